This is an optimization exercise on Yosys and OpenROAD, whose aim is small area, not a production implementation. Where RTL was checked, it was by simulation tests only, not by an equivalence proof against the original. Order is by start time. A run may have started before the one above it ended, and the first run may already hold edits. Not every run is shown, and edits may drop behaviour that the tests do not exercise. Function not checked in runs 3 to 5: the RTL went through the layout flow alone. Power and IR drop assume default switching activity. No driver is modelled on the clock port, so clocking that relies on it looks cheaper here than on a real chip.

==> design.v <==
`timescale 1ns / 1ps
package srrw_pkg;
   localparam int SLOTS        = 31;
   localparam int WINDOW       = 5;
   localparam int PACKET_BYTES = 1024;
   localparam int SEQ_W    = 16;
   localparam int HANDLE_W = 32;
   localparam int LEN_W    = 10;
   localparam int HEAD_W   = 24;
   localparam int KIND_W   = 2;
   localparam int SLOT_W = $clog2(SLOTS);
   localparam int BLK_W  = SEQ_W - $clog2(PACKET_BYTES);
   localparam int CNT_W  = $clog2(WINDOW + 1);
   localparam int QDEPTH = 2;
   localparam int QPTR_W = $clog2(QDEPTH);
   localparam int QCNT_W = $clog2(QDEPTH + 1);
   localparam logic [HEAD_W-1:0] FIN_WORD = 24'h46494E;
   localparam logic [KIND_W-1:0] KIND_ACK = 2'd0;
   localparam logic [KIND_W-1:0] KIND_REL = 2'd1;
   localparam logic [KIND_W-1:0] KIND_FIN = 2'd2;
   localparam int D_SLOT   = 0;
   localparam int D_LEN    = D_SLOT + SLOT_W;
   localparam int D_HANDLE = D_LEN + LEN_W;
   localparam int D_SEQ    = D_HANDLE + HANDLE_W;
   localparam int D_FIN    = D_SEQ + SEQ_W;
   localparam int DESC_W   = D_FIN + 1;
   localparam int QS_EMPTY = 0;
   localparam int QS_FULL  = 1;
   function automatic logic [SLOT_W-1:0] slot_of(input logic [SEQ_W-1:0] seq);
      logic [BLK_W-1:0] r;
      r = seq[SEQ_W-1 -: BLK_W];
      for (int k = BLK_W - 1; k >= 0; k--) begin
         if (32'(r) >= (SLOTS << k)) begin
            r = r - BLK_W'(SLOTS << k);
         end
      end
      slot_of = SLOT_W'(r);
   endfunction
   function automatic logic [SLOT_W-1:0] next_slot(input logic [SLOT_W-1:0] s);
      next_slot = (s == SLOT_W'(SLOTS - 1)) ? '0 : s + SLOT_W'(1);
   endfunction
endpackage
`timescale 1ns / 1ps
module srrw_front (
   input  logic                clock,
   input  logic                reset,
   input  logic                req_valid,
   output logic                req_stall,
   input  logic [srrw_pkg::SEQ_W-1:0]    req_seq_value,
   input  logic [srrw_pkg::HANDLE_W-1:0] req_payload_handle,
   input  logic [srrw_pkg::LEN_W-1:0]    req_payload_len,
   input  logic [srrw_pkg::HEAD_W-1:0]   req_head_bytes,
   input  logic [1:0]      q_status,
   output logic                push,
   output logic [srrw_pkg::DESC_W-1:0]       push_data
);
   logic started_ff, started_in;
   logic finished_ff, finished_in;
   logic accept, is_fin;
   assign req_stall = q_status[srrw_pkg::QS_FULL];
   assign accept    = req_valid && !req_stall;
   assign is_fin    = started_ff && (req_head_bytes == srrw_pkg::FIN_WORD);
   assign push      = accept && !finished_ff;
   assign push_data[srrw_pkg::D_FIN] = is_fin;
   assign push_data[srrw_pkg::D_SEQ +: srrw_pkg::SEQ_W]    = req_seq_value;
   assign push_data[srrw_pkg::D_HANDLE +: srrw_pkg::HANDLE_W] = req_payload_handle;
   assign push_data[srrw_pkg::D_LEN +: srrw_pkg::LEN_W]    = req_payload_len;
   assign push_data[srrw_pkg::D_SLOT +: srrw_pkg::SLOT_W]   = srrw_pkg::slot_of(req_seq_value);
   always_comb begin
      started_in  = started_ff;
      finished_in = finished_ff;
      if (push) begin
         started_in = 1'b1;
         if (is_fin) begin
            finished_in = 1'b1;
         end
      end
   end
   always_ff @(posedge clock) begin
      if (reset) begin
         started_ff  <= 1'b0;
         finished_ff <= 1'b0;
      end else begin
         started_ff  <= started_in;
         finished_ff <= finished_in;
      end
   end
endmodule
`timescale 1ns / 1ps
module srrw_queue (
   input  logic           clock,
   input  logic           reset,
   input  logic           push,
   input  logic [srrw_pkg::DESC_W-1:0]  push_data,
   input  logic           pop,
   output logic [srrw_pkg::DESC_W-1:0]  pop_data,
   output logic [1:0] status
);
   logic [srrw_pkg::DESC_W-1:0]     entry_ff [srrw_pkg::QDEPTH];
   logic [srrw_pkg::QPTR_W-1:0] wr_ptr_ff, wr_ptr_in;
   logic [srrw_pkg::QPTR_W-1:0] rd_ptr_ff, rd_ptr_in;
   logic [srrw_pkg::QCNT_W-1:0] count_ff, count_in;
   logic              do_push, do_pop;
   assign status[srrw_pkg::QS_FULL]  = (count_ff == srrw_pkg::QCNT_W'(srrw_pkg::QDEPTH));
   assign status[srrw_pkg::QS_EMPTY] = (count_ff == '0);
   assign do_push  = push && !status[srrw_pkg::QS_FULL];
   assign do_pop   = pop && !status[srrw_pkg::QS_EMPTY];
   assign pop_data = entry_ff[rd_ptr_ff];
   always_comb begin
      wr_ptr_in = wr_ptr_ff;
      rd_ptr_in = rd_ptr_ff;
      count_in  = count_ff;
      if (do_push) begin
         wr_ptr_in = (wr_ptr_ff == srrw_pkg::QPTR_W'(srrw_pkg::QDEPTH - 1)) ? '0 : wr_ptr_ff + srrw_pkg::QPTR_W'(1);
      end
      if (do_pop) begin
         rd_ptr_in = (rd_ptr_ff == srrw_pkg::QPTR_W'(srrw_pkg::QDEPTH - 1)) ? '0 : rd_ptr_ff + srrw_pkg::QPTR_W'(1);
      end
      if (do_push && !do_pop) begin
         count_in = count_ff + srrw_pkg::QCNT_W'(1);
      end else if (do_pop && !do_push) begin
         count_in = count_ff - srrw_pkg::QCNT_W'(1);
      end
   end
   always_ff @(posedge clock) begin
      if (reset) begin
         wr_ptr_ff <= '0;
         rd_ptr_ff <= '0;
         count_ff  <= '0;
      end else begin
         wr_ptr_ff <= wr_ptr_in;
         rd_ptr_ff <= rd_ptr_in;
         count_ff  <= count_in;
      end
   end
   always_ff @(posedge clock) begin
      if (do_push) begin
         entry_ff[wr_ptr_ff] <= push_data;
      end
   end
endmodule
`timescale 1ns / 1ps
module srrw_back (
   input  logic                clock,
   input  logic                reset,
   input  logic [1:0]      q_status,
   input  logic [srrw_pkg::DESC_W-1:0]       q_data,
   output logic                pop,
   output logic                rsp_valid,
   input  logic                rsp_stall,
   output logic [srrw_pkg::KIND_W-1:0]   rsp_kind,
   output logic [srrw_pkg::SEQ_W-1:0]    rsp_ack_seq,
   output logic [srrw_pkg::HANDLE_W-1:0] rsp_out_handle,
   output logic [srrw_pkg::LEN_W-1:0]    rsp_out_len,
   output logic                rsp_last
);
   localparam logic ST_IDLE = 1'b0;
   localparam logic ST_REL  = 1'b1;
   logic                state_ff, state_in;
   logic [srrw_pkg::SLOT_W-1:0]   expected_ff, expected_in;
   logic [srrw_pkg::SLOT_W-1:0]   idx_ff, idx_in;
   logic [srrw_pkg::CNT_W-1:0]    cnt_ff, cnt_in;
   logic [srrw_pkg::SLOTS-1:0]    pending_ff;
   logic [srrw_pkg::HANDLE_W-1:0] store_handle [srrw_pkg::SLOTS];
   logic [srrw_pkg::LEN_W-1:0]    store_len [srrw_pkg::SLOTS];
   logic                valid_ff, valid_in;
   logic [srrw_pkg::KIND_W-1:0]   kind_ff, kind_in;
   logic [srrw_pkg::SEQ_W-1:0]    seq_ff, seq_in;
   logic [srrw_pkg::HANDLE_W-1:0] handle_ff, handle_in;
   logic [srrw_pkg::LEN_W-1:0]    len_ff, len_in;
   logic                last_ff, last_in;
   logic              out_free, wr_en, pend_set, pend_clr;
   logic [srrw_pkg::SLOT_W-1:0] nxt;
   logic [srrw_pkg::CNT_W-1:0]  cnt_nx;
   assign out_free = !valid_ff || !rsp_stall;
   assign nxt      = srrw_pkg::next_slot(idx_ff);
   assign cnt_nx   = cnt_ff + srrw_pkg::CNT_W'(1);
   always_comb begin
      state_in    = state_ff;
      expected_in = expected_ff;
      idx_in      = idx_ff;
      cnt_in      = cnt_ff;
      valid_in    = valid_ff && rsp_stall;
      kind_in     = kind_ff;
      seq_in      = seq_ff;
      handle_in   = handle_ff;
      len_in      = len_ff;
      last_in     = last_ff;
      pop         = 1'b0;
      wr_en       = 1'b0;
      pend_set    = 1'b0;
      pend_clr    = 1'b0;
      unique case (state_ff)
         ST_IDLE: begin
            if (!q_status[srrw_pkg::QS_EMPTY] && out_free) begin
               pop       = 1'b1;
               valid_in  = 1'b1;
               seq_in    = '0;
               handle_in = '0;
               len_in    = '0;
               if (q_data[srrw_pkg::D_FIN]) begin
                  kind_in = srrw_pkg::KIND_FIN;
                  last_in = 1'b1;
               end else begin
                  kind_in = srrw_pkg::KIND_ACK;
                  seq_in  = q_data[srrw_pkg::D_SEQ +: srrw_pkg::SEQ_W];
                  wr_en   = 1'b1;
                  if (q_data[srrw_pkg::D_SLOT +: srrw_pkg::SLOT_W] == expected_ff) begin
                     last_in  = 1'b0;
                     state_in = ST_REL;
                     idx_in   = q_data[srrw_pkg::D_SLOT +: srrw_pkg::SLOT_W];
                     cnt_in   = '0;
                  end else begin
                     last_in  = 1'b1;
                     pend_set = 1'b1;
                  end
               end
            end
         end
         ST_REL: begin
            if (out_free) begin
               valid_in  = 1'b1;
               kind_in   = srrw_pkg::KIND_REL;
               seq_in    = '0;
               handle_in = store_handle[idx_ff];
               len_in    = store_len[idx_ff];
               pend_clr  = 1'b1;
               cnt_in    = cnt_nx;
               idx_in    = nxt;
               if (cnt_nx == srrw_pkg::CNT_W'(srrw_pkg::WINDOW) || !pending_ff[nxt]) begin
                  last_in     = 1'b1;
                  expected_in = nxt;
                  state_in    = ST_IDLE;
               end else begin
                  last_in = 1'b0;
               end
            end
         end
         default: begin
            state_in = ST_IDLE;
         end
      endcase
   end
   always_ff @(posedge clock) begin
      if (reset) begin
         state_ff    <= ST_IDLE;
         expected_ff <= '0;
         idx_ff      <= '0;
         cnt_ff      <= '0;
         valid_ff    <= 1'b0;
         pending_ff  <= '0;
      end else begin
         state_ff    <= state_in;
         expected_ff <= expected_in;
         idx_ff      <= idx_in;
         cnt_ff      <= cnt_in;
         valid_ff    <= valid_in;
         if (pend_set) begin
            pending_ff[q_data[srrw_pkg::D_SLOT +: srrw_pkg::SLOT_W]] <= 1'b1;
         end
         if (pend_clr) begin
            pending_ff[idx_ff] <= 1'b0;
         end
      end
   end
   always_ff @(posedge clock) begin
      kind_ff   <= kind_in;
      seq_ff    <= seq_in;
      handle_ff <= handle_in;
      len_ff    <= len_in;
      last_ff   <= last_in;
      if (wr_en) begin
         store_handle[q_data[srrw_pkg::D_SLOT +: srrw_pkg::SLOT_W]] <= q_data[srrw_pkg::D_HANDLE +: srrw_pkg::HANDLE_W];
         store_len[q_data[srrw_pkg::D_SLOT +: srrw_pkg::SLOT_W]]    <= q_data[srrw_pkg::D_LEN +: srrw_pkg::LEN_W];
      end
   end
   assign rsp_valid      = valid_ff;
   assign rsp_kind       = kind_ff;
   assign rsp_ack_seq    = seq_ff;
   assign rsp_out_handle = handle_ff;
   assign rsp_out_len    = len_ff;
   assign rsp_last       = last_ff;
endmodule
`timescale 1ns / 1ps
module selective_repeat_receive_window (
   input  logic                clock,
   input  logic                reset,
   input  logic                req_valid,
   output logic                req_stall,
   input  logic [srrw_pkg::SEQ_W-1:0]    req_seq_value,
   input  logic [srrw_pkg::HANDLE_W-1:0] req_payload_handle,
   input  logic [srrw_pkg::LEN_W-1:0]    req_payload_len,
   input  logic [srrw_pkg::HEAD_W-1:0]   req_head_bytes,
   output logic                rsp_valid,
   input  logic                rsp_stall,
   output logic [srrw_pkg::KIND_W-1:0]   rsp_kind,
   output logic [srrw_pkg::SEQ_W-1:0]    rsp_ack_seq,
   output logic [srrw_pkg::HANDLE_W-1:0] rsp_out_handle,
   output logic [srrw_pkg::LEN_W-1:0]    rsp_out_len,
   output logic                rsp_last
);
   logic [1:0] q_status;
   logic [srrw_pkg::DESC_W-1:0]  push_data, pop_data;
   logic           push, pop;
   srrw_front u_front (
      .clock              (clock),
      .reset              (reset),
      .req_valid          (req_valid),
      .req_stall          (req_stall),
      .req_seq_value      (req_seq_value),
      .req_payload_handle (req_payload_handle),
      .req_payload_len    (req_payload_len),
      .req_head_bytes     (req_head_bytes),
      .q_status           (q_status),
      .push               (push),
      .push_data          (push_data)
   );
   srrw_queue u_queue (
      .clock     (clock),
      .reset     (reset),
      .push      (push),
      .push_data (push_data),
      .pop       (pop),
      .pop_data  (pop_data),
      .status    (q_status)
   );
   srrw_back u_back (
      .clock          (clock),
      .reset          (reset),
      .q_status       (q_status),
      .q_data         (pop_data),
      .pop            (pop),
      .rsp_valid      (rsp_valid),
      .rsp_stall      (rsp_stall),
      .rsp_kind       (rsp_kind),
      .rsp_ack_seq    (rsp_ack_seq),
      .rsp_out_handle (rsp_out_handle),
      .rsp_out_len    (rsp_out_len),
      .rsp_last       (rsp_last)
   );
endmodule
==> run.sh <==
#!/bin/bash
# synth_recipe.tcl (not shown) runs the flow's synth.tcl, then flattens the netlist and writes it again
# the make line also repeats each setting of config.mk as NAME=value (left out here)
make -C /OpenROAD-flow-scripts/flow DESIGN_CONFIG=/design/flow/config.mk WORK_HOME=/design/flow/orfs CLKGATE_MAP_FILE= SYNTH_SCRIPT=/design/flow/synth_recipe.tcl finish
==> config.mk <==
export PLATFORM = sky130hd
export DESIGN_NAME = selective_repeat_receive_window
export DESIGN_NICKNAME = selective_repeat_receive_window
export VERILOG_FILES = /design/flow/design.v
export SDC_FILE = /design/flow/constraint.sdc
export NUM_CORES = 4
export LEC_CHECK = 0
export CAP_MARGIN = 20
export CORE_MARGIN = 2
export CORE_UTILIZATION = 40
export SLEW_MARGIN = 20
==> constraint.sdc <==
create_clock -name core_clock -period 5.0 [get_ports {clock}]
set_input_delay 1.0000 -clock core_clock [delete_from_list [all_inputs] [get_ports {clock}]]
set_output_delay 1.0000 -clock core_clock [all_outputs]
set_load 0.01 [all_outputs]
==> results.txt, run 1 <==
critical-path cell list ha_1, nand4_1, nand2_1, a211oi_1, nor4_1, a21oi_1, and2_4, mux2_2; die height 391 microns; top cells by count, synth edfxtp_1, mux4_2, nor2_1; Slew Viols, Final 0; async set-reset flop share out of synthesis 0%; Post-synth EDFFs 1491; dominant synthesized flop cell edfxtp_1; # setup viols final 0; Worst Path Arrival approximately 4.2 ns; drt first pass iters 5; Setup crit end kind register; Layout Utilization 46.8%; Hold Buf Count CTS 0; synthesized flop and latch total roughly 1500; Synth top area share about three quarters; Max H-tree Level 4; required time of the critical path around 5.5 ns; ant diodes 0; CP max-delay cell dfxtp_1; PostCTS Resize Cnt 0; Pleak 20.7 nW; # Max-Cap Violations 0; synthesized area per cell ~22 sq um; fmax about 0.27 GHz; Global Route met1 Usage a little over a quarter; Routed WL between 100 and 150 mm; Multi-input gate area around 13000 sq um; # IOs approximately 150; fin cells just over 5000; clk root buf clkbuf_16; Reg clk slew, reported paths approximately 0.06 ns; Synth Cell Area 59800 sq um; Final Skew 0.0278 ns; most common cell in the netlist edfxtp_1; WS Path Type register to register; Storage cell area approximately 46000 sq um; width of the die just under 400 microns; Max IR drop VDD roughly 0.29 mV; Tightest Pin Transition roughly 0.99 ns; placed cell areas ~64000 sq um; Routed Antenna Nets 0; Yosys cell types 73; Tmin final ~3.7 ns; final hold vios 0; sequential share of the synthesized area a little under 80%; Pwr per Cell Area approximately 460 nW/um^2; fin crit share 73.8%; Initial Util between 40% and 50%; via count ~29000; Core Region roughly 150000 sq um; clock sinks 1549; Post-CTS Setup Inserts 0; CP max FO 12; worst hold slack between 0.5 and 0.6 ns; GRT Max-Usage Layer met2; DP Cell Count approximately 4800; cell taking the most area after synthesis edfxtp_1; global-route met3 utilization between 3 and 4%; Area Overhead vs Synth 15.9%; worst-skew pair later-pin latency 0.78 ns; pin count of the biggest net entering global routing 110; Final Instance Area just under 70000 sq um; Critical path buffers and inverters 0; initial antenna violation count 5; Die Footprint between 150000 and 200000 sq um; layout cell share with drive strength beyond 1 approximately 26%; GR Overflow Total 0; GP Congestion just over 0.8; TritonCTS clock tree built; Gate Count Post-Synth ~2800; final net count roughly 3100; hpwl dp roughly 87 mm; Num CTS Buffers 160; Syn Nets about 2900; YS warnings 3; vias in the first global route between 20000 and 30000; Hold Path Class register to register; Tot GR Track Use 18.6%; post-route setup TNS 0 ns; input/output buffers 148; element type at the critical path start register; status timing/DRC/antenna clean; via/cell ratio ~5.7; met2 usage 29.3%; DRC Markers 0; Cell Rows 141; fill count approximately 12000; RSZ-0062 raised after global routing no; relative slew slack 34.3%; CTS Buffer Depth 3; crit-path max cell delay ~0.64 ns; CP top delay family simple AND/OR/NAND/NOR gates; top post-synthesis cells by area edfxtp_1, mux4_2, mux2i_1; WL per Instance approximately 28 microns; initial drt markers 3385; first-pass GRT wire length just over 200 mm
stage by stage:
step,power [mW],setup slack (ns)
2_1_floorplan,18.5,0.818
3_3_place_gp,20.5,1.03
3_5_place_dp,20.7,0.991
4_1_cts,32.1,1.34
5_1_grt,32.8,1.17
6_report,31.7,1.31
area by class of cell:
type	count	area share (%)
repair buffers	238	3.50
flip-flops and latches	1549	66.3
inverters	13	0.0740
clock inverters	84	1.09
clock buffers	204	6.11
well taps	1930	3.48
multi-input cells	1061	19.4
path summary, 6_finish.rpt:
check,from,depth (start not counted),end,slack (ns)
min,u_front.started_ff,2,u_front.started_ff,0.50
max,u_back.idx_ff[1],8,u_back.last_ff,1.31
min reg2reg,u_front.started_ff,2,u_front.started_ff,0.50
max reg2reg,u_back.idx_ff[1],8,u_back.last_ff,1.31
placed cells by master (no fill, tap or decap), types with 20 or more instances in the layout:
cell type | synthesis | final
edfxtp_1 | 1491 | 1491
mux4_2 | 378 | 378
clkbuf_16 | 0 | 163
clkdlybuf4s50_1 | 0 | 147
mux2i_1 | 119 | 119
nor2_1 | 127 | 96
nand2_1 | 90 | 90
buf_4 | 1 | 68
o21ai_0 | 55 | 55
dfxtp_1 | 58 | 52
mux2_2 | 46 | 46
a21oi_1 | 46 | 46
clkbuf_1 | 72 | 41
a211oi_1 | 32 | 32
clkinv_1 | 2 | 31
nor2_4 | 0 | 31
nand3_1 | 25 | 25
buf_12 | 1 | 22
clkinv_2 | 0 | 20
state kept, by name, summed over array words and instances, names as in the netlist, 5 cells and up, named ones only:
register and cells:
u_back.store_handle 992, u_back.store_len 310, u_queue.entry_ff 128, u_back.handle_ff 32, u_back.pending_ff 31, u_back.seq_ff 16
u_back.len_ff 10, u_back.expected_ff 5, u_back.idx_ff 5
worst reg2reg max path: cells and delay by family (launching register included):
kind | cells | cell delay [ns]
and+or+nand+nor | 4 | 1.91
DFF | 1 | 0.64
adders and majority gates | 1 | 0.38
muxes | 1 | 0.27
AOI/OAI and AO/OA | 2 | 0.24
metal layers:
metal / vias to the layer above / part of all wire (%) / wire [microns]
met5: - / 0 / 0
met4: 0 / 1.5 / 2160
met3: 166 / 7.2 / 10200
met2: 1098 / 48 / 68000
met1: 15500 / 43 / 61700
li1: 12000 / - / -
logic make-up after synthesis:
group / count (synthesis) / share of synthesized area [%]
adder cells (fa/ha/maj): 15 / 0.314
buffers and inverters: 153 / 1.10
XOR/XNOR: 20 / 0.318
multiplexers: 548 / 17.2
AO/OA/AOI/OAI: 171 / 1.86
flip-flops: 1549 / 76.8
AND/OR/NAND/NOR: 307 / 2.35
power by group:
part	internal [mW]	total, mW	switching (mW)
registers	16.1	16.3	0.248
clock network	6.52	11.3	4.83
logic	1.21	4.09	2.88
total	23.8	31.7	7.95
==> run 2: changes to the inputs <==
==> design.v (replaced) <==
`timescale 1ns / 1ps
package srrw_pkg;
   localparam int SLOTS  = 31;
   localparam int WINDOW = 5;
   localparam logic [23:0] FIN_WORD = 24'h46494E;
   localparam logic [1:0] KIND_ACK = 2'd0;
   localparam logic [1:0] KIND_REL = 2'd1;
   localparam logic [1:0] KIND_FIN = 2'd2;
endpackage
`timescale 1ns / 1ps
`timescale 1ns / 1ps
`timescale 1ns / 1ps
`timescale 1ns / 1ps
module selective_repeat_receive_window (
   input  logic        clock,
   input  logic        reset,
   input  logic        req_valid,
   output logic        req_stall,
   input  logic [15:0] req_seq_value,
   input  logic [31:0] req_payload_handle,
   input  logic [9:0]  req_payload_len,
   input  logic [23:0] req_head_bytes,
   output logic        rsp_valid,
   input  logic        rsp_stall,
   output logic [1:0]  rsp_kind,
   output logic [15:0] rsp_ack_seq,
   output logic [31:0] rsp_out_handle,
   output logic [9:0]  rsp_out_len,
   output logic        rsp_last
);
   localparam int DW = 42;             
   logic [DW:0]   ring [31];
   logic [DW:0]   ring_in;
   logic [4:0]    c, c_next, e;
   logic          scrub, opened, finished, run;
   logic [2:0]    cnt;
   logic          ov, olast;
   logic [1:0]    okind;
   logic [15:0]   oseq;
   logic [DW-1:0] odata;
   logic [5:0]    blk;
   logic [5:0]    blk_m;
   logic [4:0]    slot;
   logic          out_free, is_fin, hit, acc, wr, at_e, rel, rel_last, ld_fin;
   assign c_next   = (c == 5'd30) ? 5'd0 : c + 5'd1;
   assign out_free = !ov || !rsp_stall;
   assign blk   = {1'b0, req_seq_value[14:10]} + {5'd0, req_seq_value[15]};
   assign blk_m = (blk >= 6'd31) ? blk - 6'd31 : blk;
   assign slot  = blk_m[4:0];
   assign is_fin    = opened && (req_head_bytes == srrw_pkg::FIN_WORD);
   assign hit       = (slot == c_next);
   assign req_stall = !(out_free && !run && !scrub && (finished || is_fin || hit));
   assign acc       = req_valid && !req_stall;
   assign wr        = acc && !finished && !is_fin;
   assign ld_fin    = acc && !finished && is_fin;
   assign at_e      = (c_next == e);
   assign rel       = run && out_free && (c == e);
   assign rel_last  = (cnt == 3'd4) || !ring[0][DW];
   always_comb begin
      ring_in = ring[0];
      if (scrub || (rel && !rel_last)) ring_in[DW] = 1'b0;
      if (wr) ring_in = {!at_e, req_payload_handle, req_payload_len};
   end
   always_ff @(posedge clock) begin
      for (int i = 0; i < 30; i++) ring[i] <= ring[i+1];
      ring[30] <= ring_in;
   end
   always_ff @(posedge clock) begin
      if (reset) begin
         c        <= '0;
         scrub    <= 1'b1;
         e        <= '0;
         opened   <= 1'b0;
         finished <= 1'b0;
         run      <= 1'b0;
         ov       <= 1'b0;
      end else begin
         c <= c_next;
         if (c == 5'd30) scrub <= 1'b0;
         ov <= ov && rsp_stall;
         if (wr) begin
            opened <= 1'b1;
            ov     <= 1'b1;
            if (at_e) begin
               run <= 1'b1;
            end
         end
         if (ld_fin) begin
            finished <= 1'b1;
            ov       <= 1'b1;
         end
         if (rel) begin
            ov <= 1'b1;
            e  <= c_next;
            if (rel_last) run <= 1'b0;
         end
      end
   end
   always_ff @(posedge clock) begin
      if (wr) begin
         cnt   <= '0;
         okind <= srrw_pkg::KIND_ACK;
         oseq  <= req_seq_value;
         odata <= '0;
         olast <= !at_e;
      end
      if (ld_fin) begin
         okind <= srrw_pkg::KIND_FIN;
         oseq  <= '0;
         odata <= '0;
         olast <= 1'b1;
      end
      if (rel) begin
         cnt   <= cnt + 3'd1;
         okind <= srrw_pkg::KIND_REL;
         oseq  <= '0;
         odata <= ring[30][DW-1:0];
         olast <= rel_last;
      end
   end
   assign rsp_valid      = ov;
   assign rsp_kind       = okind;
   assign rsp_ack_seq    = oseq;
   assign rsp_out_handle = odata[DW-1 -: 32];
   assign rsp_out_len    = odata[9:0];
   assign rsp_last       = olast;
endmodule
==> results.txt, run 2 <==
worst-skew pair later-pin latency 0.69 ns (-0.09 ns); pin count of the biggest net entering global routing 57 (-48%); element type at the critical path start input port; Setup crit end kind output pin; Cell Rows 102 (-28%); commonest non-fill, non-tap cells in the layout dfxtp_1, clkdlybuf4s50_1, clkbuf_16, edfxtp_1, and2_1; GRT Max-Usage Layer met2; RSZ-0062 raised after global routing no; sequential share of the synthesized area 92.7% (+16 points); Worst Path Arrival 3.85 ns (-0.37 ns); die height 282 microns (-28%); GR Overflow Total 0 (unchanged); vias in the first global route 12700 (-57%); TritonCTS clock tree built; relative slew slack 40.8% (+6.5 points); async set-reset flop share out of synthesis 0% (unchanged); DRC Markers 0 (unchanged); final hold vios 0 (unchanged); Post-synth EDFFs 46 (-97%); Tot GR Track Use 10.2% (-8.4 points); Pleak 15.3 nW (-26%); worst reg2reg path depth 11 (+3); Final Skew 0.0278 ns (-0.0000237 ns); Max H-tree Level 4 (unchanged); initial drt markers 570 (-83%); hpwl dp 20.5 mm (-77%); drt first pass iters 4 (-1); via count 12200 (-58%); Layout Utilization 49.7% (+2.9 points); fmax 0.206 GHz (-24%); Routed Antenna Nets 0 (unchanged); Multi-input gate area 2130 sq um (-84%); GP Congestion 0.788 (-2.2%); Initial Util 40.2% (-0.21 points); fill count 6363 (-47%); Num CTS Buffers 131 (-18%); Gate Count Post-Synth 1718 (-38%); width of the die 282 microns (-28%); flip-flop count of the largest register after layout 1333 (+34%); flop2flop setup slack 1.55 ns (+0.24 ns); met2 usage 14.2% (-15 points); YS warnings 2 (-1); Yosys cell types 53 (-27%); WS Path Type input port to output pin; Synth top area share 88.3% (+13 points); most common cell in the netlist dfxtp_1; global-route met3 utilization 3.52% (+0.047 points); input/output buffers 148 (unchanged); # IOs 149 (unchanged); via/cell ratio 3.88 (-32%); Hold Path Class register to register; Area Overhead vs Synth 23.6%; CTS Buffer Depth 3 (unchanged); clk root buf clkbuf_16; Reg clk slew, reported paths 0.06 ns (about the same); status timing/DRC/antenna clean; layout cell share with drive strength beyond 1 13.5% (-12 points); dominant synthesized flop cell dfxtp_1; top cells by count, synth dfxtp_1, edfxtp_1, and2_1, nand2_1, mux2_2; # Max-Cap Violations 0 (unchanged); Hold Path Depth 0 (-2); post-route setup TNS 0 ns (unchanged); cell taking the most area after synthesis dfxtp_1; Syn Nets 1811 (-37%); Tightest Pin Transition 0.886 ns (-0.0989 ns); initial antenna violation count 2 (-3); first-pass GRT wire length 64.4 mm (-69%); required time of the critical path 4.00 ns (-1.53 ns); Core Region 77100 sq um (-48%); Global Route met1 Usage 13.8% (-13 points); # setup viols final 0 (unchanged); CP max FO 5 (-7); Pwr per Cell Area 557 nW/um^2 (+22%); Tmin final 4.85 ns (+1.16 ns); Die Footprint 79700 sq um (-48%); placed cell areas 33800 sq um (-47%); Slew Viols, Final 0 (unchanged); Storage cell area 28700 sq um (-37%); WL per Instance 12.6 microns (-55%); synthesized area per cell 18.0 sq um (-17%); Max IR drop VDD 0.275 mV (-5.1%); top post-synthesis cells by area dfxtp_1, edfxtp_1, mux2_2; final net count 2094 (-33%); synthesized flop and latch total 1412 (-8.8%); fin crit share 97.1% (+23 points); Final Instance Area 38300 sq um (-45%); commonest non-fill, non-tap cell in the layout dfxtp_1; Routed WL 39.5 mm (-72%); Synth Cell Area 31000 sq um (-48%); clock sinks 1412 (-8.8%)
[run 2: through the flow]
step	hold WS [ns]	instances	total power, mW	setup slack (ns)
after floorplan	0.310	1718	11.7	0.370
after global placement	0.310	2907	11.8	-0.175
after detailed placement	0.312	2907	11.8	-0.301
after CTS	0.309	3139	21.6	0.00369
after global routing	0.312	3141	22.1	0.00286
final	0.311	3141	21.3	0.146
[run 2: final timing paths]
check / start / end
worst min-delay path: ring[7][15] / ring[6][15]
worst max register to register: c[1] / ring[30][13]
worst max-delay path: req_seq_value[10] / req_stall
worst min register to register: ring[7][15] / ring[6][15]
[run 2: layer usage]
metal / part of all wire (%) / up-vias
li1: - / 6083
met1: 50 / 5746
met2: 42 / 244
met3: 5.2 / 108
met4: 3.2 / 0
met5: 0 / -
[run 2: cell families after synthesis]
group                      after synthesis  share of synthesized area [%]
buffers and inverters                   29                          0.517
adders and majority gates                7                          0.283
xor gates and xnor gates                18                          0.557
DFF                                   1412                           92.7
and+or+nand+nor                        150                           2.78
AOI/OAI and AO/OA                       39                          0.925
muxes                                   63                           2.21
[run 2: critical path, stage by stage]
cell	delay [ns]
clkdlybuf4s50_1	0.43
ha_1	0.24
ha_1	0.30
ha_2	0.20
and4b_1	0.22
o21ai_1	0.24
nand2_1	0.13
and4_1	0.22
a211oi_2	0.19
buf_4	0.17
nor2_1	0.04
o31ai_1	0.26
buf_2	0.19
[run 2: layout make-up]
class	count	share of cell area [%]
sequential	1412	75.0
clock buffer	189	10.1
multi-input combinational	277	5.56
timing repair buffer	170	4.35
tap	1040	3.40
clock inverter	43	1.47
inverter	9	0.0882
antenna	1	0.00653
[run 2: what timing repair did]
item	CTS	global route
endpoints found under the hold margin	0	0
endpoints found under the setup margin	1	1
hold buffers	0	0
gates resized for setup	1	7
setup buffers	0	1
pin swaps	1	2
[run 2: report_power, final]
| part | leakage [nW] | internal (mW) | switching (mW) |
|---|---|---|---|
| Clock | 2.17 | 5.76 | 4.04 |
| Combinational | 1.65 | 0.119 | 0.0815 |
| Sequential | 11.5 | 11.3 | 0.00936 |
| Total | 15.3 | 17.2 | 4.13 |
==> run 3: changes to the inputs <==
--- a/design.v
+++ b/design.v
@@ -36,5 +36,3 @@
    logic [2:0]    cnt;
-   logic          ov, olast;
-   logic [1:0]    okind;
-   logic [15:0]   oseq;
+   logic          ov, olast, orel;
    logic [DW-1:0] odata;
@@ -100,20 +98,16 @@
       if (wr) begin
-         cnt   <= '0;
-         okind <= srrw_pkg::KIND_ACK;
-         oseq  <= req_seq_value;
-         odata <= '0;
-         olast <= !at_e;
+         cnt          <= '0;
+         orel         <= 1'b0;
+         odata[15:0]  <= req_seq_value;
+         olast        <= !at_e;
       end
       if (ld_fin) begin
-         okind <= srrw_pkg::KIND_FIN;
-         oseq  <= '0;
-         odata <= '0;
-         olast <= 1'b1;
+         orel         <= 1'b0;
+         olast        <= 1'b1;
       end
       if (rel) begin
-         cnt   <= cnt + 3'd1;
-         okind <= srrw_pkg::KIND_REL;
-         oseq  <= '0;
-         odata <= ring[30][DW-1:0];
-         olast <= rel_last;
+         cnt          <= cnt + 3'd1;
+         orel         <= 1'b1;
+         odata        <= ring[30][DW-1:0];
+         olast        <= rel_last;
       end
@@ -121,6 +115,6 @@
    assign rsp_valid      = ov;
-   assign rsp_kind       = okind;
-   assign rsp_ack_seq    = oseq;
-   assign rsp_out_handle = odata[DW-1 -: 32];
-   assign rsp_out_len    = odata[9:0];
+   assign rsp_kind       = {finished, orel};
+   assign rsp_ack_seq    = (orel || finished) ? 16'd0 : odata[15:0];
+   assign rsp_out_handle = orel ? odata[DW-1 -: 32] : 32'd0;
+   assign rsp_out_len    = orel ? odata[9:0] : 10'd0;
    assign rsp_last       = olast;
--- a/config.mk
+++ b/config.mk
@@ -9,3 +9,6 @@
 export CORE_MARGIN = 2
-export CORE_UTILIZATION = 40
+export CORE_UTILIZATION = 70
+export CTS_CLUSTER_DIAMETER = 80
+export CTS_CLUSTER_SIZE = 30
+export PLACE_DENSITY = 0.8
 export SLEW_MARGIN = 20
==> results.txt, run 3 <==
Area Overhead vs Synth 12.1%; CP max FO 3 (-2); Tmin final 4.93 ns (+0.0729 ns); most used cell along the critical path ha_2; fin crit share 98.5% (+1.5 points); Slew Viols, Final 0 (unchanged); layout cell share with drive strength beyond 1 7.92% (-5.6 points); worst-skew pair later-pin latency 0.63 ns (-0.06 ns); clock sinks 1395 (-1.2%); crit-path max cell delay 0.50 ns (+0.07 ns); CP max-delay cell or4b_4; relative slew slack 28.6% (-12 points); final hold vios 0 (unchanged); top post-synthesis cells by area dfxtp_1, edfxtp_1, mux2_2; final net count 1980 (-5.4%); die height 213 microns (-24%); input/output buffers 148 (unchanged); Core Region 43200 sq um (-44%); Critical path buffers and inverters 2 (-1); vias in the first global route 12000 (-5.5%); initial drt markers 509 (-11%); Post-synth EDFFs 46 (unchanged); Final Skew 0.0220 ns (-0.00586 ns); Reg clk slew, reported paths 0.10 ns (+0.04 ns); Cell Rows 76 (-25%); Worst Path Arrival 3.93 ns (+0.08 ns); GP Congestion 0.825 (+4.7%); CP top delay family simple AND/OR/NAND/NOR gates; hpwl dp 22.7 mm (+11%); flip-flop count of the largest register after layout 1333 (unchanged); dominant synthesized flop cell dfxtp_1; async set-reset flop share out of synthesis 0% (unchanged); # IOs 149 (unchanged); fin cells 2492 (-21%); Pleak 13.5 nW (-12%); most common cell in the netlist dfxtp_1; Setup crit end kind output pin; Multi-input gate area 2110 sq um (-0.88%); commonest non-fill, non-tap cell in the layout dfxtp_1; required time of the critical path 4.00 ns (about the same); Die Footprint 45400 sq um (-43%); Tightest Pin Transition 1.07 ns (+0.186 ns); WS Path Type input port to output pin; via count 11400 (-6.3%); first-pass GRT wire length 64.8 mm (+0.64%); drt first pass iters 4 (unchanged); Final Instance Area 34300 sq um (-10%); Initial Util 70.9% (+31 points); # Max-Cap Violations 0 (unchanged); Num CTS Buffers 52 (-60%); DRC Markers 0 (unchanged); worst slack, placed -0.453 ns (-0.152 ns); GR Overflow Total 0 (unchanged); worst hold slack 0.316 ns (+0.00457 ns); initial antenna violation count 0 (-2); WL per Instance 16.7 microns (+33%); post-route setup TNS 0 ns (unchanged); fill count 2286 (-64%); Synth Cell Area 30600 sq um (-1.2%); Final WS setup 0.0735 ns (-0.0729 ns); Routed Antenna Nets 0 (unchanged); Pwr per Cell Area 477 nW/um^2 (-14%); synthesized area per cell 18.1 sq um (+0.59%); Gate Count Post-Synth 1688 (-1.7%); via/cell ratio 4.58 (+18%); DP Cell Count 2418 (-17%); Hold Path Class register to register; Max IR drop VDD 0.380 mV (+38%); top cells by count, synth dfxtp_1, and2_1, mux2_2; element type at the critical path start input port; Storage cell area 28400 sq um (-1.2%); Routed WL 41.6 mm (+5.5%); # setup viols final 0 (unchanged); commonest non-fill, non-tap cells in the layout dfxtp_1, clkdlybuf4s50_1, and2_1, mux2_2, clkbuf_16; cell taking the most area after synthesis dfxtp_1; Post-CTS Setup Inserts 0 (unchanged); Yosys cell types 55 (+3.8%); critical-path cell list clkdlybuf4s50_1, ha_2, ha_1, ha_2, or4b_4, o21a_1, mux2i_2, a221oi_2, and3_2, a211o_1, nand2_1, buf_4; placed cell areas 32900 sq um (-2.9%); CTS Buffer Depth 3 (unchanged); Synth top area share 88.2% (about the same); ant diodes 0 (-1); clk root buf clkbuf_16; Max H-tree Level 2 (-2); sequential share of the synthesized area 92.7% (about the same); fmax 0.203 GHz (-1.5%); width of the die 213 microns (-24%); Syn Nets 1781 (-1.7%); pin count of the biggest net entering global routing 60 (+5.3%); RSZ-0062 raised after global routing no; YS warnings 2 (unchanged); synthesized flop and latch total 1395 (-1.2%); Tot GR Track Use 18.8% (+8.6 points); Hold Buf Count CTS 0 (unchanged); TritonCTS clock tree built; status timing/DRC/antenna clean
run 3: cell types whose count changed in the layout (fill, tap and decap cells not counted), moves of 7 or more:
cell	change
clkbuf_16	-80
clkbuf_8	-33
nand2_1	-28
dfxtp_1	-18
and2_1	+16
clkinv_2	-16
mux2i_1	-16
mux2_2	+15
nor3_1	-7
run 3: power breakdown:
group / internal [mW] / leakage [nW] / switching [mW]
Combinational: 0.103 / 1.51 / 0.0669
Sequential: 11.2 / 11.3 / 0.00567
Clock: 1.99 / 0.693 / 3.04
Total: 13.3 / 13.5 / 3.12
run 3: final cells by class:
cell class,count,area share [%]
clock buffers,72,4.07
inverters,5,0.0547
flip-flops and latches,1395,82.7
clock inverters,2,0.106
well taps,585,2.13
repair buffers,166,4.74
multi-input cells,267,6.15
run 3: cells by family (layout without fill, tap and decap cells):
family,after synthesis,after routing,synth area share [%]
DFF,1395,1395,92.7
and+or+nand+nor,143,143,2.82
muxes,63,63,2.30
AOI/OAI and AO/OA,35,35,0.862
buffers and inverters,26,245,0.482
xor gates and xnor gates,19,19,0.544
adders and majority gates,7,7,0.286
run 3: through the flow:
step / utilization (%) / power (mW)
floorplan: - / 11.5
global placement: 76.1 / 11.6
detailed placement: 76.1 / 11.6
CTS: 79.4 / 16.5
global route: 79.5 / 16.8
finish: 79.5 / 16.4
run 3: path summary, 6_finish.rpt:
| path | to | depth (start not counted) | from | slack, ns |
|---|---|---|---|---|
| min reg2reg | ring[28][36] | 0 | ring[29][36] | 0.32 |
| max | req_stall | 12 | req_seq_value[10] | 0.07 |
| max reg2reg | odata[3] | 10 | c[0] | 1.67 |
| min | ring[28][36] | 0 | ring[29][36] | 0.32 |
run 3: timing repair:
action	CTS	global route
pin swaps	0	1
endpoints found under the setup margin	1	1
gates cloned	0	0
resized for setup	6	6
run 3: per-layer routing:
metal  wire [microns]  global-route usage, %  share of wire, %  up-vias
li1                 -                      -                 -     5715
met1            20000                   26.6                48     5446
met2            18900                   30.0                46      181
met3             1610                   2.99               3.9       69
met4             1030                   6.35               2.5        0
met5                0                      0                 0        -
==> run 4: changes to the inputs <==
--- a/config.mk
+++ b/config.mk
@@ -10,4 +10,4 @@
 export CORE_UTILIZATION = 70
-export CTS_CLUSTER_DIAMETER = 80
-export CTS_CLUSTER_SIZE = 30
+export CTS_CLUSTER_DIAMETER = 60
+export CTS_CLUSTER_SIZE = 36
 export PLACE_DENSITY = 0.8
==> results.txt, run 4 <==
critical-path cell list clkdlybuf4s50_1, ha_2, ha_1, ha_2, or4b_4, o21a_4, mux2i_4, a221oi_2, and3_4, a211o_1, nand2_1, buf_4; cell taking the most area after synthesis dfxtp_1; via count 11500 (+0.38%); TritonCTS clock tree built; placed cell areas 32900 sq um (unchanged); WL per Instance 16.7 microns (about the same); Num CTS Buffers 49 (-5.8%); Tot GR Track Use 18.7% (-0.025 points); crit-path max cell delay 0.51 ns (about the same); Worst Path Arrival 3.94 ns (about the same); commonest non-fill, non-tap cell in the layout dfxtp_1; worst-skew pair later-pin latency 0.63 ns (about the same); Initial Util 70.9% (unchanged); YS warnings 2 (unchanged); commonest non-fill, non-tap cells in the layout dfxtp_1, clkdlybuf4s50_1, and2_1, mux2_2, clkbuf_16; worst slack, placed -0.453 ns (unchanged); initial drt markers 500 (-1.8%); Tightest Pin Transition 1.03 ns (-0.0376 ns); layout cell share with drive strength beyond 1 9.08% (+1.2 points); synthesized flop and latch total 1395 (unchanged); drt first pass iters 4 (unchanged); Slew Viols, Final 0 (unchanged); die height 213 microns (unchanged); Critical path buffers and inverters 2 (unchanged); Max H-tree Level 2 (unchanged); worst hold slack 0.314 ns (-0.00113 ns); Die Footprint 45400 sq um (unchanged); top post-synthesis cells by area dfxtp_1, edfxtp_1, mux2_2; via/cell ratio 4.58 (about the same); Syn Nets 1781 (unchanged); width of the die 213 microns (unchanged); fmax 0.202 GHz (-0.29%); fin crit share 98.8% (+0.29 points); Pwr per Cell Area 481 nW/um^2 (+0.89%); RSZ-0062 raised after global routing no; clk root buf clkbuf_16; CP max FO 3 (unchanged); fill count 2250 (-1.6%); Cell Rows 76 (unchanged); top cells by count, synth dfxtp_1, and2_1, mux2_2; async set-reset flop share out of synthesis 0% (unchanged); most used cell along the critical path ha_2; Final Instance Area 34500 sq um (+0.53%); clock sinks 1395 (unchanged); Power, Total 16.6 mW (+1.4%); dominant synthesized flop cell dfxtp_1; Area Overhead vs Synth 12.6%; Routed WL 41.8 mm (+0.36%); CP top delay family simple AND/OR/NAND/NOR gates; Setup crit end kind output pin; Pleak 13.6 nW (+0.64%); status timing/DRC/antenna clean; GR Overflow Total 0 (unchanged); ant diodes 0 (unchanged); first-pass GRT wire length 64.6 mm (-0.34%); Max IR drop VDD 0.493 mV (+30%); # setup viols final 0 (unchanged); most common cell in the netlist dfxtp_1; synthesized area per cell 18.1 sq um (unchanged); Yosys cell types 55 (unchanged); Core Region 43200 sq um (unchanged); Final WS setup 0.0591 ns (-0.0144 ns); # IOs 149 (unchanged); post-route setup TNS 0 ns (unchanged); Routed Antenna Nets 0 (unchanged); Post-synth EDFFs 46 (unchanged); relative slew slack 31.1% (+2.5 points); DRC Markers 0 (unchanged); Synth top area share 88.2% (unchanged); # Max-Cap Violations 0 (unchanged); Reg clk slew, reported paths 0.12 ns (+0.02 ns); initial antenna violation count 1 (+1); flop2flop setup slack 1.59 ns (-0.08 ns); Gate Count Post-Synth 1688 (unchanged); Tmin final 4.94 ns (+0.0144 ns); vias in the first global route 12000 (+0.51%); Hold Path Class register to register; WS Path Type input port to output pin; hpwl dp 22.7 mm (unchanged); element type at the critical path start input port; required time of the critical path 4.00 ns (about the same); input/output buffers 148 (unchanged); CTS Buffer Depth 3 (unchanged); flip-flop count of the largest register after layout 1333 (unchanged); sequential share of the synthesized area 92.7% (unchanged); final hold vios 0 (unchanged); Final Skew 0.0303 ns (+0.00831 ns); final net count 1977 (-0.15%); pin count of the biggest net entering global routing 60 (unchanged); GP Congestion 0.825 (unchanged); CP max-delay cell or4b_4; Synth Cell Area 30600 sq um (unchanged); Hold Buf Count CTS 0 (unchanged)
==> run 4: cell count changes in the layout (fill, tap and decap cells not counted), moves of 2 or more <==
cell,change
clkinv_8,+2
clkinv_2,+4
clkbuf_16,-2
clkinvlp_4,+2
inv_6,+6
clkbuf_1,-11
clkinv_4,+2
inv_8,+3
==> run 4: report_power, final <==
group          leakage [nW]  switching (mW)  internal (mW)
clock network         0.773            3.20           2.05
logic                  1.51          0.0699          0.106
registers              11.3         0.00568           11.2
==> run 4: area by class of cell <==
| class | count | area (sq um) | share of cell area, % |
|---|---|---|---|
| Clock buffer | 60 | 1320 | 3.83 |
| Clock inverter | 24 | 270 | 0.784 |
| Inverter | 5 | 18.8 | 0.0544 |
| Multi-Input combinational cell | 267 | 2130 | 6.19 |
| Sequential cell | 1395 | 28400 | 82.3 |
| Tap cell | 585 | 732 | 2.12 |
| Timing Repair Buffer | 166 | 1630 | 4.72 |
==> run 4: cells by family (layout without fill, tap and decap cells) <==
kind of cell             Yosys count  after routing  synth area share, %
adder cells (fa/ha/maj)            7              7                0.286
AO/OA/AOI/OAI                     35             35                0.862
multiplexers                      63             63                 2.30
XOR/XNOR                          19             19                0.544
flip-flops                      1395           1395                 92.7
AND/OR/NAND/NOR                  143            143                 2.82
buffers and inverters             26            255                0.482
==> run 4: layer usage <==
layer  up-vias  share of wire (%)  global-route usage, %
li1       5715                  -                      -
met1      5479                 48                   26.3
met2       184                 46                   30.0
met3        76                3.5                   3.43
met4         0                2.7                   6.11
met5         -                  0                      0
==> run 4: worst paths after layout <==
path,cells past startpoint,startpoint,endpoint
max reg2reg,10,c[0],odata[5]
min,0,ring[26][11],ring[25][11]
max,12,req_seq_value[10],req_stall
min reg2reg,0,ring[26][11],ring[25][11]
==> run 4: what timing repair did <==
action | CTS | global route
gates resized for setup | 7 | 9
pin swaps | 1 | 2
setup endpoints to repair | 1 | 1
setup buffers | 0 | 0
==> run 4: metrics by stage <==
step                      std cells  utilization (%)
after floorplan                1688                -
after global placement         2418             76.1
after detailed placement       2418             76.1
after CTS                      2502             79.8
after global routing           2502             79.9
final                          2502             79.9
==> run 5: changes to the inputs <==
==> flow/run.sh (new file) <==
#!/bin/bash
# Standard layout, with the port buffers built from the smallest buffer cell.
export BUFFER_PORTS_ARGS="-buffer_cell sky130_fd_sc_hd__buf_1"
bash standard.sh > standard.log 2>&1
==> standard.sh (new file) <==
#!/bin/bash
# synth_recipe.tcl (not shown) runs the flow's synth.tcl, then flattens the netlist and writes it again
# the make line also repeats each setting of config.mk as NAME=value (left out here)
make -C /OpenROAD-flow-scripts/flow DESIGN_CONFIG=/design/flow/config.mk WORK_HOME=/design/flow/orfs CLKGATE_MAP_FILE= SYNTH_SCRIPT=/design/flow/synth_recipe.tcl "${@:-finish}"
--- a/config.mk
+++ b/config.mk
@@ -10,4 +10,4 @@
 export CORE_UTILIZATION = 70
-export CTS_CLUSTER_DIAMETER = 60
-export CTS_CLUSTER_SIZE = 36
+export CTS_CLUSTER_DIAMETER = 80
+export CTS_CLUSTER_SIZE = 30
 export PLACE_DENSITY = 0.8
removed: run.sh
==> results.txt, run 5 <==
status timing/DRC/antenna clean; Hold Buf Count CTS 0 (unchanged); sequential share of the synthesized area 92.7% (unchanged); RR Startpoint c[0]; fin crit share 96.6% (-2.2 points); worst hold slack 0.325 ns (+0.0108 ns); initial drt markers 770 (+54%); die height 213 microns (unchanged); Die Footprint 45400 sq um (unchanged); WL per Instance 15.9 microns (-4.9%); Max H-tree Level 2 (unchanged); Synth Cell Area 30600 sq um (unchanged); fin cells 2478 (-0.96%); required time of the critical path 4.00 ns (about the same); WS Path Type input port to output pin; Routed WL 39.3 mm (-5.8%); hpwl dp 21.8 mm (-4.1%); GP Congestion 0.830 (+0.55%); dominant synthesized flop cell dfxtp_1; critical-path cell list buf_1, ha_1, ha_4, ha_1, or4b_4, o21a_1, mux2i_2, a221oi_2, and3_2, a211o_1, nand2_1, buf_1; final net count 1968 (-0.46%); cell taking the most area after synthesis dfxtp_1; Num CTS Buffers 52 (+6.1%); YS warnings 2 (unchanged); Pleak 13.1 nW (-4.0%); Hold Path Class register to register; Reg clk slew, reported paths 0.10 ns (-0.02 ns); fill count 2440 (+8.4%); synthesized flop and latch total 1395 (unchanged); fmax 0.207 GHz (+2.3%); width of the die 213 microns (unchanged); flop2flop setup slack 1.44 ns (-0.15 ns); CP max-delay cell or4b_4; Area Overhead vs Synth 8.66%; Initial Util 70.9% (unchanged); vias in the first global route 11600 (-3.5%); Gate Count Post-Synth 1688 (unchanged); input/output buffers 148 (unchanged); DRC Markers 0 (unchanged); # setup viols final 0 (unchanged); most common cell in the netlist dfxtp_1; Cell Rows 76 (unchanged); crit-path max cell delay 0.52 ns (about the same); Post-synth EDFFs 46 (unchanged); worst slack, placed 0.103 ns (+0.556 ns); async set-reset flop share out of synthesis 0% (unchanged); Routed Antenna Nets 0 (unchanged); Tightest Pin Transition 0.793 ns (-0.241 ns); CP max FO 6 (+3); CTS Buffer Depth 3 (unchanged); CP top delay family simple AND/OR/NAND/NOR gates; TritonCTS clock tree built; Max IR drop VDD 0.391 mV (-21%); Slew Viols, Final 0 (unchanged); DP Cell Count 2406 (-0.50%); clock sinks 1395 (unchanged); ant diodes 0 (unchanged); Syn Nets 1781 (unchanged); Tmin final 4.83 ns (-0.109 ns); relative slew slack 47.0% (+16 points); initial antenna violation count 2 (+1); Worst Path Arrival 3.83 ns (-0.11 ns); Tot GR Track Use 17.8% (-0.98 points); flip-flop count of the largest register after layout 1333 (unchanged); worst-skew pair later-pin latency 0.62 ns (about the same); first-pass GRT wire length 62.0 mm (-4.0%); post-route setup TNS 0 ns (unchanged); WHS Endpoint ring[12][18]; element type at the critical path start input port; commonest non-fill, non-tap cell in the layout dfxtp_1; Setup crit end kind output pin; drt first pass iters 5 (+1); # IOs 149 (unchanged); Pwr per Cell Area 489 nW/um^2 (+1.5%); # Max-Cap Violations 0 (unchanged); layout cell share with drive strength beyond 1 7.18% (-1.9 points); Yosys cell types 55 (unchanged); clk root buf clkbuf_16; Hold Path Depth 0 (unchanged); Synth top area share 88.2% (unchanged); Critical path buffers and inverters 2 (unchanged); top post-synthesis cells by area dfxtp_1, edfxtp_1, mux2_2; final hold vios 0 (unchanged); commonest non-fill, non-tap cells in the layout dfxtp_1, buf_1, and2_1, mux2_2, clkbuf_16; Hold Startpoint ring[13][18]; Final Skew 0.0211 ns (-0.00913 ns); pin count of the biggest net entering global routing 46 (-23%); synthesized area per cell 18.1 sq um (unchanged); via/cell ratio 4.57 (-0.16%); GR Overflow Total 0 (unchanged); Core Region 43200 sq um (unchanged); Final WS setup 0.168 ns (+0.109 ns); worst reg2reg path depth 9 (-1); Power, Total 16.3 mW (-2.1%); top cells by count, synth dfxtp_1, and2_1, mux2_2; RSZ-0062 raised after global routing no; via count 11300 (-1.1%); RR Endpoint odata[1]
[run 5: how the worst max path moves through the flow]
stage | start | to | slack [ns] | cells after the start
CTS | req_seq_value[10] | req_stall | 0.06 | 12
global route | req_seq_value[10] | req_stall | 0.06 | 12
global placement | req_seq_value[10] | req_stall | 0.25 | 12
detailed placement | req_seq_value[10] | req_stall | 0.10 | 12
floorplan | req_seq_value[10] | req_stall | 0.72 | 10
finish | req_seq_value[10] | req_stall | 0.17 | 12
[run 5: cell families after synthesis]
logic type               count (synthesis)  share of synthesized area (%)
buffers and inverters                   26                          0.482
AND/OR/NAND/NOR                        143                           2.82
AO/OA/AOI/OAI                           35                          0.862
flip-flops                            1395                           92.7
multiplexers                            63                           2.30
XOR/XNOR                                19                          0.544
adder cells (fa/ha/maj)                  7                          0.286
[run 5: layout make-up]
class                           instances  area (sq um)  share of cell area (%)
Tap cell                              585           732                    2.20
Sequential cell                      1395         28400                    85.3
Multi-Input combinational cell        267          2110                    6.34
Clock inverter                          2          18.8                  0.0564
Clock buffer                           70          1390                    4.18
Inverter                                5          18.8                  0.0564
Timing Repair Buffer                  154           613                    1.84
[run 5: repair_timing]
item	4_1_cts	5_1_grt
resized for setup	0	4
endpoints found under the setup margin	0	1
setup buffers	0	0
[run 5: report_power, final]
part           total, mW  internal (mW)  leakage, nW  switching [mW]
combinational      0.121         0.0524         1.06          0.0685
sequential          11.2           11.2         11.3         0.00575
clock               4.97           1.97        0.679            3.00
[run 5: per-layer routing]
metal	routed length, microns	track usage [%]	up-vias	share of wire, %
li1	-	-	5679	-
met3	1420	3.07	80	3.6
met1	19800	26.0	5368	50
met5	13	0	-	0.033
met2	17200	27.4	197	44
met4	937	5.84	2	2.4
[run 5: worst reg2reg max path: cells and delay by family, from the launching register on]
kind | cells | cell delay, ns
buf+inv | 1 | 0.09
xor+xnor | 1 | 0.29
simple gates | 3 | 1.13
compound gates | 3 | 0.95
flops | 1 | 0.48
fa+ha+maj | 1 | 0.27
[run 5: stage by stage]
step           util (%)  area (sq um)
4_1_cts            77.0         33300
5_1_grt            77.1         33300
3_5_place_dp       73.8         31800
3_3_place_gp       73.8         31800
6_report           77.1         33300
2_1_floorplan         -         30600
==> run 6: changes to the inputs <==
--- a/design.v
+++ b/design.v
@@ -38,5 +38,4 @@
    logic [DW-1:0] odata;
-   logic [5:0]    blk;
-   logic [5:0]    blk_m;
-   logic [4:0]    slot;
+   logic [4:0]    lo;
+   logic          hit_c, hit_n;
    logic          out_free, is_fin, hit, acc, wr, at_e, rel, rel_last, ld_fin;
@@ -44,7 +43,7 @@
    assign out_free = !ov || !rsp_stall;
-   assign blk   = {1'b0, req_seq_value[14:10]} + {5'd0, req_seq_value[15]};
-   assign blk_m = (blk >= 6'd31) ? blk - 6'd31 : blk;
-   assign slot  = blk_m[4:0];
+   assign lo    = req_seq_value[14:10];
+   assign hit_c = (lo == c) || (lo == 5'd31 && c == 5'd0);
+   assign hit_n = (lo == c_next) || (lo == 5'd31 && c == 5'd30);
    assign is_fin    = opened && (req_head_bytes == srrw_pkg::FIN_WORD);
-   assign hit       = (slot == c_next);
+   assign hit       = req_seq_value[15] ? hit_c : hit_n;
    assign req_stall = !(out_free && !run && !scrub && (finished || is_fin || hit));
==> results.txt, run 6 <==
dominant synthesized flop cell dfxtp_1; Hold Path Class register to register; Pint 13.2 mW (about the same); Final Instance Area 33100 sq um (-0.39%); die height 213 microns (-0.19%); worst slack, placed 0.905 ns (+0.802 ns); Num CTS Buffers 52 (unchanged); YS warnings 2 (unchanged); GR Overflow Total 0 (unchanged); via count 11300 (+0.035%); fin crit share 93.5% (-3.2 points); synthesized area per cell 18.2 sq um (+0.16%); Slew Viols, Final 0 (unchanged); # setup viols final 0 (unchanged); Die Footprint 45300 sq um (-0.37%); Max IR drop VDD 0.344 mV (-12%); Synth Cell Area 30500 sq um (-0.38%); combinational power share 0.8% (about the same); width of the die 213 microns (-0.19%); GP Congestion 0.827 (-0.39%); most common cell in the netlist dfxtp_1; Final Skew 0.0169 ns (-0.00427 ns); relative slew slack 25.4% (-22 points); Pleak 13.2 nW (+1.1%); via/cell ratio 4.59 (+0.40%); sequential share of the synthesized area 93.1% (+0.35 points); clock sinks 1395 (unchanged); commonest non-fill, non-tap cell in the layout dfxtp_1; top cells by count, synth dfxtp_1, and2_1, nand2_1; Layout Utilization 76.9% (-0.13 points); final hold vios 0 (unchanged); switching share of power 19.2% (+0.30 points); commonest non-fill, non-tap cells in the layout dfxtp_1, buf_1, and2_1, nand2_1, clkbuf_16; RSZ-0062 raised after global routing no; Max H-tree Level 2 (unchanged); Area Overhead vs Synth 8.65% (about the same); DRC Markers 0 (unchanged); WS Path Type register to output pin; Tightest Pin Transition 1.11 ns (+0.315 ns); cell taking the most area after synthesis dfxtp_1; Syn Nets 1770 (-0.62%); Yosys cell types 51 (-7.3%); Post-CTS Setup Inserts 0 (unchanged); pin count of the biggest net entering global routing 46 (unchanged); placed cell areas 31700 sq um (-0.39%); Pwr per Cell Area 493 nW/um^2 (+0.86%); hpwl dp 22.2 mm (+1.9%); layout cell share with drive strength beyond 1 5.95% (-1.2 points); clk root buf clkbuf_16; worst-skew pair later-pin latency 0.62 ns (about the same); flop2flop setup slack 0.80 ns (-0.64 ns); status timing/DRC/antenna clean; Net Switching 3.13 mW (+2.1%); Routed WL 41.4 mm (+5.3%); async set-reset flop share out of synthesis 0% (unchanged); Setup crit end kind output pin; Post-synth EDFFs 46 (unchanged); WL per Instance 16.8 microns (+5.7%); initial drt markers 839 (+9.0%); Final WS setup 0.326 ns (+0.158 ns); Cell Rows 76 (unchanged); input/output buffers 148 (unchanged); element type at the critical path start register; Synth top area share 88.5% (+0.33 points); initial antenna violation count 2 (unchanged); Core Region 43100 sq um (-0.22%); clock share of power 30.6% (about the same); Worst Path Arrival 3.67 ns (-0.16 ns); final net count 1957 (-0.56%); # Max-Cap Violations 0 (unchanged); fmax 0.214 GHz (+3.4%); PostCTS Resize Cnt 0 (unchanged); vias in the first global route 11900 (+2.6%); Gate Count Post-Synth 1679 (-0.53%); # IOs 149 (unchanged); Seq pwr share 68.6% (about the same); Tmin final 4.67 ns (-0.158 ns); Routed Antenna Nets 0 (unchanged); CTS Buffer Depth 3 (unchanged); drt first pass iters 5 (unchanged); required time of the critical path 4.00 ns (about the same); TritonCTS clock tree built; Reg clk slew, reported paths 0.11 ns (about the same); CP max FO 10 (+4); Hold Buf Count CTS 0 (unchanged); synthesized flop and latch total 1395 (unchanged); Initial Util 70.8% (-0.11 points); Tot GR Track Use 18.9% (+1.2 points); flip-flop count of the largest register after layout 1333 (unchanged); first-pass GRT wire length 64.9 mm (+4.7%); top post-synthesis cells by area dfxtp_1, edfxtp_1, mux2_4; post-route setup TNS 0 ns (unchanged)
-- run 6: cell count changes after synthesis, sizes merged, moves of 4 or more --
cell,before,now
nor2,20,10
nand2,16,58
nor4,1,5
mux2,58,42
and3,5,1
o21ai,6,2
nand3,12,4
mux2i,5,1
-- run 6: metrics by stage --
| stage | instances | hold slack (ns) | power (mW) |
|---|---|---|---|
| floorplan | 1679 | 0.310 | 11.5 |
| global placement | 2397 | 0.310 | 11.6 |
| detailed placement | 2397 | 0.312 | 11.6 |
| CTS | 2468 | 0.320 | 16.4 |
| global route | 2469 | 0.323 | 16.8 |
| finish | 2469 | 0.316 | 16.3 |
-- run 6: critical path, stage by stage, from the launching register on --
cell and delay [ns]:
dfxtp_1 0.61, inv_1 0.19, ha_1 0.44, nor4b_2 0.34, a31oi_1 0.08, o32a_1 0.39, nor4_4 0.59, o31ai_1 0.24
buf_1 0.17
-- run 6: cell families after synthesis --
family | Yosys count | synth area share (%)
simple gates | 159 | 2.87
compound gates | 29 | 0.755
buf+inv | 29 | 0.513
fa+ha+maj | 5 | 0.205
mux | 43 | 2.05
flops | 1395 | 93.1
xor+xnor | 19 | 0.546
-- run 6: routing by layer --
layer  wire, microns  global-route usage (%)  up-vias  part of all wire (%)
li1                -                       -     5615                     -
met5               0                       0        -                     0
met4            1190                    7.07        0                   2.9
met1           20000                    27.5     5398                    48
met3            1790                    3.46       87                   4.3
met2           18400                    28.9      230                    44
-- run 6: area by class of cell --
type	instances	area (sq um)
Multi-Input combinational cell	255	1960
Antenna cell	1	2.50
Tap cell	585	732
Sequential cell	1395	28400
Fill cell	2318	9940
Timing Repair Buffer	153	606
Clock inverter	3	33.8
Clock buffer	68	1380
Inverter	9	33.8
-- run 6: path summary, 6_finish.rpt --
check | endpoint | from | cells after the start
setup / recovery | req_stall | c[0] | 8
hold / removal | ring[25][37] | ring[26][37] | 0
setup reg to reg | odata[10] | c[0] | 8
hold reg to reg | ring[25][37] | ring[26][37] | 0
-- run 6: power by group through the flow --
stage,Clock [mW],Combinational (mW),Sequential (mW)
6_report,5.00,0.139,11.2
5_1_grt,5.46,0.150,11.2
2_1_floorplan,0,0.0877,11.4
4_1_cts,5.11,0.138,11.2
3_3_place_gp,0,0.128,11.5
3_5_place_dp,0,0.134,11.5
==> run 7: changes to the inputs <==
==> flow/run.sh (replaced) <==
#!/bin/bash
# Standard layout, with the port buffers built from the smallest buffer cell and
# non-critical gates downsized after global routing.
export BUFFER_PORTS_ARGS="-buffer_cell sky130_fd_sc_hd__buf_1"
export RECOVER_POWER=100
bash standard.sh > standard.log 2>&1
==> results.txt, run 7 <==
PostCTS Resize Cnt 0 (unchanged); Max H-tree Level 2 (unchanged); layout cell share with drive strength beyond 1 3.45% (-2.5 points); initial drt markers 689 (-18%); Pwr per Cell Area 496 nW/um^2 (+0.53%); status finished with violations; cell taking the most area after synthesis dfxtp_1; vias in the first global route 11900 (unchanged); final net count 1957 (unchanged); first-pass GRT wire length 64.9 mm (unchanged); Pleak 13.1 nW (-1.2%); worst-skew pair later-pin latency 0.62 ns (about the same); Hold Startpoint ring[26][37]; Reg clk slew, reported paths 0.11 ns (about the same); YS warnings 2 (unchanged); Core Region 43100 sq um (unchanged); global-route met3 utilization 3.46% (unchanged); die height 213 microns (unchanged); via count 11300 (-0.062%); Tmin final 4.76 ns (+0.0854 ns); Power, Total 16.3 mW (about the same); clock sinks 1395 (unchanged); Initial Util 70.8% (unchanged); # Max-Cap Violations 2 (+2); Layout Utilization 76.5% (-0.45 points); Final Skew 0.0163 ns (-0.000533 ns); GP Congestion 0.827 (unchanged); fmax 0.210 GHz (-1.8%); Routed Antenna Nets 0 (unchanged); RSZ-0062 raised after global routing no; Hold Path Class register to register; Die Footprint 45300 sq um (unchanged); Final Instance Area 32900 sq um (-0.59%); fill count 2379 (+2.6%); top cells by count, synth dfxtp_1, and2_1, nand2_1; dominant synthesized flop cell dfxtp_1; TritonCTS clock tree built; final hold vios 0 (unchanged); met2 usage 28.9% (unchanged); violated checks capacitance limit, slew limit; DRC Markers 0 (unchanged); Synth Cell Area 30500 sq um (unchanged); CTS Buffer Depth 3 (unchanged); Tot GR Track Use 18.9% (unchanged); Cell Rows 76 (unchanged); GRT Max-Usage Layer met2; via/cell ratio 4.59 (about the same); RR Startpoint c[0]; Routed WL 41.3 mm (-0.24%); # setup viols final 0 (unchanged); # IOs 149 (unchanged); critical path launch point c[0]; Hold Buf Count CTS 0 (unchanged); synthesized area per cell 18.2 sq um (unchanged); width of the die 213 microns (unchanged); GR Overflow Total 0 (unchanged); element type at the critical path start register; initial antenna violation count 1 (-1); drt first pass iters 5 (unchanged); Synth top area share 88.5% (unchanged); input/output buffers 148 (unchanged); Area Overhead vs Synth 8.01%; placed cell areas 31700 sq um (unchanged); sequential share of the synthesized area 93.1% (unchanged); Global Route met1 Usage 27.5% (unchanged); WL per Instance 16.7 microns (-0.24%); worst hold slack 0.316 ns (-0.000519 ns); fin crit share 95.2% (+1.7 points); required time of the critical path 4.00 ns (about the same); Yosys cell types 51 (unchanged); Setup crit end kind output pin; synthesized flop and latch total 1395 (unchanged); commonest non-fill, non-tap cells in the layout dfxtp_1, buf_1, nand2_1, clkbuf_16, edfxtp_1; Num CTS Buffers 52 (unchanged); Tightest Pin Transition 1.95 ns (+0.841 ns); Gate Count Post-Synth 1679 (unchanged); pin count of the biggest net entering global routing 46 (unchanged); relative slew slack -30.1% (-56 points); WS Path Type register to output pin; flip-flop count of the largest register after layout 1333 (unchanged); most common cell in the netlist dfxtp_1; Post-synth EDFFs 46 (unchanged); clk root buf clkbuf_16; post-route setup TNS 0 ns (unchanged); hpwl dp 22.2 mm (unchanged); top post-synthesis cells by area dfxtp_1, edfxtp_1, mux2_4; Post-CTS Setup Inserts 0 (unchanged); commonest non-fill, non-tap cell in the layout dfxtp_1; Syn Nets 1770 (unchanged); Max IR drop VDD 0.345 mV (+0.25%); CP max FO 10 (unchanged); Slew Viols, Final 68 (+68); Worst Path Arrival 3.76 ns (+0.09 ns); async set-reset flop share out of synthesis 0% (unchanged)
## run 7: cell counts after synthesis
No cell type changed its count.
## run 7: worst max-delay path, stage by stage (launching register included)
cell and delay (ns):
dfxtp_1 0.61, inv_1 0.19, ha_1 0.45, nor4b_1 0.42, a31oi_1 0.09, o32a_1 0.39, nor4_4 0.59, o31ai_1 0.23
buf_1 0.17
## run 7: final cells by class
| type | instances | area, sq um | share of cell area, % |
|---|---|---|---|
| sequential | 1395 | 28400 | 86.2 |
| inverter | 9 | 33.8 | 0.103 |
| clock buffer | 68 | 1380 | 4.20 |
| antenna | 1 | 2.50 | 0.00760 |
| timing repair buffer | 153 | 576 | 1.75 |
| clock inverter | 3 | 33.8 | 0.103 |
| tap | 585 | 732 | 2.22 |
| multi-input combinational | 255 | 1800 | 5.46 |
## run 7: logic make-up after synthesis
group / count (synthesis) / share of synthesized area, %
simple gates: 159 / 2.87
buf+inv: 29 / 0.513
xor+xnor: 19 / 0.546
flops: 1395 / 93.1
fa+ha+maj: 5 / 0.205
mux: 43 / 2.05
compound gates: 29 / 0.755
## run 7: through the flow
stage | std cells | worst slack [ns]
finish | 2469 | 0.240
global route | 2469 | 0.122
CTS | 2468 | 0.333
detailed placement | 2397 | 0.905
global placement | 2397 | 1.15
floorplan | 1679 | 1.77
## run 7: report_power, final
group | switching (mW) | internal (mW)
registers | 0.0270 | 11.2
clock network | 3.02 | 1.97
logic | 0.0792 | 0.0547
total | 3.13 | 13.2
## run 7: worst paths after layout
| kind | endpoint | slack, ns | cells past startpoint |
|---|---|---|---|
| setup / recovery | req_stall | 0.24 | 8 |
| hold / removal | ring[25][37] | 0.32 | 0 |
| setup reg to reg | ring[30][20] | 0.46 | 9 |
| hold reg to reg | ring[25][37] | 0.32 | 0 |
## run 7: metal layers
layer | wire length, microns | part of all wire (%)
met1 | 19900 | 48
met3 | 1860 | 4.5
met4 | 1310 | 3.2
met5 | 0 | 0
met2 | 18300 | 44
==> run 8: changes to the inputs <==
==> flow/run.sh (replaced) <==
#!/bin/bash
# Standard layout, with the port buffers built from the smallest buffer cell and
# non-critical gates downsized after global routing (then slew and cap repaired again).
HERE=$(cd "$(dirname "$0")" && pwd)
export BUFFER_PORTS_ARGS="-buffer_cell sky130_fd_sc_hd__buf_1"
export RECOVER_POWER=100
export POST_GLOBAL_ROUTE_TCL=$HERE/post_grt.tcl
bash standard.sh > standard.log 2>&1
==> flow/post_grt.tcl (new file) <==
# Undo what power recovery did to slew and capacitance: repair the design again on the
# global-route parasitics, then legalise and reroute the nets that changed.
global_route -start_incremental
estimate_parasitics -global_routing
repair_design -slew_margin $::env(SLEW_MARGIN) -cap_margin $::env(CAP_MARGIN)
detailed_placement
global_route -end_incremental
estimate_parasitics -global_routing
report_check_types -max_slew -max_capacitance -violators
==> results.txt, run 8 <==
Tightest Pin Transition 1.14 ns (-0.814 ns); worst reg2reg path depth 9 (unchanged); worst slack, placed 0.905 ns (unchanged); Synth top area share 88.5% (unchanged); drt first pass iters 4 (-1); Core Region 43100 sq um (unchanged); layout cell share with drive strength beyond 1 3.77% (+0.32 points); most common cell in the netlist dfxtp_1; Max IR drop VDD 0.345 mV (about the same); element type at the critical path start register; Gate Count Post-Synth 1679 (unchanged); WL per Instance 16.8 microns (+0.36%); Area Overhead vs Synth 8.09% (about the same); Final WS setup 0.248 ns (+0.00748 ns); Worst Path Arrival 3.75 ns (about the same); top post-synthesis cells by area dfxtp_1, edfxtp_1, mux2_4; hpwl dp 22.2 mm (unchanged); Hold Startpoint ring[26][37]; post-route setup TNS 0 ns (unchanged); fin cells 2470 (+0.041%); via/cell ratio 4.56 (-0.50%); relative slew slack 24.3% (+54 points); YS warnings 2 (unchanged); commonest non-fill, non-tap cell in the layout dfxtp_1; DRC Markers 0 (unchanged); dominant synthesized flop cell dfxtp_1; vias in the first global route 11900 (unchanged); pin count of the biggest net entering global routing 46 (unchanged); initial antenna violation count 1 (unchanged); WS Path Type register to output pin; PostCTS Resize Cnt 0 (unchanged); Pwr per Cell Area 496 nW/um^2 (about the same); Hold Path Depth 0 (unchanged); # IOs 149 (unchanged); flip-flop count of the largest register after layout 1333 (unchanged); synthesized flop and latch total 1395 (unchanged); DP Cell Count 2397 (unchanged); initial drt markers 764 (+11%); CTS Buffer Depth 3 (unchanged); first-pass GRT wire length 64.9 mm (unchanged); # setup viols final 0 (unchanged); GR Overflow Total 0 (unchanged); Num CTS Buffers 52 (unchanged); Final Skew 0.0166 ns (+0.000239 ns); clk root buf clkbuf_16; Slew Viols, Final 0 (-100%); commonest non-fill, non-tap cells in the layout dfxtp_1, buf_1, nand2_1, clkbuf_16, edfxtp_1; fill count 2369 (-0.42%); Post-synth EDFFs 46 (unchanged); final hold vios 0 (unchanged); fmax 0.210 GHz (+0.16%); cell taking the most area after synthesis dfxtp_1; Yosys cell types 51 (unchanged); Tmin final 4.75 ns (-0.00748 ns); Syn Nets 1770 (unchanged); width of the die 213 microns (unchanged); via count 11300 (-0.46%); worst-skew pair later-pin latency 0.62 ns (about the same); async set-reset flop share out of synthesis 0% (unchanged); Initial Util 70.8% (unchanged); required time of the critical path 4.00 ns (about the same); TritonCTS clock tree built; Cell Rows 76 (unchanged); Die Footprint 45300 sq um (unchanged); fin crit share 95.0% (-0.15 points); top cells by count, synth dfxtp_1, and2_1, nand2_1; Reg clk slew, reported paths 0.11 ns (about the same); Hold Buf Count CTS 0 (unchanged); Synth Cell Area 30500 sq um (unchanged); Pleak 13.1 nW (about the same); input/output buffers 148 (unchanged); Routed Antenna Nets 0 (unchanged); synthesized area per cell 18.2 sq um (unchanged); GP Congestion 0.827 (unchanged); WHS Endpoint ring[25][37]; status timing/DRC/antenna clean; Routed WL 41.5 mm (+0.40%); RR Startpoint c[0]; final net count 1958 (+0.051%); Setup crit end kind output pin; sequential share of the synthesized area 93.1% (unchanged); die height 213 microns (unchanged); RR Endpoint ring[30][20]; clock sinks 1395 (unchanged); flop2flop setup slack 0.78 ns (+0.32 ns); Post-CTS Setup Inserts 0 (unchanged); CP max FO 10 (unchanged); # Max-Cap Violations 0 (-2); Max H-tree Level 2 (unchanged); Hold Path Class register to register; Tot GR Track Use 18.9% (unchanged)
[run 8: cell counts after synthesis]
Identical to the previous run, type by type.
[run 8: worst max-delay path: stages, from the launching register on]
cell and delay, ns:
dfxtp_1 0.59, inv_1 0.18, ha_1 0.44, nor4b_1 0.44
a31oi_1 0.09, o32a_1 0.38, nor4_4 0.60, o31ai_1 0.24
buf_1 0.17
[run 8: how the worst max path moves through the flow]
stage / end / start
floorplan: cnt[0] / req_head_bytes[5]
detailed placement: odata[0] / c[0]
finish: req_stall / c[0]
CTS: req_stall / c[0]
global placement: odata[3] / req_seq_value[10]
[run 8: power by group]
part / switching, mW / internal [mW]
Sequential: 0.0173 / 11.2
Clock: 3.03 / 1.97
Combinational: 0.0894 / 0.0579
[run 8: cell type report]
class	count	area (sq um)	area share, %
Antenna cell	1	2.50	0.00759
Clock buffer	68	1380	4.19
Clock inverter	3	33.8	0.102
Inverter	9	33.8	0.102
Multi-Input combinational cell	255	1800	5.46
Sequential cell	1395	28400	86.1
Tap cell	585	732	2.22
Timing Repair Buffer	154	598	1.81
[run 8: kinds of logic (layout without fill, tap and decap cells)]
family	count (synthesis)	after routing	synth area share [%]
flops	1395	1395	93.1
simple gates	159	159	2.87
mux	43	43	2.05
compound gates	29	29	0.755
buf+inv	29	234	0.513
xor+xnor	19	19	0.546
fa+ha+maj	5	5	0.205
other cells	0	1	0
[run 8: layer usage]
layer / up-vias / track usage, % / part of all wire, %
li1: 5615 / - / -
met1: 5351 / 27.5 / 48
met2: 217 / 28.9 / 44
met3: 88 / 3.46 / 4.2
met4: 0 / 7.07 / 2.9
met5: - / 0 / 0
[run 8: per-stage QoR]
stage	hold slack [ns]	utilization [%]	total power [mW]	cell area (sq um)
6_report	0.316	76.5	16.3	33000
2_1_floorplan	0.310	-	11.5	30500
3_3_place_gp	0.310	73.6	11.6	31700
4_1_cts	0.320	76.9	16.4	33100
3_5_place_dp	0.312	73.6	11.6	31700
==> run 9: changes to the inputs <==
--- a/flow/run.sh
+++ b/flow/run.sh
@@ -7,2 +7,3 @@
 export POST_GLOBAL_ROUTE_TCL=$HERE/post_grt.tcl
+export CTS_ARGS="-sink_clustering_enable -repair_clock_nets -sink_clustering_size 30 -sink_clustering_max_diameter 80 -dont_use_dummy_load"
 bash standard.sh > standard.log 2>&1
==> results.txt, run 9 <==
Synth top area share 88.5% (unchanged); Critical path buffers and inverters 2 (unchanged); Area Overhead vs Synth 7.71%; worst hold slack 0.287 ns (-0.0287 ns); initial drt markers 727 (-4.8%); pin count of the biggest net entering global routing 46 (unchanged); Reg clk slew, reported paths 0.11 ns (about the same); initial antenna violation count 0 (-1); Syn Nets 1770 (unchanged); hpwl dp 22.2 mm (unchanged); post-route setup TNS 0 ns (unchanged); async set-reset flop share out of synthesis 0% (unchanged); top cells by count, synth dfxtp_1, and2_1, nand2_1; Slew Viols, Final 0 (unchanged); Seq pwr share 69.2% (+0.7 points); CP max FO 10 (unchanged); DRC Markers 0 (unchanged); most common cell in the netlist dfxtp_1; compound-cell area share of the yosys netlist 0.755% (unchanged); fin crit share 95.8% (+0.73 points); Pwr per Cell Area 492 nW/um^2 (-0.66%); # setup viols final 0 (unchanged); sequential share of the synthesized area 93.1% (unchanged); Max H-tree Level 2 (unchanged); TritonCTS clock tree built; Max IR drop VDD 0.394 mV (+14%); PostCTS Resize Cnt 0 (unchanged); global-route met3 utilization 2.90% (-0.56 points); commonest non-fill, non-tap cell in the layout dfxtp_1; cell taking the most area after synthesis dfxtp_1; final net count 1958 (unchanged); Net Switching 3.07 mW (-2.3%); Num CTS Buffers 52 (unchanged); Cell Rows 76 (unchanged); Routed Antenna Nets 0 (unchanged); input/output buffers 148 (unchanged); Die Footprint 45300 sq um (unchanged); Initial Util 70.8% (unchanged); top post-synthesis cells by area dfxtp_1, edfxtp_1, mux2_4; Tightest Pin Transition 1.13 ns (-0.00325 ns); relative slew slack 24.5% (+0.22 points); GP Congestion 0.827 (unchanged); simple-gate share of the synthesized area 2.87% (unchanged); Final Skew 0.0392 ns (+0.0227 ns); commonest non-fill, non-tap cells in the layout dfxtp_1, buf_1, nand2_1, clkbuf_16, edfxtp_1; Post-synth EDFFs 46 (unchanged); critical-path cell list inv_1, ha_1, nor4b_1, a31oi_1, o32a_1, nor4_4, o31ai_1, buf_1; XOR/XNOR Fraction of Synth Area 0.546% (unchanged); Setup crit end kind output pin; die height 213 microns (unchanged); Synth Cell Area 30500 sq um (unchanged); crit-path max cell delay 0.61 ns (about the same); GR Overflow Total 0 (unchanged); synthesized area per cell 18.2 sq um (unchanged); WL per Instance 16.8 microns (-0.20%); Pint 13.1 mW (-0.72%); Gate Count Post-Synth 1679 (unchanged); vias in the first global route 11700 (-1.7%); layout cell share with drive strength beyond 1 3.59% (-0.18 points); combinational power share 0.9% (about the same); worst-skew pair later-pin latency 0.63 ns (about the same); CP top delay family simple AND/OR/NAND/NOR gates; mux cell area share after synthesis 2.05% (unchanged); YS warnings 2 (unchanged); Worst Path Arrival 3.79 ns (+0.04 ns); required time of the critical path 4.00 ns (about the same); element type at the critical path start register; status timing/DRC/antenna clean; Hold Path Class register to register; largest family of logic cells by synthesized area simple AND/OR/NAND/NOR gates; Hold Buf Count CTS 0 (unchanged); met2 usage 29.0% (about the same); GRT Max-Usage Layer met2; synthesized flop and latch total 1395 (unchanged); flip-flop count of the largest register after layout 1333 (unchanged); final hold vios 0 (unchanged); WS Path Type register to output pin; Core Region 43100 sq um (unchanged); dominant synthesized flop cell dfxtp_1; Post-CTS Setup Inserts 0 (unchanged); Routed WL 41.1 mm (-1.0%); clk root buf clkbuf_16; # Max-Cap Violations 0 (unchanged); clock sinks 1395 (unchanged); Yosys cell types 51 (unchanged); switching share of power 19.0% (-0.24 points); via/cell ratio 4.57 (about the same); CTS Buffer Depth 3 (unchanged); clock share of power 29.9% (-0.7 points); # IOs 149 (unchanged); via count 11200 (-0.72%); fmax 0.209 GHz (-0.76%); ant diodes 0 (-1); Pleak 13.0 nW (-0.37%); CP max-delay cell nor4_4; width of the die 213 microns (unchanged); Global Route met1 Usage 27.2% (-0.26 points); Tot GR Track Use 18.7% (-0.25 points); drt first pass iters 5 (+1); Adder-Cell Fraction of Synth Area 0.205% (unchanged); Tmin final 4.79 ns (+0.0365 ns); first-pass GRT wire length 63.9 mm (-1.5%)
-- run 9: cell count changes in the layout (fill, tap and decap cells not counted), sizes merged --
cell    change
clkbuf     -16
diode       -1
inv         -3
-- run 9: area by class of cell --
| class | count | area (sq um) |
|---|---|---|
| clock buffer | 52 | 1300 |
| fill | 2403 | 10200 |
| timing repair buffer | 154 | 598 |
| tap | 585 | 732 |
| inverter | 9 | 33.8 |
| multi-input combinational | 255 | 1800 |
| sequential | 1395 | 28400 |
-- run 9: cell families after synthesis --
| kind of cell | Yosys count |
|---|---|
| multiplexers | 43 |
| adder cells (fa/ha/maj) | 5 |
| buffers and inverters | 29 |
| XOR/XNOR | 19 |
| AND/OR/NAND/NOR | 159 |
| AO/OA/AOI/OAI | 29 |
| flip-flops | 1395 |
-- run 9: final timing paths --
| path | start | endpoint | slack [ns] | cells past startpoint |
|---|---|---|---|---|
| worst min-delay path | ring[26][37] | ring[25][37] | 0.29 | 0 |
| worst max-delay path | c[0] | req_stall | 0.21 | 8 |
| worst min register to register | ring[26][37] | ring[25][37] | 0.29 | 0 |
| worst max register to register | c[0] | ring[30][5] | 0.72 | 9 |
-- run 9: worst register-to-register path, stage by stage, from the launching register on --
cell	delay (ns)
dfxtp_1	0.60
inv_1	0.20
ha_1	0.44
nor4b_1	0.44
a31oi_1	0.09
o32a_1	0.38
nor4_4	0.61
o21ai_4	0.29
buf_2	0.58
mux2_1	0.52
-- run 9: metrics by stage --
stage / power (mW) / utilization, % / worst slack [ns] / area [sq um] / std cells
floorplan: 11.5 / - / 1.77 / 30500 / 1679
global placement: 11.6 / 73.6 / 1.15 / 31700 / 2397
detailed placement: 11.6 / 73.6 / 0.905 / 31700 / 2397
CTS: 16.3 / 76.7 / 0.355 / 33000 / 2449
finish: 16.2 / 76.3 / 0.211 / 32900 / 2450
-- run 9: power groups by stage --
stage / Combinational (mW) / Sequential (mW) / Clock, mW
6_report: 0.147 / 11.2 / 4.84
4_1_cts: 0.138 / 11.2 / 4.94
3_5_place_dp: 0.134 / 11.5 / 0
3_3_place_gp: 0.128 / 11.5 / 0
2_1_floorplan: 0.0877 / 11.4 / 0
-- run 9: per-layer routing --
| metal | wire length [microns] | vias to the layer above |
|---|---|---|
| met5 | 0 | - |
| met4 | 1130 | 0 |
| met3 | 1420 | 83 |
| met2 | 18400 | 196 |
| met1 | 20100 | 5314 |
| li1 | - | 5597 |
==> run 10: changes to the inputs <==
--- a/flow/run.sh
+++ b/flow/run.sh
@@ -7,3 +7,3 @@
 export POST_GLOBAL_ROUTE_TCL=$HERE/post_grt.tcl
-export CTS_ARGS="-sink_clustering_enable -repair_clock_nets -sink_clustering_size 30 -sink_clustering_max_diameter 80 -dont_use_dummy_load"
+export CTS_ARGS="-sink_clustering_enable -repair_clock_nets -sink_clustering_size 36 -sink_clustering_max_diameter 100 -dont_use_dummy_load"
 bash standard.sh > standard.log 2>&1
==> results.txt, run 10 <==
GP Congestion 0.827 (unchanged); die height 213 microns (unchanged); relative slew slack 26.1% (+1.5 points); Worst Path Arrival 3.71 ns (-0.08 ns); top cells by count, synth dfxtp_1, and2_1, nand2_1; Core Region 43100 sq um (unchanged); pin count of the biggest net entering global routing 46 (unchanged); Routed Antenna Nets 0 (unchanged); most common cell in the netlist dfxtp_1; Hold Buf Count CTS 0 (unchanged); Area Overhead vs Synth 7.06%; final net count 1950 (-0.41%); sequential share of the synthesized area 93.1% (unchanged); commonest non-fill, non-tap cells in the layout dfxtp_1, buf_1, nand2_1, edfxtp_1, clkbuf_16; placed cell areas 31700 sq um (unchanged); critical-path cell list inv_1, ha_1, nor4b_1, a31oi_1, o32a_1, nor4_4, o31ai_1, buf_1; Gate Count Post-Synth 1679 (unchanged); cell taking the most area after synthesis dfxtp_1; Reg clk slew, reported paths 0.12 ns (about the same); CP max-delay cell dfxtp_1; crit-path max cell delay 0.59 ns (-0.02 ns); async set-reset flop share out of synthesis 0% (unchanged); DRC Markers 0 (unchanged); clock sinks 1395 (unchanged); TritonCTS clock tree built; Synth top area share 88.5% (unchanged); Routed WL 40.8 mm (-0.66%); Initial Util 70.8% (unchanged); Post-CTS Setup Inserts 0 (unchanged); Storage cell area 28400 sq um (unchanged); RR Startpoint c[0]; Pwr per Cell Area 485 nW/um^2 (-1.4%); layout cell share with drive strength beyond 1 3.18% (-0.42 points); # Max-Cap Violations 0 (unchanged); required time of the critical path 4.00 ns (about the same); WL per Instance 16.7 microns (-0.38%); via/cell ratio 4.55 (-0.30%); status timing/DRC/antenna clean; input/output buffers 148 (unchanged); PostCTS Resize Cnt 0 (unchanged); top post-synthesis cells by area dfxtp_1, edfxtp_1, mux2_4; Max IR drop VDD 0.386 mV (-1.9%); YS warnings 2 (unchanged); clk root buf clkbuf_16; initial drt markers 697 (-4.1%); Tmin final 4.71 ns (-0.0821 ns); hpwl dp 22.2 mm (unchanged); Layout Utilization 75.8% (-0.46 points); fin crit share 94.1% (-1.6 points); Hold Path Class register to register; # IOs 149 (unchanged); Syn Nets 1770 (unchanged); drt first pass iters 5 (unchanged); vias in the first global route 11500 (-2.1%); worst reg2reg path depth 8 (-1); Tightest Pin Transition 1.11 ns (-0.0231 ns); Final Skew 0.0217 ns (-0.0176 ns); worst-skew pair later-pin latency 0.60 ns (-0.03 ns); Post-synth EDFFs 46 (unchanged); Synth Cell Area 30500 sq um (unchanged); Num CTS Buffers 44 (-15%); Final Instance Area 32700 sq um (-0.60%); dominant synthesized flop cell dfxtp_1; WS Path Type register to output pin; Max H-tree Level 2 (unchanged); element type at the critical path start register; post-route setup TNS 0 ns (unchanged); CTS Buffer Depth 3 (unchanged); via count 11100 (-0.58%); CP max FO 10 (unchanged); final hold vios 0 (unchanged); Tot GR Track Use 18.5% (-0.16 points); Yosys cell types 51 (unchanged); Pleak 12.9 nW (-0.73%); Hold Path Depth 0 (unchanged); fmax 0.212 GHz (+1.7%); initial antenna violation count 2 (+2); flip-flop count of the largest register after layout 1333 (unchanged); Cell Rows 76 (unchanged); synthesized area per cell 18.2 sq um (unchanged); critical path launch point c[0]; GR Overflow Total 0 (unchanged); Slew Viols, Final 0 (unchanged); fill count 2426 (+0.96%); Hold Startpoint ring[10][35]; commonest non-fill, non-tap cell in the layout dfxtp_1; Setup crit end kind output pin; width of the die 213 microns (unchanged); synthesized flop and latch total 1395 (unchanged); # setup viols final 0 (unchanged); first-pass GRT wire length 63.3 mm (-0.97%); Die Footprint 45300 sq um (unchanged); Multi-input gate area 1800 sq um (unchanged)
run 10: cell count changes in the layout (fill, tap and decap cells not counted), sizes merged:
cell,previous run,this run
clkbuf,56,48
diode,0,1
run 10: power breakdown:
group | internal, mW | leakage [nW] | switching [mW]
registers | 11.2 | 11.3 | 0.0179
clock network | 1.61 | 0.542 | 2.90
logic | 0.0579 | 1.06 | 0.0872
total | 12.8 | 12.9 | 3.00
run 10: cells by family after synthesis:
kind of cell | share of synthesized area (%)
flops | 93.1
simple gates | 2.87
mux | 2.05
compound gates | 0.755
buf+inv | 0.513
xor+xnor | 0.546
fa+ha+maj | 0.205
run 10: cell type report:
| cell class | instances | share of cell area, % |
|---|---|---|
| Antenna cell | 1 | 0.00766 |
| Clock buffer | 44 | 3.37 |
| Inverter | 9 | 0.103 |
| Multi-Input combinational cell | 255 | 5.51 |
| Sequential cell | 1395 | 86.9 |
| Tap cell | 585 | 2.24 |
| Timing Repair Buffer | 154 | 1.83 |
run 10: metal layers:
layer  vias up  wire, microns  track usage (%)
met1      5284          20100             27.8
met4         0           1030             6.51
met5         -              0                0
met2       195          18100             27.8
met3        67           1570             3.06
li1       5579              -                -
run 10: final timing paths:
kind                  to  slack (ns)
min          ring[9][35]        0.31
min reg2reg  ring[9][35]        0.31
max            req_stall        0.29
max reg2reg     odata[8]        0.82
run 10: metrics by stage:
| stage | power (mW) | std cells | setup slack, ns | hold WS [ns] |
|---|---|---|---|---|
| final | 15.8 | 2443 | 0.293 | 0.313 |
| after detailed placement | 11.6 | 2397 | 0.905 | 0.312 |
| after CTS | 15.9 | 2441 | 0.370 | 0.310 |
| after floorplan | 11.5 | 1679 | 1.77 | 0.310 |
| after global placement | 11.6 | 2397 | 1.15 | 0.310 |
run 10: worst max-delay path: cells and delay by family, from the launching register on:
kind / cells / cell delay, ns
compound gates: 3 / 0.70
simple gates: 2 / 1.02
fa+ha+maj: 1 / 0.44
flops: 1 / 0.59
buf+inv: 2 / 0.35
==> run 11: changes to the inputs <==
--- a/flow/run.sh
+++ b/flow/run.sh
@@ -7,3 +7,3 @@
 export POST_GLOBAL_ROUTE_TCL=$HERE/post_grt.tcl
-export CTS_ARGS="-sink_clustering_enable -repair_clock_nets -sink_clustering_size 36 -sink_clustering_max_diameter 100 -dont_use_dummy_load"
+export CTS_ARGS="-sink_clustering_enable -repair_clock_nets -sink_clustering_size 33 -sink_clustering_max_diameter 100 -dont_use_dummy_load"
 bash standard.sh > standard.log 2>&1
==> results.txt, run 11 <==
critical-path cell list inv_1, ha_1, nor4b_1, a31oi_1, o32a_1, nor4_4, o31ai_1, buf_1; element type at the critical path start register; worst hold slack 0.265 ns (-0.0481 ns); Max H-tree Level 2 (unchanged); WS Path Type register to output pin; PostCTS Resize Cnt 0 (unchanged); Reg clk slew, reported paths 0.11 ns (about the same); width of the die 213 microns (unchanged); Core Region 43100 sq um (unchanged); post-route setup TNS 0 ns (unchanged); Num CTS Buffers 48 (+9.1%); dominant synthesized flop cell dfxtp_1; CP max-delay cell dfxtp_1; final net count 1955 (+0.26%); Hold Buf Count CTS 0 (unchanged); drt first pass iters 4 (-1); Max IR drop VDD 0.372 mV (-3.8%); # setup viols final 0 (unchanged); async set-reset flop share out of synthesis 0% (unchanged); Syn Nets 1770 (unchanged); initial antenna violation count 2 (unchanged); DP Cell Count 2397 (unchanged); synthesized area per cell 18.2 sq um (unchanged); clk root buf clkbuf_16; Pwr per Cell Area 488 nW/um^2 (+0.56%); # Max-Cap Violations 0 (unchanged); Gate Count Post-Synth 1679 (unchanged); vias in the first global route 11400 (-0.22%); via/cell ratio 4.55 (about the same); Synth top area share 88.5% (unchanged); WL per Instance 16.6 microns (-0.79%); Worst Path Arrival 3.71 ns (about the same); Yosys cell types 51 (unchanged); Layout Utilization 76.1% (+0.30 points); input/output buffers 148 (unchanged); Pleak 13.0 nW (+0.44%); initial drt markers 531 (-24%); first-pass GRT wire length 62.8 mm (-0.75%); Slew Viols, Final 0 (unchanged); Final Skew 0.0558 ns (+0.0342 ns); fin crit share 94.2% (+0.11 points); die height 213 microns (unchanged); crit-path max cell delay 0.59 ns (about the same); sequential share of the synthesized area 93.1% (unchanged); top cells by count, synth dfxtp_1, and2_1, nand2_1; synthesized flop and latch total 1395 (unchanged); Synth Cell Area 30500 sq um (unchanged); Cell Rows 76 (unchanged); Hold Path Class register to register; Initial Util 70.8% (unchanged); TritonCTS clock tree built; flip-flop count of the largest register after layout 1333 (unchanged); GP Congestion 0.827 (unchanged); most common cell in the netlist dfxtp_1; Post-synth EDFFs 46 (unchanged); Tot GR Track Use 18.3% (-0.18 points); layout cell share with drive strength beyond 1 3.44% (+0.26 points); top post-synthesis cells by area dfxtp_1, edfxtp_1, mux2_4; Setup crit end kind output pin; cell taking the most area after synthesis dfxtp_1; status timing/DRC/antenna clean; fmax 0.212 GHz (-0.12%); fin cells 2448 (+0.20%); pin count of the biggest net entering global routing 46 (unchanged); DRC Markers 0 (unchanged); CTS Buffer Depth 3 (unchanged); Area Overhead vs Synth 7.48%; Post-CTS Setup Inserts 0 (unchanged); commonest non-fill, non-tap cells in the layout dfxtp_1, buf_1, nand2_1, clkbuf_16, edfxtp_1; worst-skew pair later-pin latency 0.62 ns (+0.02 ns); # IOs 149 (unchanged); via count 11100 (+0.14%); Routed Antenna Nets 0 (unchanged); hpwl dp 22.2 mm (unchanged); Tightest Pin Transition 1.10 ns (-0.0116 ns); Tmin final 4.71 ns (+0.00544 ns); relative slew slack 26.2% (+0.097 points); CP max FO 10 (unchanged); GR Overflow Total 0 (unchanged); commonest non-fill, non-tap cell in the layout dfxtp_1; final hold vios 0 (unchanged); clock sinks 1395 (unchanged); required time of the critical path 4.00 ns (about the same); YS warnings 2 (unchanged); Die Footprint 45300 sq um (unchanged); Routed WL 40.6 mm (-0.59%)
[run 11: kinds of logic after synthesis]
group,Yosys count,share of synthesized area (%)
compound gates,29,0.755
xor+xnor,19,0.546
flops,1395,93.1
buf+inv,29,0.513
simple gates,159,2.87
mux,43,2.05
fa+ha+maj,5,0.205
[run 11: final timing paths]
kind | from | to | slack (ns) | cells after the start
max | c[0] | req_stall | 0.29 | 8
min | ring[29][39] | ring[28][39] | 0.26 | 0
max reg2reg | c[0] | ring[30][18] | 0.82 | 9
min reg2reg | ring[29][39] | ring[28][39] | 0.26 | 0
[run 11: worst max-delay path, delay by kind of cell (launching register included)]
family | cells | cell delay [ns]
AOI/OAI and AO/OA | 3 | 0.69
adders and majority gates | 1 | 0.43
buffers and inverters | 2 | 0.35
DFF | 1 | 0.59
and+or+nand+nor | 2 | 1.03
[run 11: metal layers]
layer | vias up | share of wire [%] | wire [microns] | global-route usage [%]
met5 | - | 0 | 0 | 0
met3 | 68 | 5.0 | 2010 | 4.04
met4 | 0 | 2.2 | 912 | 5.33
li1 | 5592 | - | - | -
met2 | 195 | 44 | 18000 | 27.9
met1 | 5286 | 48 | 19600 | 26.9
[run 11: through the flow]
step | total power, mW | area [sq um] | worst slack (ns)
2_1_floorplan | 11.5 | 30500 | 1.77
3_3_place_gp | 11.6 | 31700 | 1.15
3_5_place_dp | 11.6 | 31700 | 0.905
4_1_cts | 16.1 | 32900 | 0.344
6_report | 16.0 | 32800 | 0.288
[run 11: layout make-up]
class | count | area (sq um)
antenna | 1 | 2.50
clock buffer | 48 | 1200
fill | 2416 | 10300
inverter | 9 | 33.8
multi-input combinational | 255 | 1800
sequential | 1395 | 28400
tap | 585 | 732
timing repair buffer | 155 | 626
[run 11: report_power, final]
group	internal (mW)	total, mW	switching [mW]	leakage [nW]
Clock	1.74	4.66	2.92	0.592
Combinational	0.0578	0.144	0.0859	1.07
Sequential	11.2	11.2	0.0178	11.3
Total	13.0	16.0	3.02	13.0
==> run 12: changes to the inputs <==
--- a/design.v
+++ b/design.v
@@ -36,4 +36,5 @@
    logic [2:0]    cnt;
-   logic          ov, olast, orel;
+   logic          ov, orel;
    logic [DW-1:0] odata;
+   logic [15:0]   olo_n;              
    logic [4:0]    lo;
@@ -99,4 +100,3 @@
          orel         <= 1'b0;
-         odata[15:0]  <= req_seq_value;
-         olast        <= !at_e;
+         olo_n        <= ~req_seq_value;
       end
@@ -104,3 +104,2 @@
          orel         <= 1'b0;
-         olast        <= 1'b1;
       end
@@ -109,4 +108,4 @@
          orel         <= 1'b1;
-         odata        <= ring[30][DW-1:0];
-         olast        <= rel_last;
+         odata[DW-1:16] <= ring[30][DW-1:16];
+         olo_n        <= ~ring[30][15:0];
       end
@@ -115,2 +114,3 @@
    assign rsp_kind       = {finished, orel};
+   assign odata[15:0]    = ~olo_n;
    assign rsp_ack_seq    = (orel || finished) ? 16'd0 : odata[15:0];
@@ -118,3 +118,3 @@
    assign rsp_out_len    = orel ? odata[9:0] : 10'd0;
-   assign rsp_last       = olast;
+   assign rsp_last       = !run;
 endmodule
--- a/flow/run.sh
+++ b/flow/run.sh
@@ -7,3 +7,3 @@
 export POST_GLOBAL_ROUTE_TCL=$HERE/post_grt.tcl
-export CTS_ARGS="-sink_clustering_enable -repair_clock_nets -sink_clustering_size 33 -sink_clustering_max_diameter 100 -dont_use_dummy_load"
+export CTS_ARGS="-sink_clustering_enable -repair_clock_nets -sink_clustering_size 36 -sink_clustering_max_diameter 100 -dont_use_dummy_load"
 bash standard.sh > standard.log 2>&1
==> results.txt, run 12 <==
synthesized area per cell 18.5 sq um (+2.0%); Core Region 43000 sq um (-0.22%); Num CTS Buffers 44 (-8.3%); worst slack, placed 0.905 ns (-0.000245 ns); via count 11000 (-1.6%); most common cell in the netlist dfxtp_1; worst hold slack 0.303 ns (+0.0386 ns); fmax 0.234 GHz (+10%); Pleak 12.7 nW (-2.4%); PostCTS Resize Cnt 0 (unchanged); dominant synthesized flop cell dfxtp_1; Die Footprint 45200 sq um (-0.11%); # IOs 149 (unchanged); first-pass GRT wire length 61.6 mm (-1.9%); # Max-Cap Violations 0 (unchanged); Layout Utilization 75.9% (-0.22 points); vias in the first global route 11200 (-1.7%); hpwl dp 21.3 mm (-3.7%); Hold Path Class register to register; WL per Instance 16.5 microns (-0.66%); TritonCTS clock tree built; drt first pass iters 4 (unchanged); Tightest Pin Transition 0.999 ns (-0.0983 ns); commonest non-fill, non-tap cell in the layout dfxtp_1; fin cells 2408 (-1.6%); # setup viols final 0 (unchanged); Final Instance Area 32600 sq um (-0.51%); critical path launch point c[0]; RR Startpoint c[0]; Initial Util 70.9% (+0.075 points); required time of the critical path 4.00 ns (about the same); Max H-tree Level 2 (unchanged); Routed WL 39.6 mm (-2.3%); Tot GR Track Use 17.9% (-0.41 points); CTS Buffer Depth 3 (unchanged); DRC Markers 0 (unchanged); DP Cell Count 2359 (-1.6%); synthesized flop and latch total 1394 (-0.072%); Final Skew 0.0349 ns (-0.0209 ns); top cells by count, synth dfxtp_1, edfxtp_1, mux2_4; Worst Path Arrival 3.27 ns (-0.44 ns); clock sinks 1394 (-0.072%); fin crit share 85.3% (-8.9 points); final net count 1913 (-2.1%); Tmin final 4.27 ns (-0.445 ns); RR Endpoint olo_n[11]; input/output buffers 148 (unchanged); CP max FO 10 (unchanged); element type at the critical path start register; die height 213 microns (about the same); Final WS setup 0.733 ns (+0.445 ns); worst-skew pair later-pin latency 0.62 ns (about the same); post-route setup TNS 0 ns (unchanged); Yosys cell types 52 (+2.0%); Hold Buf Count CTS 0 (unchanged); Area Overhead vs Synth 7.06%; GR Overflow Total 0 (unchanged); layout cell share with drive strength beyond 1 3.24% (-0.20 points); Post-CTS Setup Inserts 0 (unchanged); top post-synthesis cells by area dfxtp_1, edfxtp_1, mux2_4; flip-flop count of the largest register after layout 1333 (unchanged); clk root buf clkbuf_16; Routed Antenna Nets 0 (unchanged); via/cell ratio 4.55 (about the same); Pwr per Cell Area 483 nW/um^2 (-0.93%); fill count 2415 (-0.041%); sequential share of the synthesized area 93.1% (about the same); async set-reset flop share out of synthesis 0% (unchanged); Critical Path End req_stall; commonest non-fill, non-tap cells in the layout dfxtp_1, buf_1, edfxtp_1, clkbuf_16, mux2_1; Slew Viols, Final 0 (unchanged); Power, Total 15.8 mW (-1.4%); Post-synth EDFFs 45 (-2.2%); width of the die 213 microns (about the same); pin count of the biggest net entering global routing 46 (unchanged); YS warnings 3 (+1); Syn Nets 1735 (-2.0%); Max IR drop VDD 0.368 mV (-0.95%); GP Congestion 0.818 (-1.1%); Setup crit end kind output pin; status timing/DRC/antenna clean; Gate Count Post-Synth 1644 (-2.1%); Synth Cell Area 30500 sq um (-0.11%); initial drt markers 592 (+11%); relative slew slack 33.4% (+7.2 points); flop2flop setup slack 1.06 ns (+0.24 ns); cell taking the most area after synthesis dfxtp_1; Cell Rows 76 (unchanged); Synth top area share 88.6% (+0.10 points); Reg clk slew, reported paths 0.12 ns (about the same); worst reg2reg path depth 8 (-1); WS Path Type register to output pin; placed cell areas 31600 sq um (-0.30%); final hold vios 0 (unchanged); initial antenna violation count 2 (unchanged)
==> run 12: changes by cell type after synthesis, sizes merged, moves of 2 or more <==
cell | before | now
or2 | 0 | 2
nand2 | 58 | 3
nor2b | 3 | 22
a2bb2oi | 2 | 0
nor2 | 10 | 25
and2 | 59 | 29
mux2i | 1 | 19
==> run 12: cell type report <==
type | count | area (sq um) | share of cell area [%]
clock buffer | 44 | 1100 | 3.38
sequential | 1394 | 28400 | 86.9
timing repair buffer | 153 | 617 | 1.89
antenna | 3 | 7.51 | 0.0230
tap | 585 | 732 | 2.24
multi-input combinational | 221 | 1770 | 5.43
inverter | 8 | 30.0 | 0.0921
==> run 12: power by group <==
| part | switching, mW | internal (mW) | total (mW) |
|---|---|---|---|
| sequential | 0.0105 | 11.2 | 11.2 |
| combinational | 0.0545 | 0.0422 | 0.0967 |
| clock | 2.89 | 1.61 | 4.50 |
==> run 12: cell families (layout without fill, tap and decap cells) <==
logic type	count (synthesis)	after routing	synth area share, %
flip-flops	1394	1394	93.1
AND/OR/NAND/NOR	108	108	2.15
multiplexers	61	61	2.64
AO/OA/AOI/OAI	29	29	0.739
buffers and inverters	29	205	0.669
XOR/XNOR	18	18	0.517
adder cells (fa/ha/maj)	5	5	0.205
other	0	3	0
==> run 12: worst max-delay path, stage by stage, from the launching register on <==
cell      delay (ns)
dfxtp_1         0.45
inv_1           0.19
ha_1            0.23
a22oi_1         0.10
a211oi_1        0.64
xnor2_1         0.25
nor4_4          0.10
o41ai_1         0.50
buf_1           0.21
==> run 12: how the worst min path moves through the flow <==
stage                  from      endpoint  slack, ns  cells past startpoint
2_1_floorplan    ring[1][0]    ring[0][0]       0.31                      0
3_3_place_gp     ring[1][5]    ring[0][5]       0.31                      0
3_5_place_dp   ring[11][17]  ring[10][17]       0.31                      0
4_1_cts        ring[24][34]  ring[23][34]       0.31                      0
6_report       ring[27][34]  ring[26][34]       0.30                      0
==> run 12: routing by layer <==
layer	GRT usage (%)	up-vias	part of all wire, %
li1	-	5498	-
met1	25.6	5228	48
met2	28.2	160	46
met3	2.95	70	3.2
met4	6.37	2	2.7
met5	0	-	0.038
==> run 13: changes to the inputs <==
--- a/flow/run.sh
+++ b/flow/run.sh
@@ -7,3 +7,3 @@
 export POST_GLOBAL_ROUTE_TCL=$HERE/post_grt.tcl
-export CTS_ARGS="-sink_clustering_enable -repair_clock_nets -sink_clustering_size 36 -sink_clustering_max_diameter 100 -dont_use_dummy_load"
+export CTS_ARGS="-sink_clustering_enable -repair_clock_nets -sink_clustering_size 38 -sink_clustering_max_diameter 90 -dont_use_dummy_load"
 bash standard.sh > standard.log 2>&1
==> results.txt, run 13 <==
placed cell areas 31600 sq um (unchanged); Tmin final 4.23 ns (-0.0330 ns); Hold Buf Count CTS 0 (unchanged); TritonCTS clock tree built; fmax 0.236 GHz (+0.78%); fill count 2407 (-0.33%); synthesized area per cell 18.5 sq um (unchanged); Synth Cell Area 30500 sq um (unchanged); Global Route met1 Usage 25.6% (about the same); global-route met3 utilization 3.57% (+0.62 points); layout cell share with drive strength beyond 1 3.19% (-0.053 points); post-route setup TNS 0 ns (unchanged); fin cells 2407 (-0.042%); Tightest Pin Transition 1.02 ns (+0.0257 ns); Post-CTS Setup Inserts 0 (unchanged); simple-gate share of the synthesized area 2.15% (unchanged); required time of the critical path 4.00 ns (about the same); Adder-Cell Fraction of Synth Area 0.205% (unchanged); DP Cell Count 2359 (unchanged); Worst Path Arrival 3.23 ns (-0.04 ns); Final WS setup 0.766 ns (+0.0330 ns); largest family of logic cells by synthesized area multiplexers; Hold Path Class register to register; Yosys cell types 52 (unchanged); Pleak 12.7 nW (-0.12%); final net count 1912 (-0.052%); Hold Path Depth 0 (unchanged); Area Overhead vs Synth 6.95% (about the same); input/output buffers 148 (unchanged); worst slack, placed 0.905 ns (unchanged); via/cell ratio 4.51 (-0.94%); XOR/XNOR Fraction of Synth Area 0.517% (unchanged); dominant synthesized flop cell dfxtp_1; initial antenna violation count 3 (+1); Max H-tree Level 2 (unchanged); WL per Instance 16.2 microns (-1.6%); Routed WL 39.0 mm (-1.7%); final hold vios 0 (unchanged); vias in the first global route 11100 (-0.84%); RR Endpoint olo_n[13]; Core Region 43000 sq um (unchanged); Slew Viols, Final 0 (unchanged); element type at the critical path start register; Synth top area share 88.6% (unchanged); CTS Buffer Depth 3 (unchanged); worst-skew pair later-pin latency 0.62 ns (about the same); Die Footprint 45200 sq um (unchanged); Syn Nets 1735 (unchanged); Routed Antenna Nets 0 (unchanged); GP Congestion 0.818 (unchanged); Num CTS Buffers 43 (-2.3%); synthesized flop and latch total 1394 (unchanged); die height 213 microns (unchanged); status timing/DRC/antenna clean; CP max FO 10 (unchanged); initial drt markers 570 (-3.7%); # IOs 149 (unchanged); most common cell in the netlist dfxtp_1; Cell Rows 76 (unchanged); Final Skew 0.0504 ns (+0.0155 ns); Hold Startpoint ring[4][1]; fin crit share 84.7% (-0.66 points); relative slew slack 31.7% (-1.7 points); WS Path Type register to output pin; worst reg2reg path depth 8 (unchanged); drt first pass iters 4 (unchanged); commonest non-fill, non-tap cell in the layout dfxtp_1; sequential share of the synthesized area 93.1% (unchanged); Initial Util 70.9% (unchanged); # Max-Cap Violations 0 (unchanged); via count 10900 (-0.98%); flip-flop count of the largest register after layout 1333 (unchanged); clock sinks 1394 (unchanged); Reg clk slew, reported paths 0.12 ns (about the same); commonest non-fill, non-tap cells in the layout dfxtp_1, buf_1, edfxtp_1, clkbuf_16, mux2_1; Max IR drop VDD 0.426 mV (+16%); mux cell area share after synthesis 2.64% (unchanged); top cells by count, synth dfxtp_1, edfxtp_1, mux2_4; met2 usage 27.1% (-1.1 points); RR Startpoint c[0]; flop2flop setup slack 1.11 ns (+0.05 ns); GR Overflow Total 0 (unchanged); Tot GR Track Use 17.6% (-0.30 points); # setup viols final 0 (unchanged); top post-synthesis cells by area dfxtp_1, edfxtp_1, mux2_4; Gate Count Post-Synth 1644 (unchanged); clk root buf clkbuf_16; WHS Endpoint ring[3][1]; cell taking the most area after synthesis dfxtp_1; Pwr per Cell Area 483 nW/um^2 (-0.16%); GRT Max-Usage Layer met2; Post-synth EDFFs 45 (unchanged); compound-cell area share of the yosys netlist 0.739% (unchanged); PostCTS Resize Cnt 0 (unchanged); hpwl dp 21.3 mm (unchanged); first-pass GRT wire length 60.6 mm (-1.6%); width of the die 213 microns (unchanged); async set-reset flop share out of synthesis 0% (unchanged); pin count of the biggest net entering global routing 46 (unchanged); Final Instance Area 32600 sq um (about the same); DRC Markers 0 (unchanged); Setup crit end kind output pin; YS warnings 3 (unchanged)
## run 13: cell families after synthesis
kind of cell,after synthesis
compound gates,29
xor+xnor,18
flops,1394
mux,61
fa+ha+maj,5
buf+inv,29
simple gates,108
## run 13: worst max path at each step
stage,from,slack [ns],to
after floorplan,req_head_bytes[5],1.88,cnt[0]
after global placement,req_seq_value[10],1.07,olo_n[11]
final,c[0],0.77,req_stall
after CTS,c[0],0.81,req_stall
after detailed placement,req_seq_value[10],0.91,olo_n[12]
## run 13: power by group
part	switching, mW	internal (mW)
clock network	2.88	1.58
logic	0.0538	0.0423
registers	0.0106	11.2
## run 13: metal layers
layer / routed length [microns] / vias to the layer above
met5: 13 / -
met4: 1090 / 2
met3: 1330 / 69
met2: 17500 / 149
met1: 19100 / 5142
li1: - / 5489
## run 13: per-stage QoR
stage | util (%) | total power [mW] | hold slack (ns)
after floorplan | - | 11.5 | 0.310
after global placement | 73.6 | 11.5 | 0.311
after detailed placement | 73.6 | 11.5 | 0.312
after CTS | 76.1 | 15.8 | 0.302
final | 75.8 | 15.7 | 0.306
## run 13: critical path: stages (launching register included)
cell and delay [ns]:
dfxtp_1 0.44, inv_1 0.19, ha_1 0.23, a22oi_1 0.10
a211oi_1 0.62, xnor2_1 0.25, nor4_4 0.10, o41ai_1 0.52
buf_1 0.21
## run 13: layout make-up
class | count | area (sq um) | share of cell area [%]
inverters | 8 | 30.0 | 0.0922
flip-flops and latches | 1394 | 28400 | 87.0
well taps | 585 | 732 | 2.25
diodes | 3 | 7.51 | 0.0230
clock buffers | 43 | 1080 | 3.30
multi-input cells | 221 | 1770 | 5.44
repair buffers | 153 | 609 | 1.87

## static timing again, ports no longer ideal
How much do the figures lean on ideal ports? The routed layouts below were timed once more, with nothing changed but the port constraints.
Step 1, drivers: a clkbuf_16 drives clock and a buf_2 each remaining input, both assumed.
Step 2 adds t to the input delays and takes it off the output delays; t is the mean of the earliest and latest rising clock arrival at the registers after step 1. Input paths then give back, and output paths get back, about the clock's delay inside the block.
Three values: no drivers, after step 1, after step 2; two values: the first two.
run | t (ns) | slack for setup (ns) | clock arrival spread, ns | worst slew at a driven data input, ns
run 1 | 0.842 | 1.311 / 1.311 / 0.965 | 0.028 / 0.028 | 0.07
run 2 | 0.738 | 0.146 / 0.116 / 0.062 | 0.030 / 0.030 | 0.08
run 3 | 0.675 | 0.074 / 0.046 / 0.046 | 0.025 / 0.025 | 0.08
run 4 | 0.671 | 0.059 / 0.032 / 0.032 | 0.034 / 0.034 | 0.08
run 5 | 0.667 | 0.168 / 0.141 / 0.141 | 0.025 / 0.025 | 0.10
run 6 | 0.668 | 0.326 / 0.270 / 0.802 | 0.022 / 0.022 | 0.07
run 7 | 0.666 | 0.240 / 0.186 / 0.458 | 0.021 / 0.020 | 0.07
run 8 | 0.666 | 0.248 / 0.194 / 0.784 | 0.020 / 0.020 | 0.07
run 9 | 0.666 | 0.211 / 0.153 / 0.718 | 0.045 / 0.045 | 0.06
run 10 | 0.646 | 0.293 / 0.235 / 0.823 | 0.028 / 0.028 | 0.07
run 11 | 0.643 | 0.288 / 0.232 / 0.822 | 0.057 / 0.057 | 0.07
run 12 | 0.653 | 0.733 / 0.676 / 1.054 | 0.044 / 0.044 | 0.07
run 13 | 0.650 | 0.766 / 0.707 / 1.092 | 0.053 / 0.054 | 0.08
For run 1, which loses most, drivers alone change the setup slack by 0.000 ns; drivers and shift together by -0.346 ns.
